This is an optimization exercise on Yosys and OpenROAD, whose aim is small area, not a production implementation.
In this exercise RTL edits were held to simulation tests only and were not proved equivalent to the original.
Order is by start time. A run may have started before the one above it ended, and the first run may already hold edits.
Some runs may be left out. An edit can pass the tests and still lose a function that they never use.
Power figures rest on the tool's default switching activity, not on a simulated workload.

===== flow/config.mk =====
export PLATFORM = sky130hd
export DESIGN_NAME = edu_core
export DESIGN_NICKNAME = edu_core
export VERILOG_FILES = /design/flow/design.v
export SDC_FILE = /design/flow/constraint.sdc
export NUM_CORES = 4
export LEC_CHECK = 0
export CAP_MARGIN = 20
export CORE_MARGIN = 2
export CORE_UTILIZATION = 30
export PLACE_DENSITY = 0.4
export SLEW_MARGIN = 20

===== flow/constraint.sdc =====
create_clock -name core_clock -period 6.5 [get_ports {clk}]
set_input_delay 1.3000 -clock core_clock [delete_from_list [all_inputs] [get_ports {clk}]]
set_output_delay 1.3000 -clock core_clock [all_outputs]
set_load 0.01 [all_outputs]

===== flow/design.v =====
`timescale 1ns/1ns
package edu_core_pkg;
	typedef logic [63:0] word_t;
	typedef logic [31:0] instr_t;
	typedef logic [4:0]  reg_idx_t;
	typedef logic [3:0]  nzcv_t;
	typedef logic [1:0]  mem_size_t;
	typedef logic [1:0]  alu_cmd_t;
	localparam mem_size_t SIZE_B = 2'b00;
	localparam mem_size_t SIZE_W = 2'b10;
	localparam mem_size_t SIZE_D = 2'b11;
	localparam alu_cmd_t ALU_AND = 2'b00;
	localparam alu_cmd_t ALU_ORR = 2'b01;
	localparam alu_cmd_t ALU_EOR = 2'b10;
	localparam alu_cmd_t ALU_ADD = 2'b11;
	localparam instr_t     INST_NOP = 32'hd503_201f;
	localparam reg_idx_t   REG_ZERO = 5'd31;
	localparam logic [3:0] COND_AL  = 4'b1110;
	localparam instr_t MASK_ADDSUB_IMM  = 32'h1fc0_0000;
	localparam instr_t MATCH_ADDSUB_IMM = 32'h1100_0000;
	localparam instr_t MASK_ADDSUB_REG  = 32'h1fe0_fc00;
	localparam instr_t MATCH_ADDSUB_REG = 32'h0b00_0000;
	localparam instr_t MASK_LOGIC_REG   = 32'h1fe0_fc00;
	localparam instr_t MATCH_LOGIC_REG  = 32'h0a00_0000;
	localparam instr_t MASK_LDST_UIMM   = 32'h3f80_0000;
	localparam instr_t MATCH_LDST_UIMM  = 32'h3900_0000;
	localparam instr_t MASK_B           = 32'hfc00_0000;
	localparam instr_t MATCH_B          = 32'h1400_0000;
	localparam instr_t MASK_BCOND       = 32'hff00_0010;
	localparam instr_t MATCH_BCOND      = 32'h5400_0000;
endpackage
`timescale 1ns/1ns
module fetch_stage (
	input  logic  clk,
	input  logic  nreset,
	input  logic  clk_en,
	input  logic  error_flag,
	input  logic  branch_taken,
	input  edu_core_pkg::word_t branch_target,
	output logic  run,
	output edu_core_pkg::word_t pc,
	output edu_core_pkg::word_t instr_addr,
	output logic  instr_en
);
	logic  nreset_sync;
	edu_core_pkg::word_t fetch_pc;
	always_ff @(posedge clk or negedge nreset) begin
		if (!nreset) begin
			nreset_sync <= 1'b0;
		end else if (clk_en) begin
			nreset_sync <= 1'b1;
		end
	end
	assign run = clk_en && !error_flag && nreset_sync;
	always_ff @(posedge clk or negedge nreset) begin
		if (!nreset) begin
			fetch_pc <= '0;
		end else if (run) begin
			fetch_pc <= branch_taken ? branch_target : fetch_pc + edu_core_pkg::word_t'(4);
		end
	end
	always_ff @(posedge clk) begin
		if (run) begin
			pc <= fetch_pc;
		end
	end
	assign instr_addr = fetch_pc;
	assign instr_en   = nreset_sync;
endmodule
`timescale 1ns/1ns
module decode_stage (
	input  logic       clk,
	input  logic       nreset,
	input  logic       run,
	input  edu_core_pkg::instr_t     instr_data,
	input  edu_core_pkg::word_t      fetch_pc,
	input  edu_core_pkg::word_t      rd_n,
	input  edu_core_pkg::word_t      rd_m,
	input  edu_core_pkg::word_t      rd_a,
	output edu_core_pkg::reg_idx_t   rd_idx_n,
	output edu_core_pkg::reg_idx_t   rd_idx_m,
	output edu_core_pkg::reg_idx_t   rd_idx_a,
	output edu_core_pkg::word_t      op_n,
	output edu_core_pkg::word_t      op_m,
	output edu_core_pkg::word_t      op_a,
	output edu_core_pkg::alu_cmd_t   alu_cmd,
	output logic       invert_b,
	output logic       sf,
	output logic       set_flags,
	output logic [3:0] cond,
	output logic       is_branch,
	output logic       mem_read,
	output logic       mem_write,
	output edu_core_pkg::mem_size_t  mem_size,
	output logic       wr_en,
	output edu_core_pkg::reg_idx_t   wr_idx,
	output logic       error_flag
);
	logic   instr_valid;
	edu_core_pkg::instr_t instr;
	logic   is_addsub_imm;
	logic   is_addsub_reg;
	logic   is_addsub;
	logic   is_logic_reg;
	logic   is_ldst;
	logic   is_b;
	logic   is_bcond;
	logic   is_nop;
	logic   known;
	edu_core_pkg::word_t  imm_m;
	assign instr = instr_valid ? instr_data : edu_core_pkg::INST_NOP;
	assign is_addsub_imm = (instr & edu_core_pkg::MASK_ADDSUB_IMM) == edu_core_pkg::MATCH_ADDSUB_IMM;
	assign is_addsub_reg = (instr & edu_core_pkg::MASK_ADDSUB_REG) == edu_core_pkg::MATCH_ADDSUB_REG;
	assign is_addsub     = is_addsub_imm || is_addsub_reg;
	assign is_logic_reg  = ((instr & edu_core_pkg::MASK_LOGIC_REG) == edu_core_pkg::MATCH_LOGIC_REG) &&
		(instr[30:29] != 2'b11);
	assign is_ldst       = ((instr & edu_core_pkg::MASK_LDST_UIMM) == edu_core_pkg::MATCH_LDST_UIMM) &&
		(instr[31:30] != 2'b01);
	assign is_b          = (instr & edu_core_pkg::MASK_B) == edu_core_pkg::MATCH_B;
	assign is_bcond      = (instr & edu_core_pkg::MASK_BCOND) == edu_core_pkg::MATCH_BCOND;
	assign is_nop        = instr == edu_core_pkg::INST_NOP;
	assign known = is_addsub || is_logic_reg || is_ldst || is_b || is_bcond || is_nop;
	assign rd_idx_n = instr[9:5];
	assign rd_idx_m = instr[20:16];
	assign rd_idx_a = instr[4:0];
	assign imm_m = is_addsub_imm ? edu_core_pkg::word_t'(instr[21:10]) :
		is_ldst  ? edu_core_pkg::word_t'(instr[21:10]) << instr[31:30] :
		is_b     ? {{36{instr[25]}}, instr[25:0], 2'b00} :
		is_bcond ? {{43{instr[23]}}, instr[23:5], 2'b00} :
		rd_m;
	always_ff @(posedge clk or negedge nreset) begin
		if (!nreset) begin
			instr_valid <= 1'b0;
			error_flag  <= 1'b0;
			set_flags   <= 1'b0;
			is_branch   <= 1'b0;
			mem_read    <= 1'b0;
			mem_write   <= 1'b0;
			wr_en       <= 1'b0;
		end else if (run) begin
			instr_valid <= 1'b1;
			error_flag  <= error_flag || !known;
			set_flags   <= is_addsub && instr[29];
			is_branch   <= is_b || is_bcond;
			mem_read    <= is_ldst && instr[22];
			mem_write   <= is_ldst && !instr[22];
			wr_en       <= is_addsub || is_logic_reg || (is_ldst && instr[22]);
		end
	end
	always_ff @(posedge clk) begin
		if (run) begin
			op_n     <= (is_b || is_bcond) ? fetch_pc : rd_n;
			op_m     <= imm_m;
			op_a     <= rd_a;
			alu_cmd  <= is_logic_reg ? edu_core_pkg::alu_cmd_t'(instr[30:29]) : edu_core_pkg::ALU_ADD;
			invert_b <= is_addsub && instr[30];
			sf       <= (is_addsub || is_logic_reg) ? instr[31] : 1'b1;
			cond     <= is_bcond ? instr[3:0] : edu_core_pkg::COND_AL;
			mem_size <= instr[31:30];
			wr_idx   <= instr[4:0];
		end
	end
endmodule
`timescale 1ns/1ns
module reg_file (
	input  logic     clk,
	input  logic     run,
	input  edu_core_pkg::reg_idx_t rd_idx_n,
	input  edu_core_pkg::reg_idx_t rd_idx_m,
	input  edu_core_pkg::reg_idx_t rd_idx_a,
	output edu_core_pkg::word_t    rd_n,
	output edu_core_pkg::word_t    rd_m,
	output edu_core_pkg::word_t    rd_a,
	input  logic     wb_en,
	input  edu_core_pkg::reg_idx_t wb_idx,
	input  edu_core_pkg::word_t    wb_data
);
	edu_core_pkg::word_t regs [0:30];
	assign rd_n = (rd_idx_n == edu_core_pkg::REG_ZERO) ? '0 :
		(wb_en && wb_idx == rd_idx_n) ? wb_data : regs[rd_idx_n];
	assign rd_m = (rd_idx_m == edu_core_pkg::REG_ZERO) ? '0 :
		(wb_en && wb_idx == rd_idx_m) ? wb_data : regs[rd_idx_m];
	assign rd_a = (rd_idx_a == edu_core_pkg::REG_ZERO) ? '0 :
		(wb_en && wb_idx == rd_idx_a) ? wb_data : regs[rd_idx_a];
	always_ff @(posedge clk) begin
		if (run && wb_en && wb_idx != edu_core_pkg::REG_ZERO) begin
			regs[wb_idx] <= wb_data;
		end
	end
endmodule
`timescale 1ns/1ns
module execute_stage (
	input  logic       clk,
	input  logic       nreset,
	input  logic       run,
	input  edu_core_pkg::word_t      op_n,
	input  edu_core_pkg::word_t      op_m,
	input  edu_core_pkg::word_t      op_a,
	input  edu_core_pkg::alu_cmd_t   alu_cmd,
	input  logic       invert_b,
	input  logic       sf,
	input  logic       set_flags,
	input  logic [3:0] cond,
	input  logic       is_branch,
	input  logic       mem_read,
	input  logic       mem_write,
	input  edu_core_pkg::mem_size_t  mem_size,
	input  logic       wr_en,
	input  edu_core_pkg::reg_idx_t   wr_idx,
	output logic       branch_taken,
	output edu_core_pkg::word_t      branch_target,
	output edu_core_pkg::word_t      mem_addr,
	output edu_core_pkg::word_t      mem_wdata,
	output edu_core_pkg::word_t      ex_result,
	output logic       ma_read,
	output logic       ma_write,
	output edu_core_pkg::mem_size_t  ma_size,
	output logic       ma_wr_en,
	output edu_core_pkg::reg_idx_t   ma_wr_idx
);
	edu_core_pkg::word_t       b_op;
	logic [64:0] sum64;
	logic [32:0] sum32;
	edu_core_pkg::word_t       alu_raw;
	edu_core_pkg::word_t       alu_result;
	edu_core_pkg::nzcv_t       alu_flags;
	edu_core_pkg::nzcv_t       flags;
	logic        cond_ok;
	assign b_op  = invert_b ? ~op_m : op_m;
	assign sum64 = {1'b0, op_n} + {1'b0, b_op} + 65'(invert_b);
	assign sum32 = {1'b0, op_n[31:0]} + {1'b0, b_op[31:0]} + 33'(invert_b);
	always_comb begin
		case (alu_cmd)
			edu_core_pkg::ALU_AND: alu_raw = op_n & b_op;
			edu_core_pkg::ALU_ORR: alu_raw = op_n | b_op;
			edu_core_pkg::ALU_EOR: alu_raw = op_n ^ b_op;
			default: alu_raw = sum64[63:0];
		endcase
	end
	assign alu_result = sf ? alu_raw : {32'b0, alu_raw[31:0]};
	assign alu_flags[3] = sf ? alu_result[63] : alu_result[31];
	assign alu_flags[2] = alu_result == '0;
	assign alu_flags[1] = sf ? sum64[64] : sum32[32];
	assign alu_flags[0] = sf ?
		(op_n[63] == b_op[63]) && (sum64[63] != op_n[63]) :
		(op_n[31] == b_op[31]) && (sum32[31] != op_n[31]);
	always_ff @(posedge clk or negedge nreset) begin
		if (!nreset) begin
			flags <= '0;
		end else if (run && set_flags) begin
			flags <= alu_flags;
		end
	end
	always_comb begin
		case (cond[3:1])
			3'b000:  cond_ok = flags[2];
			3'b001:  cond_ok = flags[1];
			3'b010:  cond_ok = flags[3];
			3'b011:  cond_ok = flags[0];
			3'b100:  cond_ok = flags[1] && !flags[2];
			3'b101:  cond_ok = flags[3] == flags[0];
			3'b110:  cond_ok = (flags[3] == flags[0]) && !flags[2];
			default: cond_ok = 1'b1;
		endcase
		if (cond[0] && cond[3:1] != 3'b111) begin
			cond_ok = !cond_ok;
		end
	end
	assign branch_taken  = is_branch && cond_ok;
	assign branch_target = alu_result;
	always_ff @(posedge clk or negedge nreset) begin
		if (!nreset) begin
			ma_read  <= 1'b0;
			ma_write <= 1'b0;
			ma_wr_en <= 1'b0;
		end else if (run) begin
			ma_read  <= mem_read;
			ma_write <= mem_write;
			ma_wr_en <= wr_en;
		end
	end
	always_ff @(posedge clk) begin
		if (run) begin
			ex_result <= alu_result;
			mem_wdata <= op_a;
			ma_size   <= mem_size;
			ma_wr_idx <= wr_idx;
		end
	end
	assign mem_addr = ex_result;
endmodule
`timescale 1ns/1ns
module mem_wb_stage (
	input  logic      clk,
	input  logic      nreset,
	input  logic      run,
	input  edu_core_pkg::word_t     mem_addr,
	input  edu_core_pkg::word_t     mem_wdata,
	input  edu_core_pkg::word_t     ex_result,
	input  logic      ma_read,
	input  logic      ma_write,
	input  edu_core_pkg::mem_size_t ma_size,
	input  logic      ma_wr_en,
	input  edu_core_pkg::reg_idx_t  ma_wr_idx,
	output edu_core_pkg::word_t     data_addr,
	output edu_core_pkg::word_t     data_wdata,
	output edu_core_pkg::mem_size_t data_size,
	output logic      data_read,
	output logic      data_write,
	input  edu_core_pkg::word_t     data_rdata,
	output logic      wb_en,
	output edu_core_pkg::reg_idx_t  wb_idx,
	output edu_core_pkg::word_t     wb_data
);
	logic      wb_load;
	edu_core_pkg::mem_size_t wb_size;
	edu_core_pkg::word_t     wb_result;
	edu_core_pkg::word_t     load_value;
	assign data_addr  = mem_addr;
	assign data_wdata = mem_wdata;
	assign data_size  = ma_size;
	assign data_read  = ma_read;
	assign data_write = ma_write;
	always_ff @(posedge clk or negedge nreset) begin
		if (!nreset) begin
			wb_en   <= 1'b0;
			wb_load <= 1'b0;
		end else if (run) begin
			wb_en   <= ma_wr_en;
			wb_load <= ma_read;
		end
	end
	always_ff @(posedge clk) begin
		if (run) begin
			wb_idx    <= ma_wr_idx;
			wb_size   <= ma_size;
			wb_result <= ex_result;
		end
	end
	always_comb begin
		case (wb_size)
			edu_core_pkg::SIZE_B:  load_value = {56'b0, data_rdata[7:0]};
			edu_core_pkg::SIZE_W:  load_value = {32'b0, data_rdata[31:0]};
			default: load_value = data_rdata;
		endcase
	end
	assign wb_data = wb_load ? load_value : wb_result;
endmodule
`timescale 1ns/1ns
module edu_core (
	input  logic      clk,
	input  logic      nreset,
	input  logic      clk_en,
	output edu_core_pkg::word_t     instr_addr,
	output logic      instr_en,
	input  edu_core_pkg::instr_t    instr_data,
	output edu_core_pkg::word_t     data_addr,
	output edu_core_pkg::word_t     data_wdata,
	output edu_core_pkg::mem_size_t data_size,
	output logic      data_read,
	output logic      data_write,
	input  edu_core_pkg::word_t     data_rdata,
	output logic      error_flag
);
	logic       run;
	edu_core_pkg::word_t      pc;
	logic       branch_taken;
	edu_core_pkg::word_t      branch_target;
	edu_core_pkg::reg_idx_t   rd_idx_n;
	edu_core_pkg::reg_idx_t   rd_idx_m;
	edu_core_pkg::reg_idx_t   rd_idx_a;
	edu_core_pkg::word_t      rd_n;
	edu_core_pkg::word_t      rd_m;
	edu_core_pkg::word_t      rd_a;
	edu_core_pkg::word_t      op_n;
	edu_core_pkg::word_t      op_m;
	edu_core_pkg::word_t      op_a;
	edu_core_pkg::alu_cmd_t   alu_cmd;
	logic       invert_b;
	logic       sf;
	logic       set_flags;
	logic [3:0] cond;
	logic       is_branch;
	logic       mem_read;
	logic       mem_write;
	edu_core_pkg::mem_size_t  mem_size;
	logic       wr_en;
	edu_core_pkg::reg_idx_t   wr_idx;
	edu_core_pkg::word_t      mem_addr;
	edu_core_pkg::word_t      mem_wdata;
	edu_core_pkg::word_t      ex_result;
	logic       ma_read;
	logic       ma_write;
	edu_core_pkg::mem_size_t  ma_size;
	logic       ma_wr_en;
	edu_core_pkg::reg_idx_t   ma_wr_idx;
	logic       wb_en;
	edu_core_pkg::reg_idx_t   wb_idx;
	edu_core_pkg::word_t      wb_data;
	fetch_stage u_fetch (.*);
	decode_stage u_decode (
		.fetch_pc(pc),
		.*
	);
	reg_file u_regs (.*);
	execute_stage u_execute (.*);
	mem_wb_stage u_mem_wb (.*);
endmodule

===== flow/run.sh =====
#!/bin/bash
# synth_recipe.tcl (not shown) runs the flow's synth.tcl, then flattens the netlist and writes it again
# the make line also repeats each setting of config.mk as NAME=value (left out here)
make -C /OpenROAD-flow-scripts/flow DESIGN_CONFIG=/design/flow/config.mk WORK_HOME=/design/flow/orfs CLKGATE_MAP_FILE= SYNTH_SCRIPT=/design/flow/synth_recipe.tcl finish

==> summary.txt, run 1 <==
Outcome
  – Status: complete, no violations

Timing
  – Min Tclk post-route: 5.84 ns
  – Final setup vio count: 0
  – RSZ-0062 raised after global routing: false
  – Slew @ Worst Pin: 1.30 ns
  – Slew Viols, Final: 0
  – Worst Skew: 0.0413 ns
  – Fin crit share: 89.8%
  – Fin. Hold Viols: 0
  – Relative slew slack: 12.1%
  – Setup TNS: 0 ns
  – Fmax: 0.171 GHz

Floorplan
  – Core ar.: 475,000 um^2
  – Initial Util: 30.1%
  – Die height: 694 um
  – Row count: 253
  – DIE AREA: 482,000 um^2
  – Num ports: 297
  – Die X: 694 um

Drt
  – Post-DRT Antenna Nets: 0
  – Total Wirelength: 753 mm
  – DR WL/cell: 38.9 um
  – DR vias: 122,000
  – DR iter-0 viols: 17,500
  – Drt drc: 0
  – Total iterations of the first detailed-routing run: 8
  – Routed vias/inst: 6.28

CTS
  – CTS tree: built
  – Post-CTS Resized: 0
  – Post-CTS Hold Fix Bufs: 0
  – Clk sinks: 2,542
  – TritonCTS buffer count: 317
  – Worst-skew pair later-pin latency: 1.01 ns
  – H-tree levels: 5
  – Root Driver: clkbuf_16
  – Setup Buffers After CTS: 0
  – Clk buf depth: 4
  – Clock-pin transition on the worst setup and hold timing paths: 0.06 ns

Synthesis
  – FFs w/ async S/R, synth: 3.19%
  – Cell area after synthesis: 143,000 um^2
  – Cells after Synth: 12,800
  – EDFF count, synth: 2,461
  – Syn_area_per_cell: 11.2 um^2
  – Ys flop type: edfxtp_1
  – Yosys warning count: 5
  – Flops & latches, synth: 2,542
  – Seq/Total Area, Yosys: 53.1%
  – Post-synth cell types: 87

Worst setup path
  – Crit Path Class: reg -> reg
  – Crit path max fanout: 22
  – Crit start category: flip-flop
  – Setup crit end kind: flip-flop
  – CP Data Required Time: 7.42 ns
  – Arr. time, crit path: 6.76 ns

Cells and area
  – Area Overhead vs Synth: 16.6%
  – Post-route cell area: 167,000 um^2
  – Fillers: 46,300
  – Ratio of cells with drive above 1 in the final layout: 14.7%
  – NumNets Final: 13,100

Hold path
  – Hold/Removal Path Class: in -> async

Pwr
  – Worst IR drop on VDD: 0.205 mV
  – Overall power: 0.0478 W
  – Leakage: 56.6 nW
  – P per Cell Area: 287 nW/um^2

Run
  – Max-cap viol count: 0

Global route
  – Largest net degree at the start of global routing: 138
  – Global-route usage over all layers: 30.0%
  – Initial antenna violation count: 75
  – Global route overflow: 0
  – Vias in the first global route: 117,000
  – First-pass GRT wire length: 1010 mm

Place
  – Routability congestion estimate: 0.889
  – Hpwl dp: 459 mm
  – Area post-placement: 156,000 um^2
  – I/O Buffers: 296
## cell families after synthesis
logic type               Yosys count  synth area share [%]
AO/OA/AOI/OAI                   3791                  16.9
XOR/XNOR                         183                  1.12
adder cells (fa/ha/maj)          130                  1.14
buffers and inverters           1408                  3.71
flip-flops                      2542                  53.1
multiplexers                    1606                  14.5
AND/OR/NAND/NOR                 3151                  9.42
## worst max-delay path, cell delays in order, from the launching register on
cell      delay, ns
edfxtp_1       0.58
buf_4          0.34
buf_4          0.38
xor2_1         0.28
inv_1          0.08
ha_1           0.38
a21oi_1        0.24
o21ai_1        0.18
a32oi_1        0.24
a21oi_1        0.15
a221oi_1       0.85
a21oi_2        0.15
mux2_1         0.24
a21oi_1        0.13
or4_1          0.54
or4_1          0.41
or4_1          0.43
o21ai_1        0.15
## per-layer routing
layer	track usage, %	up-vias	wire length [um]	share of wire, %
met4	12.5	8	36100	4.8
met2	46.4	8257	332000	44
met5	0	-	59	0.0078
li1	-	49600	-	-
met1	40.4	62000	308000	41
met3	6.98	1755	77500	10
## registers in the layout, indices dropped and copies added, names as in the netlist, 4 cells and up
| name | count |
|---|---|
| u_decode.cond | 4 |
| u_decode.op_a | 64 |
| u_decode.op_m | 64 |
| u_decode.op_n | 64 |
| u_decode.wr_idx | 5 |
| u_execute.ex_result | 64 |
| u_execute.flags | 4 |
| u_execute.ma_wr_idx | 5 |
| u_execute.mem_wdata | 64 |
| u_fetch.fetch_pc | 64 |
| u_fetch.pc | 64 |
| u_mem_wb.wb_idx | 5 |
| u_mem_wb.wb_result | 64 |
| u_regs.regs | 1984 |
## area by class of cell
type / instances / area [um^2] / area share [%]
diodes: 18 / 45.0 / 0.0270
clock buffers: 390 / 8430 / 5.06
clock inverters: 182 / 1940 / 1.16
inverters: 252 / 983 / 0.590
multi-input cells: 8861 / 62400 / 37.5
flip-flops and latches: 2542 / 75900 / 45.6
well taps: 6247 / 7820 / 4.69
repair buffers: 865 / 9000 / 5.40
## Yosys cell counts, types with 54 or more instances
| cell | number | area, um^2 |
|---|---|---|
| ha_1 | 129 | 1610 |
| nor3_1 | 173 | 866 |
| nor2b_1 | 210 | 1310 |
| nand3_1 | 181 | 906 |
| o211ai_1 | 161 | 1210 |
| a211oi_1 | 467 | 3510 |
| mux2_2 | 365 | 4110 |
| clkbuf_1 | 978 | 3670 |
| xor2_1 | 106 | 928 |
| buf_1 | 168 | 631 |
| a22o_1 | 65 | 569 |
| inv_1 | 246 | 923 |
| a31oi_1 | 418 | 2620 |
| mux2i_1 | 902 | 9030 |
| nor2_1 | 580 | 2180 |
| and3_1 | 84 | 526 |
| edfxtp_1 | 2461 | 73900 |
| mux4_2 | 337 | 7590 |
| o21ai_0 | 615 | 3080 |
| nand2_1 | 1781 | 6690 |
| o221ai_1 | 260 | 2280 |
| a221oi_1 | 137 | 1200 |
| a311oi_1 | 98 | 858 |
| o22ai_1 | 204 | 1280 |
| a21oi_1 | 1148 | 5750 |
| dfrtp_1 | 81 | 2030 |
| xnor2_1 | 77 | 674 |
| o32ai_1 | 54 | 473 |
## through the flow
step | util [%] | setup WS, ns | hold WS [ns] | cells
2_1_floorplan | - | 1.01 | 0.400 | 12800
6_report | 35.1 | 0.662 | 0.291 | 19400
5_1_grt | 35.1 | 0.312 | 0.309 | 19300
3_3_place_gp | 32.9 | 0.354 | 0.402 | 18800
4_1_cts | 35.1 | 0.691 | 0.258 | 19300
3_5_place_dp | 32.9 | 0.369 | 0.405 | 18800
## power by group
group          internal (W)  switching, W  total (W)
Clock                0.0106       0.00768     0.0183
Sequential           0.0186      0.000718     0.0193
Combinational       0.00320       0.00703     0.0102
Total                0.0324        0.0154     0.0478
## cell usage in the layout, fill, tap and decap left out, types with 47 or more instances in the layout
cell type,instances
o21ai_0,546
a221oi_1,137
mux2i_1,901
buf_12,137
a211oi_1,467
nor2b_1,203
edfxtp_1,2461
ha_1,129
a21oi_1,1147
inv_1,242
xnor2_1,77
a31oi_1,418
o221ai_1,260
clkinv_1,47
a311oi_1,98
mux4_2,337
buf_4,432
xor2_1,106
nand3_1,180
nand2_1,1767
nor2_1,544
dfrtp_1,79
nor3_1,166
o22ai_1,204
mux2_2,365
clkbuf_1,60
clkdlybuf4s50_1,286
a22o_1,65
clkinv_2,62
o32ai_1,53
clkbuf_16,325
o211ai_1,161
and3_1,80
## path summary, 6_finish.rpt
kind | start | to | slack [ns] | cells past startpoint
max in group asynchronous | nreset | u_fetch.fetch_pc[46]$_DFFE_PN0P_ | 4.97 | 2
max | u_decode.invert_b$_DFFE_PP_ | u_execute.flags[2]$_DFFE_PN0P_ | 0.66 | 17
min reg2reg | u_decode.op_a[4]$_SDFFCE_PN0P_ | u_execute.mem_wdata[4]$_DFFE_PP_ | 0.40 | 0
min in group core_clock | u_decode.op_a[4]$_SDFFCE_PN0P_ | u_execute.mem_wdata[4]$_DFFE_PP_ | 0.40 | 0
min | nreset | u_fetch.fetch_pc[8]$_DFFE_PN0P_ | 0.29 | 1
max reg2reg | u_decode.invert_b$_DFFE_PP_ | u_execute.flags[2]$_DFFE_PN0P_ | 0.66 | 17
==> inputs of run 2 (changes only) <==
==> flow/design.v (replaced) <==
`timescale 1ns/1ns
package edu_core_pkg;
	typedef logic [63:0] word_t;
	typedef logic [31:0] instr_t;
	typedef logic [4:0]  reg_idx_t;
	typedef logic [3:0]  nzcv_t;
	typedef logic [1:0]  mem_size_t;
	typedef logic [1:0]  alu_cmd_t;
	localparam mem_size_t SIZE_B = 2'b00;
	localparam mem_size_t SIZE_W = 2'b10;
	localparam mem_size_t SIZE_D = 2'b11;
	localparam alu_cmd_t ALU_AND = 2'b00;
	localparam alu_cmd_t ALU_ORR = 2'b01;
	localparam alu_cmd_t ALU_EOR = 2'b10;
	localparam alu_cmd_t ALU_ADD = 2'b11;
	localparam instr_t     INST_NOP = 32'hd503_201f;
	localparam reg_idx_t   REG_ZERO = 5'd31;
	localparam logic [3:0] COND_AL  = 4'b1110;
	localparam instr_t MASK_ADDSUB_IMM  = 32'h1fc0_0000;
	localparam instr_t MATCH_ADDSUB_IMM = 32'h1100_0000;
	localparam instr_t MASK_ADDSUB_REG  = 32'h1fe0_fc00;
	localparam instr_t MATCH_ADDSUB_REG = 32'h0b00_0000;
	localparam instr_t MASK_LOGIC_REG   = 32'h1fe0_fc00;
	localparam instr_t MATCH_LOGIC_REG  = 32'h0a00_0000;
	localparam instr_t MASK_LDST_UIMM   = 32'h3f80_0000;
	localparam instr_t MATCH_LDST_UIMM  = 32'h3900_0000;
	localparam instr_t MASK_B           = 32'hfc00_0000;
	localparam instr_t MATCH_B          = 32'h1400_0000;
	localparam instr_t MASK_BCOND       = 32'hff00_0010;
	localparam instr_t MATCH_BCOND      = 32'h5400_0000;
endpackage
`timescale 1ns/1ns
`timescale 1ns/1ns
`timescale 1ns/1ns
module reg_file (
	input  logic     clk,
	input  logic     run,
	input  edu_core_pkg::reg_idx_t rd_idx_a,
	input  edu_core_pkg::reg_idx_t rd_idx_b,
	input  logic     sel_ext_a,
	input  edu_core_pkg::word_t    ext_a,
	output edu_core_pkg::word_t    rd_a,
	output edu_core_pkg::word_t    rd_b,
	input  logic     wb_en,
	input  edu_core_pkg::reg_idx_t wb_idx,
	input  edu_core_pkg::word_t    wb_data
);
	logic [30:0][63:0] regs;
	logic [30:0] sel_a;
	logic [30:0] sel_b;
	for (genvar i = 0; i < 31; i++) begin : g_reg
		always_ff @(posedge clk) begin
			if (run && wb_en && wb_idx == 5'(i)) begin
				regs[i] <= wb_data;
			end
		end
		assign sel_a[i] = !sel_ext_a && rd_idx_a == 5'(i);
		assign sel_b[i] = rd_idx_b == 5'(i);
	end
	always_comb begin
		rd_a = {64{sel_ext_a}} & ext_a;
		rd_b = '0;
		for (int i = 0; i < 31; i++) begin
			rd_a = rd_a | ({64{sel_a[i]}} & regs[i]);
			rd_b = rd_b | ({64{sel_b[i]}} & regs[i]);
		end
	end
endmodule
`timescale 1ns/1ns
`timescale 1ns/1ns
`timescale 1ns/1ns
module edu_core (
	input  logic      clk,
	input  logic      nreset,
	input  logic      clk_en,
	output edu_core_pkg::word_t     instr_addr,
	output logic      instr_en,
	input  edu_core_pkg::instr_t    instr_data,
	output edu_core_pkg::word_t     data_addr,
	output edu_core_pkg::word_t     data_wdata,
	output edu_core_pkg::mem_size_t data_size,
	output logic      data_read,
	output logic      data_write,
	input  edu_core_pkg::word_t     data_rdata,
	output logic      error_flag
);
	logic nreset_sync;
	logic run;
	always_ff @(posedge clk or negedge nreset) begin
		if (!nreset) begin
			nreset_sync <= 1'b0;
		end else if (clk_en) begin
			nreset_sync <= 1'b1;
		end
	end
	assign run      = clk_en && !error_flag && nreset_sync;
	assign instr_en = nreset_sync;
	logic instr_valid;
	logic is_addsub_imm, is_addsub_reg, is_addsub, is_logic_reg, is_ldst;
	logic is_b, is_bcond, is_nop, known;
	edu_core_pkg::instr_t e_instr;
	logic e_set_flags, e_branch, e_read, e_write, e_wr_en;
	assign is_addsub_imm = (instr_data & edu_core_pkg::MASK_ADDSUB_IMM) == edu_core_pkg::MATCH_ADDSUB_IMM;
	assign is_addsub_reg = (instr_data & edu_core_pkg::MASK_ADDSUB_REG) == edu_core_pkg::MATCH_ADDSUB_REG;
	assign is_addsub     = is_addsub_imm || is_addsub_reg;
	assign is_logic_reg  = ((instr_data & edu_core_pkg::MASK_LOGIC_REG) == edu_core_pkg::MATCH_LOGIC_REG) &&
		(instr_data[30:29] != 2'b11);
	assign is_ldst       = ((instr_data & edu_core_pkg::MASK_LDST_UIMM) == edu_core_pkg::MATCH_LDST_UIMM) &&
		(instr_data[31:30] != 2'b01);
	assign is_b          = (instr_data & edu_core_pkg::MASK_B) == edu_core_pkg::MATCH_B;
	assign is_bcond      = (instr_data & edu_core_pkg::MASK_BCOND) == edu_core_pkg::MATCH_BCOND;
	assign is_nop        = instr_data == edu_core_pkg::INST_NOP;
	assign known = is_addsub || is_logic_reg || is_ldst || is_b || is_bcond || is_nop;
	always_ff @(posedge clk or negedge nreset) begin
		if (!nreset) begin
			instr_valid <= 1'b0;
			error_flag  <= 1'b0;
			e_set_flags <= 1'b0;
			e_branch    <= 1'b0;
			e_read      <= 1'b0;
			e_write     <= 1'b0;
			e_wr_en     <= 1'b0;
		end else if (run) begin
			instr_valid <= 1'b1;
			error_flag  <= instr_valid && !known;
			e_set_flags <= instr_valid && is_addsub && instr_data[29];
			e_branch    <= instr_valid && (is_b || is_bcond);
			e_read      <= instr_valid && is_ldst && instr_data[22];
			e_write     <= instr_valid && is_ldst && !instr_data[22];
			e_wr_en     <= instr_valid && (is_addsub || is_logic_reg || (is_ldst && instr_data[22]));
		end
	end
	always_ff @(posedge clk) begin
		if (run) begin
			e_instr <= instr_data;
		end
	end
	edu_core_pkg::word_t pc_e;
	edu_core_pkg::word_t rd_a, rd_b, op_n, op_m, b_op, imm;
	edu_core_pkg::reg_idx_t idx_b;
	logic e_ldst, e_alu, use_imm, is_logic, invert_b, sf;
	logic [1:0] alu_cmd;
	logic wb_en;
	edu_core_pkg::reg_idx_t wb_idx;
	edu_core_pkg::word_t wb_data;
	assign e_ldst   = e_read || e_write;
	assign e_alu    = !e_ldst && !e_branch;
	assign use_imm  = e_instr[28];
	assign is_logic = e_alu && !e_instr[28] && !e_instr[24];
	assign invert_b = e_alu && !is_logic && e_instr[30];
	assign sf       = e_alu ? e_instr[31] : 1'b1;
	assign alu_cmd  = is_logic ? e_instr[30:29] : edu_core_pkg::ALU_ADD;
	assign idx_b = e_write ? e_instr[4:0] : e_instr[20:16];
	reg_file u_regs (
		.clk      (clk),
		.run      (run),
		.rd_idx_a (e_instr[9:5]),
		.rd_idx_b (idx_b),
		.sel_ext_a(e_branch),
		.ext_a    (pc_e),
		.rd_a     (rd_a),
		.rd_b     (rd_b),
		.wb_en    (wb_en),
		.wb_idx   (wb_idx),
		.wb_data  (wb_data)
	);
	always_comb begin
		if (e_branch) begin
			imm = e_instr[30] ? {{43{e_instr[23]}}, e_instr[23:5], 2'b00} :
				{{36{e_instr[25]}}, e_instr[25:0], 2'b00};
		end else if (e_ldst) begin
			imm = edu_core_pkg::word_t'(e_instr[21:10]) << e_instr[31:30];
		end else begin
			imm = edu_core_pkg::word_t'(e_instr[21:10]);
		end
	end
	assign op_n = rd_a;
	assign op_m = use_imm ? imm : rd_b;
	logic [64:0] sum64;
	logic        c32;
	edu_core_pkg::word_t alu_raw, alu_result;
	edu_core_pkg::nzcv_t alu_flags, flags;
	logic [3:0]  cond;
	logic        cond_ok, branch_taken;
	assign b_op  = invert_b ? ~op_m : op_m;
	assign sum64 = {1'b0, op_n} + {1'b0, b_op} + 65'(invert_b);
	assign c32   = sum64[32] ^ op_n[32] ^ b_op[32];
	always_comb begin
		case (alu_cmd)
			edu_core_pkg::ALU_AND: alu_raw = op_n & b_op;
			edu_core_pkg::ALU_ORR: alu_raw = op_n | b_op;
			edu_core_pkg::ALU_EOR: alu_raw = op_n ^ b_op;
			default: alu_raw = sum64[63:0];
		endcase
	end
	assign alu_result = sf ? alu_raw : {32'b0, alu_raw[31:0]};
	assign alu_flags[3] = sf ? alu_result[63] : alu_result[31];
	assign alu_flags[2] = alu_result == '0;
	assign alu_flags[1] = sf ? sum64[64] : c32;
	assign alu_flags[0] = sf ?
		(op_n[63] == b_op[63]) && (sum64[63] != op_n[63]) :
		(op_n[31] == b_op[31]) && (sum64[31] != op_n[31]);
	always_ff @(posedge clk or negedge nreset) begin
		if (!nreset) begin
			flags <= '0;
		end else if (run && e_set_flags) begin
			flags <= alu_flags;
		end
	end
	assign cond = e_instr[30] ? e_instr[3:0] : edu_core_pkg::COND_AL;
	always_comb begin
		case (cond[3:1])
			3'b000:  cond_ok = flags[2];
			3'b001:  cond_ok = flags[1];
			3'b010:  cond_ok = flags[3];
			3'b011:  cond_ok = flags[0];
			3'b100:  cond_ok = flags[1] && !flags[2];
			3'b101:  cond_ok = flags[3] == flags[0];
			3'b110:  cond_ok = (flags[3] == flags[0]) && !flags[2];
			default: cond_ok = 1'b1;
		endcase
		if (cond[0] && cond[3:1] != 3'b111) begin
			cond_ok = !cond_ok;
		end
	end
	assign branch_taken = e_branch && cond_ok;
	edu_core_pkg::word_t ex_result, mem_wdata;
	edu_core_pkg::mem_size_t ma_size;
	edu_core_pkg::reg_idx_t ma_wr_idx;
	logic ma_read, ma_write, ma_wr_en;
	always_ff @(posedge clk or negedge nreset) begin
		if (!nreset) begin
			ma_read  <= 1'b0;
			ma_write <= 1'b0;
			ma_wr_en <= 1'b0;
		end else if (run) begin
			ma_read  <= e_read;
			ma_write <= e_write;
			ma_wr_en <= e_wr_en;
		end
	end
	always_ff @(posedge clk) begin
		if (run) begin
			ex_result <= alu_result;
			mem_wdata <= rd_b;
			ma_size   <= e_instr[31:30];
			ma_wr_idx <= e_instr[4:0];
		end
	end
	assign data_addr  = ex_result;
	assign data_wdata = mem_wdata;
	assign data_size  = ma_size;
	assign data_read  = ma_read;
	assign data_write = ma_write;
	logic wb_load;
	edu_core_pkg::mem_size_t wb_size;
	edu_core_pkg::word_t wb_result, load_value;
	always_ff @(posedge clk or negedge nreset) begin
		if (!nreset) begin
			wb_en   <= 1'b0;
			wb_load <= 1'b0;
		end else if (run) begin
			wb_en   <= ma_wr_en;
			wb_load <= ma_read;
		end
	end
	always_ff @(posedge clk) begin
		if (run) begin
			wb_idx    <= ma_wr_idx;
			wb_size   <= ma_size;
			wb_result <= ex_result;
		end
	end
	always_comb begin
		case (wb_size)
			edu_core_pkg::SIZE_B:  load_value = {56'b0, data_rdata[7:0]};
			edu_core_pkg::SIZE_W:  load_value = {32'b0, data_rdata[31:0]};
			default: load_value = data_rdata;
		endcase
	end
	assign wb_data = wb_load ? load_value : wb_result;
	logic first_0, first_1;
	logic redir, redir_d;
	edu_core_pkg::word_t pc_d;
	always_ff @(posedge clk or negedge nreset) begin
		if (!nreset) begin
			first_0 <= 1'b1;
			first_1 <= 1'b1;
		end else if (run) begin
			first_0 <= 1'b0;
			first_1 <= first_0;
		end
	end
	assign pc_d       = first_1 ? '0 : redir_d ? wb_result : pc_e + edu_core_pkg::word_t'(4);
	assign instr_addr = first_0 ? '0 : redir ? ex_result : pc_d + edu_core_pkg::word_t'(4);
	always_ff @(posedge clk) begin
		if (run) begin
			pc_e    <= pc_d;
			redir   <= branch_taken;
			redir_d <= redir;
		end
	end
endmodule
==> summary.txt, run 2 <==
CTS
  – CTS tree: built
  – Clk sinks: 2,305 (-9.3%)
  – Clk buf depth: 4 (unchanged)
  – Root Driver: clkbuf_16
  – Post-CTS Hold Fix Bufs: 0 (unchanged)
  – Worst-skew pair later-pin latency: 0.95 ns (-0.06 ns)
  – TritonCTS buffer count: 274 (-14%)
  – Clock-pin transition on the worst setup and hold timing paths: 0.07 ns (about the same)
  – H-tree levels: 5 (unchanged)

Timing
  – Fmax: 0.136 GHz (-21%)
  – Relative slew slack: 16.6% (+4.4 points)
  – Slew @ Worst Pin: 1.25 ns (-0.0526 ns)
  – Fin Hold WS: 0.424 ns (+0.133 ns)
  – Fin. Hold Viols: 0 (unchanged)
  – RSZ-0062 raised after global routing: true
  – Worst Skew: 0.0561 ns (+0.0148 ns)
  – Slew Viols, Final: 0 (unchanged)
  – Final worst slack: -0.853 ns (-1.52 ns)
  – Fin crit share: 113% (+23 points)
  – Min Tclk post-route: 7.35 ns (+1.52 ns)
  – Final setup vio count: 38 (+38)

Pwr
  – Worst IR drop on VDD: 0.198 mV (-3.1%)
  – Flop pwr share: 39.0% (-1.4 points)
  – Internal power: 0.0301 W (-7.0%)
  – Combinational share of power: 25.4% (+4.0 points)
  – Leakage: 51.6 nW (-8.9%)
  – Overall power: 0.0435 W (-9.1%)
  – Clock power share: 35.6% (-2.6 points)
  – Sw Pwr: 0.0134 W (-13%)
  – P per Cell Area: 296 nW/um^2 (+3.1%)
  – Switch share: 30.7% (-1.5 points)

Global route
  – Global route overflow: 0 (unchanged)
  – Global-route usage over all layers: 37.2% (+7.1 points)
  – Largest net degree at the start of global routing: 137 (-0.72%)
  – Vias in the first global route: 94,800 (-19%)
  – Initial antenna violation count: 54 (-28%)
  – First-pass GRT wire length: 912 mm (-9.9%)

Worst setup path
  – Crit start category: flip-flop
  – Largest stage delay, worst path: 0.51 ns (-0.34 ns)
  – CP max-delay cell: or4_4
  – Reg-to-Reg Start: e_write$_DFFE_PN0P_
  – CP Data Required Time: 7.35 ns (-0.07 ns)
  – Critical path launch point: e_write$_DFFE_PN0P_
  – CP dominant cell by count: buf_6
  – Setup crit end kind: flip-flop
  – Crit Path Class: reg -> reg
  – Crit path max fanout: 5 (-77%)
  – Arr. time, crit path: 8.20 ns (+1.44 ns)

Synthesis
  – Synth area leaders: edfxtp_1, a22oi_1, a22o_1
  – Post-synth cell types: 109 (+25%)
  – EDFF count, synth: 2,286 (-7.1%)
  – Cell taking the most area after synthesis: edfxtp_1
  – Cells after Synth: 8,486 (-34%)
  – Cell area after synthesis: 108,000 um^2 (-24%)
  – Flops & latches, synth: 2,305 (-9.3%)
  – Most common cell in the netlist: edfxtp_1
  – Ys flop type: edfxtp_1
  – Seq/Total Area, Yosys: 63.7% (+11 points)
  – Yosys warning count: 2 (-3)
  – Synth top cells by count: edfxtp_1, a22oi_1, nor2_1
  – FFs w/ async S/R, synth: 0.824% (-2.4 points)
  – Syn_area_per_cell: 12.8 um^2 (+15%)
  – Post-synth top area share: 63.3% (+12 points)

Floorplan
  – DIE AREA: 366,000 um^2 (-24%)
  – Die X: 605 um (-13%)
  – Core ar.: 359,000 um^2 (-24%)
  – Row count: 220 (-13%)
  – Num ports: 297 (unchanged)
  – Die height: 605 um (-13%)
  – Initial Util: 30.2% (+0.064 points)

Drt
  – Drt drc: 0 (unchanged)
  – Total Wirelength: 705 mm (-6.4%)
  – DR iter-0 viols: 18,600 (+5.9%)
  – DR WL/cell: 45.9 um (+18%)
  – DR vias: 101,000 (-17%)
  – Total iterations of the first detailed-routing run: 8 (unchanged)
  – Routed vias/inst: 6.54 (+4.2%)
  – Post-DRT Antenna Nets: 0 (unchanged)

Outcome
  – Status: finished with violations
  – Failed Checks: setup timing

Cells and area
  – Largest Register: u_regs.regs
  – NumNets Final: 10,600 (-19%)
  – Fillers: 33,800 (-27%)
  – Ratio of cells with drive above 1 in the final layout: 28.5% (+14 points)
  – Commonest non-fill, non-tap cell in the layout: edfxtp_1
  – Area Overhead vs Synth: 35.4%
  – Max reg flops: 1,984 (unchanged)
  – Highest-count cells in the layout ignoring fill and taps: edfxtp_1, buf_4, a22oi_1

Place
  – Routability congestion estimate: 0.977 (+9.9%)
  – I/O Buffers: 296 (unchanged)
  – Hpwl dp: 471 mm (+2.4%)

Hold path
  – Hold Crit Start: ma_wr_idx[2]$_DFFE_PP_
  – Hold/Removal Path Class: reg -> reg

Run
  – Max-cap viol count: 0 (unchanged)
-- run 2: per-stage QoR --
step                      utilization, %  setup slack [ns]  cell area [um^2]  TNS [ns]  std cells
after floorplan                        -           0.00161            109000         0       8486
after global placement              36.8             -2.07            132000    -44.45      14600
after detailed placement            36.9             -1.78            132000    -37.77      14600
after CTS                           40.0             -1.02            144000    -12.32      15200
after global routing                40.8             -1.05            147000    -17.58      15400
final                               40.8            -0.853            147000    -10.28      15400
-- run 2: path summary, 6_finish.rpt --
path	endpoint	slack, ns	depth (start not counted)
max	flags[2]$_DFFE_PN0P_	-0.85	40
min	wb_idx[2]$_DFFE_PP_	0.42	0
max reg2reg	flags[2]$_DFFE_PN0P_	-0.85	40
min reg2reg	wb_idx[2]$_DFFE_PP_	0.42	0
max in group asynchronous	flags[3]$_DFFE_PN0P_	5.31	2
min in group asynchronous	nreset_sync$_DFFE_PN0P_	0.80	2
-- run 2: cell type report --
| class | instances | area, um^2 | area share (%) |
|---|---|---|---|
| multi-input combinational | 5301 | 39700 | 27.0 |
| tap | 4773 | 5970 | 4.07 |
| antenna | 30 | 75.1 | 0.0511 |
| inverter | 248 | 940 | 0.640 |
| clock buffer | 337 | 7270 | 4.95 |
| sequential | 2305 | 69100 | 47.1 |
| clock inverter | 151 | 1320 | 0.901 |
| timing repair buffer | 2236 | 22400 | 15.3 |
-- run 2: worst max-delay path, delay by kind of cell (launching register included) --
family,cells,cell delay [ns]
AOI/OAI and AO/OA,12,2.51
xor gates and xnor gates,1,0.14
adders and majority gates,1,0.33
buffers and inverters,15,2.11
DFF,1,0.48
muxes,1,0.26
and+or+nand+nor,10,1.43
-- run 2: repair_timing --
item | in CTS | in global routing
pin swaps | 103 | 295
setup endpoints to repair | 91 | 77
setup buffers | 116 | 137
cloned | 5 | 6
gates resized for setup | 527 | 423
-- run 2: power groups by stage --
stage | clock network [W] | registers (W) | logic [W]
after detailed placement | 0 | 0.0173 | 0.00967
after global placement | 0 | 0.0173 | 0.00967
final | 0.0155 | 0.0170 | 0.0110
after CTS | 0.0156 | 0.0170 | 0.0101
after global routing | 0.0161 | 0.0170 | 0.0116
after floorplan | 0 | 0.0172 | 0.00386
-- run 2: metal layers --
metal / wire (um) / global-route usage (%) / part of all wire [%] / vias up
met4: 41100 / 17.2 / 5.8 / 30
met3: 95700 / 12.3 / 14 / 2008
met5: 238 / 0 / 0.034 / -
li1: - / - / - / 38400
met1: 271000 / 48.9 / 38 / 51600
met2: 297000 / 55.1 / 42 / 8642
-- run 2: logic make-up (layout without fill, tap and decap cells) --
logic type      count (synthesis)  count (layout)  share of synthesized area (%)
flops                        2305            2305                           63.7
other cells                     0              30                              0
xor+xnor                      182             182                           1.47
mux                            76              76                          0.761
compound gates               2811            2811                           19.9
simple gates                 2102            2102                           9.56
fa+ha+maj                     130             130                           1.51
buf+inv                       880            2972                           3.09
==> inputs of run 3 (changes only) <==
--- a/flow/design.v
+++ b/flow/design.v
@@ -57,6 +57,25 @@
 		assign sel_a[i] = !sel_ext_a && rd_idx_a == 5'(i);
 		assign sel_b[i] = rd_idx_b == 5'(i);
 	end
+	reg_read u_read (
+		.regs (regs),
+		.sel_a(sel_a),
+		.sel_b(sel_b),
+		.sel_ext_a(sel_ext_a),
+		.ext_a(ext_a),
+		.rd_a (rd_a),
+		.rd_b (rd_b)
+	);
+endmodule
+module reg_read (
+	input  logic [30:0][63:0] regs,
+	input  logic [30:0] sel_a,
+	input  logic [30:0] sel_b,
+	input  logic     sel_ext_a,
+	input  edu_core_pkg::word_t    ext_a,
+	output edu_core_pkg::word_t    rd_a,
+	output edu_core_pkg::word_t    rd_b
+);
 	always_comb begin
 		rd_a = {64{sel_ext_a}} & ext_a;
 		rd_b = '0;
@@ -179,7 +198,8 @@
 	logic [64:0] sum64;
 	logic        c32;
 	edu_core_pkg::word_t alu_raw, alu_result;
-	edu_core_pkg::nzcv_t alu_flags, flags;
+	logic [2:0]  alu_ncv, ncv;
+	edu_core_pkg::nzcv_t nzcv;
 	logic [3:0]  cond;
 	logic        cond_ok, branch_taken;
 	assign b_op  = invert_b ? ~op_m : op_m;
@@ -194,29 +214,38 @@
 		endcase
 	end
 	assign alu_result = sf ? alu_raw : {32'b0, alu_raw[31:0]};
-	assign alu_flags[3] = sf ? alu_result[63] : alu_result[31];
-	assign alu_flags[2] = alu_result == '0;
-	assign alu_flags[1] = sf ? sum64[64] : c32;
-	assign alu_flags[0] = sf ?
+	assign alu_ncv[2] = sf ? alu_result[63] : alu_result[31];
+	assign alu_ncv[1] = sf ? sum64[64] : c32;
+	assign alu_ncv[0] = sf ?
 		(op_n[63] == b_op[63]) && (sum64[63] != op_n[63]) :
 		(op_n[31] == b_op[31]) && (sum64[31] != op_n[31]);
+	logic z_pending, z_flag, z_now;
 	always_ff @(posedge clk or negedge nreset) begin
 		if (!nreset) begin
-			flags <= '0;
-		end else if (run && e_set_flags) begin
-			flags <= alu_flags;
+			ncv       <= '0;
+			z_flag    <= 1'b0;
+			z_pending <= 1'b0;
+		end else if (run) begin
+			if (e_set_flags) begin
+				ncv <= alu_ncv;
+			end else if (z_pending) begin
+				z_flag <= z_now;
+			end
+			z_pending <= e_set_flags;
 		end
 	end
+	assign z_now = z_pending ? ex_result == '0 : z_flag;
 	assign cond = e_instr[30] ? e_instr[3:0] : edu_core_pkg::COND_AL;
+	assign nzcv = {ncv[2], z_now, ncv[1:0]};
 	always_comb begin
 		case (cond[3:1])
-			3'b000:  cond_ok = flags[2];
-			3'b001:  cond_ok = flags[1];
-			3'b010:  cond_ok = flags[3];
-			3'b011:  cond_ok = flags[0];
-			3'b100:  cond_ok = flags[1] && !flags[2];
-			3'b101:  cond_ok = flags[3] == flags[0];
-			3'b110:  cond_ok = (flags[3] == flags[0]) && !flags[2];
+			3'b000:  cond_ok = nzcv[2];
+			3'b001:  cond_ok = nzcv[1];
+			3'b010:  cond_ok = nzcv[3];
+			3'b011:  cond_ok = nzcv[0];
+			3'b100:  cond_ok = nzcv[1] && !nzcv[2];
+			3'b101:  cond_ok = nzcv[3] == nzcv[0];
+			3'b110:  cond_ok = (nzcv[3] == nzcv[0]) && !nzcv[2];
 			default: cond_ok = 1'b1;
 		endcase
 		if (cond[0] && cond[3:1] != 3'b111) begin
--- a/flow/config.mk
+++ b/flow/config.mk
@@ -7,6 +7,9 @@
 export LEC_CHECK = 0
 export CAP_MARGIN = 20
 export CORE_MARGIN = 2
-export CORE_UTILIZATION = 30
-export PLACE_DENSITY = 0.4
+export CORE_UTILIZATION = 50
+export CTS_BUF_LIST = sky130_fd_sc_hd__clkbuf_8
+export CTS_CLUSTER_SIZE = 24
+export PLACE_DENSITY = 0.65
 export SLEW_MARGIN = 20
+export SYNTH_HIERARCHICAL = 1
==> summary.txt, run 3 <==
Synthesis
  – Most common cell in the netlist: edfxtp_1
  – Seq/Total Area, Yosys: 64.6% (+0.86 points)
  – Post-synth top area share: 64.1% (+0.83 points)
  – Post-synthesis mux area share: 0.611% (-0.15 points)
  – FFs w/ async S/R, synth: 0.867% (+0.043 points)
  – Flops & latches, synth: 2,306 (+0.043%)
  – Cells after Synth: 8,133 (-4.2%)
  – Syn_area_per_cell: 13.2 um^2 (+3.0%)
  – Simple-Gate Fraction of Synth Area: 9.00% (-0.56 points)
  – Synth top cells by count: edfxtp_1, a22oi_1, clkbuf_1
  – Compound-Gate Fraction of Synth Area: 19.3% (-0.54 points)
  – Post-synth cell types: 103 (-5.5%)
  – Synth area leaders: edfxtp_1, a22oi_1, nand4_1
  – Ys flop type: edfxtp_1
  – Xor/xnor cell area share of the yosys netlist: 1.51% (+0.044 points)
  – Largest family of logic cells by synthesized area: compound AO/OA/AOI/OAI gates
  – Adder-cell share of the synthesized area: 1.54% (+0.031 points)
  – EDFF count, synth: 2,286 (unchanged)
  – Cell area after synthesis: 107,000 um^2 (-1.3%)
  – Cell taking the most area after synthesis: edfxtp_1
  – Yosys warning count: 9 (+7)

Cells and area
  – NumNets Final: 9,463 (-11%)
  – Largest Register: u_regs.regs
  – Area Overhead vs Synth: 21.7%
  – Commonest non-fill, non-tap cell in the layout: edfxtp_1
  – Ratio of cells with drive above 1 in the final layout: 21.0% (-7.5 points)
  – Fillers: 16,600 (-51%)
  – Highest-count cells in the layout ignoring fill and taps: edfxtp_1, a22oi_1, buf_4
  – Max reg flops: 1,984 (unchanged)

Drt
  – M1 WL: 188 mm (-31%)
  – Post-DRT Antenna Nets: 0 (unchanged)
  – DR WL/cell: 45.8 um (-0.11%)
  – Drt drc: 0 (unchanged)
  – Met2 WL: 230 mm (-22%)
  – Met3 wire length: 92.3 mm (-3.5%)
  – Top Metal Used: met5
  – Total iterations of the first detailed-routing run: 12 (+4)
  – DR vias: 95,900 (-4.7%)
  – Routed vias/inst: 7.75 (+18%)
  – Total Wirelength: 567 mm (-20%)
  – DR iter-0 viols: 21,100 (+14%)

Timing
  – Worst Skew: 0.0958 ns (+0.0397 ns)
  – Slew Viols, Final: 0 (unchanged)
  – Relative slew slack: 15.6% (-0.97 points)
  – Setup TNS: -0.169 ns (+10.11 ns)
  – Slew @ Worst Pin: 1.27 ns (+0.0146 ns)
  – Fin. Hold Viols: 0 (unchanged)
  – Fin crit share: 102% (-12 points)
  – Final worst slack: -0.101 ns (+0.752 ns)
  – Final setup vio count: 3 (-92%)
  – RSZ-0062 raised after global routing: true
  – Min Tclk post-route: 6.60 ns (-0.752 ns)
  – Fmax: 0.151 GHz (+11%)

Worst setup path
  – Crit path max fanout: 10 (+5)
  – Setup crit end kind: output pin
  – Arr. time, crit path: 5.30 ns (-2.90 ns)
  – Crit Path Class: reg -> out
  – Crit start category: flip-flop
  – CP Data Required Time: 5.20 ns (-2.15 ns)

Place
  – Hpwl dp: 377 mm (-20%)
  – I/O Buffers: 296 (unchanged)
  – Routability congestion estimate: 1.06 (+8.2%)

CTS
  – Clk buf depth: 4 (unchanged)
  – Clock-pin transition on the worst setup and hold timing paths: 0.07 ns (about the same)
  – TritonCTS buffer count: 397 (+45%)
  – H-tree levels: 5 (unchanged)
  – Worst-skew pair later-pin latency: 1.14 ns (+0.19 ns)
  – Clk sinks: 2,306 (+0.043%)
  – Root Driver: clkbuf_8
  – CTS tree: built
  – Post-CTS Hold Fix Bufs: 0 (unchanged)

Global route
  – Initial antenna violation count: 47 (-13%)
  – Global route overflow: 0 (unchanged)
  – Largest net degree at the start of global routing: 146 (+6.6%)
  – Global-route usage over all layers: 50.7% (+13 points)
  – Vias in the first global route: 89,700 (-5.4%)
  – First-pass GRT wire length: 750 mm (-18%)

Floorplan
  – Initial Util: 50.4% (+20 points)
  – Num ports: 297 (unchanged)
  – Die X: 467 um (-23%)
  – Row count: 169 (-23%)
  – Core ar.: 213,000 um^2 (-41%)
  – DIE AREA: 218,000 um^2 (-41%)
  – Die height: 467 um (-23%)

Run
  – Max-cap viol count: 0 (unchanged)

Outcome
  – Status: finished with violations
  – Failed Checks: setup timing

Hold path
  – Hold/Removal Path Class: reg -> reg
==> run 3: cells by family (layout without fill, tap and decap cells) <==
logic type               Yosys count  after routing
multiplexers                      63             63
adder cells (fa/ha/maj)          131            131
AND/OR/NAND/NOR                 1753           1755
other                              0             34
flip-flops                      2306           2306
AO/OA/AOI/OAI                   2783           2783
buffers and inverters            912           2307
XOR/XNOR                         185            185
==> run 3: timing repair <==
action,CTS,global route
pin swaps,42,73
gates cloned,3,0
gates resized for setup,166,190
hold endpoints to repair,0,0
endpoints found under the setup margin,88,87
setup buffers,51,34
==> run 3: stage by stage <==
stage | cell area (um^2) | utilization (%) | hold slack, ns | setup slack [ns] | std cells
floorplan | 107000 | - | 0.400 | 0.587 | 8133
global placement | 121000 | 56.7 | 0.403 | -0.383 | 11600
detailed placement | 121000 | 56.8 | 0.406 | -0.398 | 11600
CTS | 129000 | 60.7 | 0.376 | 0.000358 | 12300
global route | 130000 | 61.3 | 0.388 | -0.155 | 12400
finish | 130000 | 61.3 | 0.385 | -0.101 | 12400
==> run 3: critical path: stages (launching register included) <==
cell and delay (ns):
edfxtp_1 0.41, buf_4 0.26, and4_1 0.36, nand4_1 0.11, buf_4 0.18, buf_4 0.20, o31a_1 0.30, nor3_1 0.27
nand4_1 0.21, nor2_4 0.26, nand4_1 0.27, buf_4 0.24, or3_1 0.35, a311oi_2 0.32, buf_4 0.19, clkdlybuf4s15_2 0.28
==> run 3: per-layer routing <==
layer,global-route usage (%),up-vias
li1,-,35800
met1,61.5,46500
met2,70.6,10700
met3,21.8,2856
met4,39.5,45
met5,0.329,-
==> run 3: final timing paths <==
| path | start | to | slack (ns) | cells past startpoint |
|---|---|---|---|---|
| max | pc_e[18]$_DFFE_PP_ | instr_addr[47] | -0.10 | 15 |
| min | ma_wr_idx[0]$_DFFE_PP_ | wb_idx[0]$_DFFE_PP_ | 0.38 | 0 |
| max reg2reg | e_write$_DFFE_PN0P_ | ex_result[44]$_SDFFCE_PP0P_ | 0 | 28 |
| min reg2reg | ma_wr_idx[0]$_DFFE_PP_ | wb_idx[0]$_DFFE_PP_ | 0.38 | 0 |
| max in group asynchronous | nreset | first_0$_DFFE_PN1P_ | 5.50 | 2 |
| min in group asynchronous | nreset | e_write$_DFFE_PN0P_ | 0.60 | 2 |
==> run 3: final cells by class <==
| cell class | count | area, um^2 | share of cell area, % |
|---|---|---|---|
| antenna | 34 | 85.1 | 0.0653 |
| clock inverter | 291 | 1640 | 1.26 |
| multi-input combinational | 4917 | 36600 | 28.1 |
| inverter | 271 | 1030 | 0.793 |
| tap | 2821 | 3530 | 2.71 |
| sequential | 2306 | 69200 | 53.1 |
| clock buffer | 405 | 5570 | 4.28 |
| timing repair buffer | 1340 | 12600 | 9.69 |
==> run 3: Yosys stat by module, one instance, submodules excluded <==
module	cells	area (um^2)
reg_read	3065	21500
edu_core	2943	25300
reg_file	2125	60300
Power of run 3 is not shown: the default activity estimate is doubtful for this run.
==> inputs of run 4 (changes only) <==
--- a/flow/design.v
+++ b/flow/design.v
@@ -35,8 +35,10 @@
 module reg_file (
 	input  logic     clk,
 	input  logic     run,
-	input  edu_core_pkg::reg_idx_t rd_idx_a,
-	input  edu_core_pkg::reg_idx_t rd_idx_b,
+	input  logic [3:0] hi_a,
+	input  logic [7:0] lo_a,
+	input  logic [3:0] hi_b,
+	input  logic [7:0] lo_b,
 	input  logic     sel_ext_a,
 	input  edu_core_pkg::word_t    ext_a,
 	output edu_core_pkg::word_t    rd_a,
@@ -46,22 +48,24 @@
 	input  edu_core_pkg::word_t    wb_data
 );
 	logic [30:0][63:0] regs;
-	logic [30:0] sel_a;
-	logic [30:0] sel_b;
+	logic [30:0] sel_a_n;
+	logic [30:0] sel_b_n;
 	for (genvar i = 0; i < 31; i++) begin : g_reg
 		always_ff @(posedge clk) begin
 			if (run && wb_en && wb_idx == 5'(i)) begin
 				regs[i] <= wb_data;
 			end
 		end
-		assign sel_a[i] = !sel_ext_a && rd_idx_a == 5'(i);
-		assign sel_b[i] = rd_idx_b == 5'(i);
+		assign sel_a_n[i] = !(hi_a[i / 8] && lo_a[i % 8]);
+		assign sel_b_n[i] = !(hi_b[i / 8] && lo_b[i % 8]);
 	end
 	reg_read u_read (
 		.regs (regs),
-		.sel_a(sel_a),
-		.sel_b(sel_b),
-		.sel_ext_a(sel_ext_a),
+		.sel_a_n(sel_a_n),
+		.sel_b_n(sel_b_n),
+		.sel_ext_a_n(!sel_ext_a),
+		.zero_a_n(!(hi_a[3] && lo_a[7])),
+		.zero_b_n(!(hi_b[3] && lo_b[7])),
 		.ext_a(ext_a),
 		.rd_a (rd_a),
 		.rd_b (rd_b)
@@ -69,19 +73,21 @@
 endmodule
 module reg_read (
 	input  logic [30:0][63:0] regs,
-	input  logic [30:0] sel_a,
-	input  logic [30:0] sel_b,
-	input  logic     sel_ext_a,
+	input  logic [30:0] sel_a_n,
+	input  logic [30:0] sel_b_n,
+	input  logic     sel_ext_a_n,
+	input  logic     zero_a_n,
+	input  logic     zero_b_n,
 	input  edu_core_pkg::word_t    ext_a,
 	output edu_core_pkg::word_t    rd_a,
 	output edu_core_pkg::word_t    rd_b
 );
 	always_comb begin
-		rd_a = {64{sel_ext_a}} & ext_a;
-		rd_b = '0;
+		rd_a = ({64{sel_ext_a_n}} | ext_a) & {64{zero_a_n}};
+		rd_b = {64{zero_b_n}};
 		for (int i = 0; i < 31; i++) begin
-			rd_a = rd_a | ({64{sel_a[i]}} & regs[i]);
-			rd_b = rd_b | ({64{sel_b[i]}} & regs[i]);
+			rd_a = rd_a & ({64{sel_a_n[i]}} | regs[i]);
+			rd_b = rd_b & ({64{sel_b_n[i]}} | regs[i]);
 		end
 	end
 endmodule
@@ -118,6 +124,9 @@
 	logic is_addsub_imm, is_addsub_reg, is_addsub, is_logic_reg, is_ldst;
 	logic is_b, is_bcond, is_nop, known;
 	edu_core_pkg::instr_t e_instr;
+	edu_core_pkg::reg_idx_t d_idx_b;
+	logic [3:0] e_hi_a, e_hi_b;
+	logic [7:0] e_lo_a, e_lo_b;
 	logic e_set_flags, e_branch, e_read, e_write, e_wr_en;
 	assign is_addsub_imm = (instr_data & edu_core_pkg::MASK_ADDSUB_IMM) == edu_core_pkg::MATCH_ADDSUB_IMM;
 	assign is_addsub_reg = (instr_data & edu_core_pkg::MASK_ADDSUB_REG) == edu_core_pkg::MATCH_ADDSUB_REG;
@@ -149,16 +158,21 @@
 			e_wr_en     <= instr_valid && (is_addsub || is_logic_reg || (is_ldst && instr_data[22]));
 		end
 	end
+	assign d_idx_b = (is_ldst && !instr_data[22]) ? instr_data[4:0] : instr_data[20:16];
 	always_ff @(posedge clk) begin
 		if (run) begin
 			e_instr <= instr_data;
+			e_hi_a  <= (is_b || is_bcond) ? 4'b0000 : 4'b0001 << instr_data[9:8];
+			e_lo_a  <= 8'b0000_0001 << instr_data[7:5];
+			e_hi_b  <= 4'b0001 << d_idx_b[4:3];
+			e_lo_b  <= 8'b0000_0001 << d_idx_b[2:0];
 		end
 	end
-	edu_core_pkg::word_t pc_e;
+	logic [63:2] pc_e;
 	edu_core_pkg::word_t rd_a, rd_b, op_n, op_m, b_op, imm;
-	edu_core_pkg::reg_idx_t idx_b;
 	logic e_ldst, e_alu, use_imm, is_logic, invert_b, sf;
 	logic [1:0] alu_cmd;
+	edu_core_pkg::word_t ex_result, mem_wdata;
 	logic wb_en;
 	edu_core_pkg::reg_idx_t wb_idx;
 	edu_core_pkg::word_t wb_data;
@@ -169,14 +183,15 @@
 	assign invert_b = e_alu && !is_logic && e_instr[30];
 	assign sf       = e_alu ? e_instr[31] : 1'b1;
 	assign alu_cmd  = is_logic ? e_instr[30:29] : edu_core_pkg::ALU_ADD;
-	assign idx_b = e_write ? e_instr[4:0] : e_instr[20:16];
 	reg_file u_regs (
 		.clk      (clk),
 		.run      (run),
-		.rd_idx_a (e_instr[9:5]),
-		.rd_idx_b (idx_b),
+		.hi_a     (e_hi_a),
+		.lo_a     (e_lo_a),
+		.hi_b     (e_hi_b),
+		.lo_b     (e_lo_b),
 		.sel_ext_a(e_branch),
-		.ext_a    (pc_e),
+		.ext_a    ({pc_e, 2'b00}),
 		.rd_a     (rd_a),
 		.rd_b     (rd_b),
 		.wb_en    (wb_en),
@@ -188,23 +203,20 @@
 			imm = e_instr[30] ? {{43{e_instr[23]}}, e_instr[23:5], 2'b00} :
 				{{36{e_instr[25]}}, e_instr[25:0], 2'b00};
 		end else if (e_ldst) begin
-			imm = edu_core_pkg::word_t'(e_instr[21:10]) << e_instr[31:30];
+			imm = {52'b0, e_instr[21:10]} << e_instr[31:30];
 		end else begin
-			imm = edu_core_pkg::word_t'(e_instr[21:10]);
+			imm = {52'b0, e_instr[21:10]};
 		end
 	end
 	assign op_n = rd_a;
 	assign op_m = use_imm ? imm : rd_b;
 	logic [64:0] sum64;
-	logic        c32;
 	edu_core_pkg::word_t alu_raw, alu_result;
-	logic [2:0]  alu_ncv, ncv;
 	edu_core_pkg::nzcv_t nzcv;
 	logic [3:0]  cond;
 	logic        cond_ok, branch_taken;
 	assign b_op  = invert_b ? ~op_m : op_m;
 	assign sum64 = {1'b0, op_n} + {1'b0, b_op} + 65'(invert_b);
-	assign c32   = sum64[32] ^ op_n[32] ^ b_op[32];
 	always_comb begin
 		case (alu_cmd)
 			edu_core_pkg::ALU_AND: alu_raw = op_n & b_op;
@@ -214,29 +226,33 @@
 		endcase
 	end
 	assign alu_result = sf ? alu_raw : {32'b0, alu_raw[31:0]};
-	assign alu_ncv[2] = sf ? alu_result[63] : alu_result[31];
-	assign alu_ncv[1] = sf ? sum64[64] : c32;
-	assign alu_ncv[0] = sf ?
-		(op_n[63] == b_op[63]) && (sum64[63] != op_n[63]) :
-		(op_n[31] == b_op[31]) && (sum64[31] != op_n[31]);
-	logic z_pending, z_flag, z_now;
+	logic flags_pending, f_a, f_b, f_sf, r_sign;
+	edu_core_pkg::nzcv_t nzcv_late, flags;
 	always_ff @(posedge clk or negedge nreset) begin
 		if (!nreset) begin
-			ncv       <= '0;
-			z_flag    <= 1'b0;
-			z_pending <= 1'b0;
+			flags         <= '0;
+			flags_pending <= 1'b0;
 		end else if (run) begin
-			if (e_set_flags) begin
-				ncv <= alu_ncv;
-			end else if (z_pending) begin
-				z_flag <= z_now;
+			if (!e_set_flags && flags_pending) begin
+				flags <= nzcv_late;
 			end
-			z_pending <= e_set_flags;
+			flags_pending <= e_set_flags;
+		end
+	end
+	always_ff @(posedge clk) begin
+		if (run && e_set_flags) begin
+			f_a  <= sf ? op_n[63] : op_n[31];
+			f_b  <= sf ? b_op[63] : b_op[31];
+			f_sf <= sf;
 		end
 	end
-	assign z_now = z_pending ? ex_result == '0 : z_flag;
+	assign r_sign       = f_sf ? ex_result[63] : ex_result[31];
+	assign nzcv_late[3] = r_sign;
+	assign nzcv_late[2] = ex_result == '0;
+	assign nzcv_late[1] = (f_a == f_b) ? f_a : !r_sign;
+	assign nzcv_late[0] = (f_a == f_b) && (r_sign != f_a);
+	assign nzcv         = flags_pending ? nzcv_late : flags;
 	assign cond = e_instr[30] ? e_instr[3:0] : edu_core_pkg::COND_AL;
-	assign nzcv = {ncv[2], z_now, ncv[1:0]};
 	always_comb begin
 		case (cond[3:1])
 			3'b000:  cond_ok = nzcv[2];
@@ -253,7 +269,6 @@
 		end
 	end
 	assign branch_taken = e_branch && cond_ok;
-	edu_core_pkg::word_t ex_result, mem_wdata;
 	edu_core_pkg::mem_size_t ma_size;
 	edu_core_pkg::reg_idx_t ma_wr_idx;
 	logic ma_read, ma_write, ma_wr_en;
@@ -310,7 +325,7 @@
 	assign wb_data = wb_load ? load_value : wb_result;
 	logic first_0, first_1;
 	logic redir, redir_d;
-	edu_core_pkg::word_t pc_d;
+	logic [63:2] pc_d;
 	always_ff @(posedge clk or negedge nreset) begin
 		if (!nreset) begin
 			first_0 <= 1'b1;
@@ -320,8 +335,9 @@
 			first_1 <= first_0;
 		end
 	end
-	assign pc_d       = first_1 ? '0 : redir_d ? wb_result : pc_e + edu_core_pkg::word_t'(4);
-	assign instr_addr = first_0 ? '0 : redir ? ex_result : pc_d + edu_core_pkg::word_t'(4);
+	assign pc_d       = first_1 ? '0 : redir_d ? wb_result[63:2] : pc_e + 62'd1;
+	assign instr_addr[63:2] = first_0 ? '0 : redir ? ex_result[63:2] : pc_d + 62'd1;
+	assign instr_addr[1:0]  = 2'b00;
 	always_ff @(posedge clk) begin
 		if (run) begin
 			pc_e    <= pc_d;
==> flow/config.mk (replaced) <==
export PLATFORM = sky130hd
export DESIGN_NAME = edu_core
export DESIGN_NICKNAME = edu_core
export VERILOG_FILES = /design/flow/design.v
export SDC_FILE = /design/flow/constraint.sdc
export NUM_CORES = 4
export LEC_CHECK = 0
export CAP_MARGIN = 10
export CORE_MARGIN = 2
export CORE_UTILIZATION = 55
export PLACE_DENSITY = 0.65
export SETUP_SLACK_MARGIN = 0.3
export SLEW_MARGIN = 10
export SYNTH_HIERARCHICAL = 1
==> summary.txt, run 4 <==
Drt
  – DR iter-0 viols: 24,700 (+17%)
  – Met2 WL: 219 mm (-5.0%)
  – Routed vias/inst: 8.08 (+4.3%)
  – Post-DRT Antenna Nets: 0 (unchanged)
  – Total iterations of the first detailed-routing run: 15 (+3)
  – M1 WL: 180 mm (-3.9%)
  – DR vias: 99,700 (+3.9%)
  – Total Wirelength: 575 mm (+1.3%)
  – DR WL/cell: 46.6 um (+1.6%)
  – Drt drc: 0 (unchanged)
  – Met3 wire length: 105 mm (+14%)
  – Top Metal Used: met5

Cells and area
  – Ratio of cells with drive above 1 in the final layout: 14.9% (-6.0 points)
  – NumNets Final: 9,713 (+2.6%)
  – Fillers: 14,700 (-12%)
  – Highest-count cells in the layout ignoring fill and taps: edfxtp_1, o22ai_1, nor2_1
  – Largest Register: u_regs.regs
  – Area Overhead vs Synth: 18.4%
  – Commonest non-fill, non-tap cell in the layout: edfxtp_1
  – Post-route cell area: 128,000 um^2 (-2.0%)
  – Max reg flops: 1,984 (unchanged)

Synthesis
  – Cell taking the most area after synthesis: edfxtp_1
  – Post-synthesis mux area share: 0.661% (+0.050 points)
  – Cells after Synth: 8,842 (+8.7%)
  – Yosys warning count: 9 (unchanged)
  – Cell area after synthesis: 108,000 um^2 (+0.64%)
  – FFs w/ async S/R, synth: 0.858% (-0.0093 points)
  – Most common cell in the netlist: edfxtp_1
  – Flops & latches, synth: 2,331 (+1.1%)
  – Ys flop type: edfxtp_1
  – Compound-Gate Fraction of Synth Area: 17.1% (-2.3 points)
  – Simple-Gate Fraction of Synth Area: 10.4% (+1.4 points)
  – Seq/Total Area, Yosys: 64.9% (+0.29 points)
  – Synth top cells by count: edfxtp_1, o22ai_1, nor2_1
  – Synth area leaders: edfxtp_1, o22ai_1, nor2_1
  – Syn_area_per_cell: 12.2 um^2 (-7.4%)
  – EDFF count, synth: 2,311 (+1.1%)
  – Post-synth top area share: 64.4% (+0.29 points)
  – Adder-cell share of the synthesized area: 1.55% (+0.0089 points)
  – Xor/xnor cell area share of the yosys netlist: 1.45% (-0.058 points)
  – Largest family of logic cells by synthesized area: compound AO/OA/AOI/OAI gates
  – Post-synth cell types: 100 (-2.9%)

Floorplan
  – Die height: 447 um (-4.3%)
  – Die X: 447 um (-4.3%)
  – Num ports: 297 (unchanged)
  – DIE AREA: 199,000 um^2 (-8.4%)
  – Core ar.: 195,000 um^2 (-8.3%)
  – Row count: 162 (-4.1%)
  – Initial Util: 55.3% (+4.9 points)

Worst setup path
  – Crit Path Class: reg -> out
  – Crit path max fanout: 6 (-4)
  – Setup crit end kind: output pin
  – Arr. time, crit path: 4.96 ns (-0.34 ns)
  – CP Data Required Time: 5.20 ns (about the same)
  – Crit start category: flip-flop

Pwr
  – Worst IR drop on VDD: 0.335 mV
  – Clock power share: 39.4%
  – Flop pwr share: 46.9%
  – Switch share: 27.3%
  – Overall power: 0.0362 W
  – Leakage: 41.9 nW
  – Sw Pwr: 0.00989 W
  – Combinational share of power: 13.7%
  – Internal power: 0.0263 W
  – P per Cell Area: 284 nW/um^2

Global route
  – Vias in the first global route: 91,800 (+2.4%)
  – First-pass GRT wire length: 757 mm (+1.0%)
  – Largest net degree at the start of global routing: 146 (unchanged)
  – Initial antenna violation count: 43 (-8.5%)
  – Global-route usage over all layers: 56.1% (+5.4 points)
  – Global route overflow: 0 (unchanged)

CTS
  – Clk sinks: 2,331 (+1.1%)
  – Post-CTS Hold Fix Bufs: 0 (unchanged)
  – TritonCTS buffer count: 236 (-41%)
  – Clk buf depth: 3 (-1)
  – Worst-skew pair later-pin latency: 0.94 ns (-0.20 ns)
  – CTS tree: built
  – Root Driver: clkbuf_16
  – H-tree levels: 4 (-1)
  – Clock-pin transition on the worst setup and hold timing paths: 0.06 ns (about the same)

Place
  – Routability congestion estimate: 1.04 (-1.6%)
  – I/O Buffers: 294 (-0.68%)
  – Area post-placement: 118,000 um^2 (-2.2%)
  – Hpwl dp: 352 mm (-6.7%)

Hold path
  – Hold/Removal Path Class: reg -> reg

Timing
  – Relative slew slack: 3.95% (-12 points)
  – Min Tclk post-route: 6.26 ns (-0.337 ns)
  – Slew @ Worst Pin: 1.44 ns (+0.170 ns)
  – Worst Skew: 0.0735 ns (-0.0223 ns)
  – Slew Viols, Final: 0 (unchanged)
  – Final setup vio count: 0 (-3)
  – RSZ-0062 raised after global routing: false
  – Fin. Hold Viols: 0 (unchanged)
  – Fin crit share: 96.4% (-5.2 points)
  – Setup TNS: 0 ns (+0.169 ns)
  – Fmax: 0.160 GHz (+5.4%)

Run
  – Max-cap viol count: 0 (unchanged)

Outcome
  – Status: complete, no violations
[run 4: cell count changes after synthesis, moves of 73 or more]
cell      change
a22oi_1    -1781
buf_1       -100
buf_2       +324
buf_4        +73
clkbuf_1    -290
nand2_1     +130
nand4_1     -260
nor2_1      +757
o21ai_0     +116
o22ai_1    +1865
or4_1       -134
[run 4: Yosys stat by module, one instance, submodules excluded]
module    cell area (um^2)  flip-flops and latches  cells inside
reg_file             60100                    1984          2109
edu_core             26000                     347          2950
reg_read             21600                       0          3783
[run 4: final cells by class]
cell class	count	area, um^2	area share (%)
multi-input combinational	5601	35200	27.6
inverter	268	1010	0.795
tap	2624	3280	2.57
timing repair buffer	1045	10200	7.98
sequential	2331	69900	54.8
clock buffer	271	6080	4.76
antenna	28	70.1	0.0549
clock inverter	176	1900	1.49
[run 4: cell families (layout without fill, tap and decap cells)]
kind of cell,count (synthesis),after routing
compound gates,2883,2883
xor+xnor,179,179
fa+ha+maj,133,133
buf+inv,914,1760
flops,2331,2331
mux,66,66
other cells,1,32
simple gates,2335,2336
[run 4: critical path, stage by stage, from the launching register on]
cell,delay [ns]
edfxtp_1,0.88
and3_1,0.40
nand3_1,0.21
nor2_1,0.39
nand4_1,0.14
o211ai_1,0.43
nor2b_1,0.21
nand4_1,0.11
buf_4,0.19
or3_1,0.35
or4_4,0.53
nand3_2,0.08
buf_6,0.11
[run 4: metrics by stage]
| stage | setup WS [ns] | std cells | hold WS [ns] | util [%] |
|---|---|---|---|---|
| floorplan | 0.484 | 8845 | 0.400 | - |
| global placement | 0.118 | 11800 | 0.401 | 60.6 |
| detailed placement | 0.161 | 11800 | 0.406 | 60.6 |
| CTS | 0.216 | 12200 | 0.420 | 65.0 |
| global route | 0.129 | 12300 | 0.430 | 65.5 |
| finish | 0.237 | 12300 | 0.424 | 65.5 |
[run 4: routing by layer]
metal / GRT usage [%] / up-vias
met5: 0.244 / -
met4: 49.9 / 24
met3: 23.5 / 3576
met2: 74.2 / 12100
met1: 69.7 / 47600
li1: - / 36400
[run 4: repair_timing]
item,in CTS,in global routing
gates resized for setup,79,105
setup buffers,34,71
setup endpoints to repair,44,68
cloned,0,1
pin swaps,16,25
[run 4: final timing paths]
path | from | to | slack, ns | cells after the start
max | pc_e[49]$_DFFE_PP_ | instr_addr[63] | 0.24 | 12
min | ma_wr_idx[1]$_DFFE_PP_ | wb_idx[1]$_DFFE_PP_ | 0.42 | 0
max reg2reg | e_lo_a[7]$_SDFFCE_PN0P_ | ex_result[62]$_SDFFCE_PP0P_ | 0.36 | 20
min reg2reg | ma_wr_idx[1]$_DFFE_PP_ | wb_idx[1]$_DFFE_PP_ | 0.42 | 0
max in group asynchronous | nreset | wb_load$_DFFE_PN0P_ | 5.43 | 2
min in group asynchronous | nreset | error_flag$_DFFE_PN0P_ | 0.78 | 2
[run 4: power by group through the flow]
stage | Combinational [W] | Clock (W) | Sequential, W
global route | 0.00497 | 0.0147 | 0.0170
CTS | 0.00451 | 0.0141 | 0.0170
finish | 0.00495 | 0.0143 | 0.0170
floorplan | 0.00243 | 0 | 0.0171
detailed placement | 0.00448 | 0 | 0.0173
global placement | 0.00445 | 0 | 0.0173

separate check: timing with driven ports:
The flow's constraints put no driver on any port. The routed layouts listed below were extracted and timed again, unchanged, in two steps.
Step 1 assumes that a clkbuf_16 drives the clock port and a buf_2 every other input.
Step 2, shift: input delay + t, output delay - t, t = (earliest + latest rising clock arrival at the registers) / 2. This alone moves slack from input paths to output paths.
Three values: ideal, step 1, step 2; two values: the first two.
run	t (ns)	setup WS [ns]	worst slew at a driven data input, ns	cell pins on the clock port's net
run 1	1.117	0.662 / 0.662 / 0.095	0.16	1
run 2	1.042	-0.853 / -0.853 / -0.853	0.16	1
run 3	1.176	-0.101 / -0.193 / 0.002	0.11	1
run 4	1.008	0.237 / 0.128 / 0.358	0.08	1
The setup slack of run 1, which loses most, moves by 0.000 ns with the drivers and by -0.567 ns with both steps.
